What follows belongs to an exercise in optimizing a design on an open flow for small area; a production flow would make more cautious choices. The RTL was checked by simulation tests, not by an equivalence proof against the original design. The runs stand in the order in which they began. Some may have run side by side, so a run need not build on the results above it, and the first need not be the original design. The series may have gaps, and a smaller design here may also do less where the tests do not look. Power figures rest on the tool's default switching activity, not on a simulated workload.

`design/flow/run.sh`:
```
#!/bin/bash
# synth_recipe.tcl (not shown) runs the flow's synth.tcl, then flattens the netlist and writes it again
# the make line also repeats each setting of config.mk as NAME=value (left out here)
make -C /OpenROAD-flow-scripts/flow DESIGN_CONFIG=/design/flow/config.mk WORK_HOME=/design/flow/orfs CLKGATE_MAP_FILE= SYNTH_SCRIPT=/design/flow/synth_recipe.tcl finish
```
`design/flow/config.mk`:
```
export PLATFORM = sky130hd
export DESIGN_NAME = mipsTop
export DESIGN_NICKNAME = mipsTop
export VERILOG_FILES = /design/flow/design.v
export SDC_FILE = /design/flow/constraint.sdc
export NUM_CORES = 4
export LEC_CHECK = 0
export CAP_MARGIN = 20
export CORE_MARGIN = 2
export CORE_UTILIZATION = 40
export SLEW_MARGIN = 20
```
`design/flow/constraint.sdc`:
```
create_clock -name core_clock -period 10.0 [get_ports {clk}]
set_input_delay 2.0000 -clock core_clock [delete_from_list [all_inputs] [get_ports {clk}]]
set_output_delay 2.0000 -clock core_clock [all_outputs]
set_load 0.01 [all_outputs]
```
`design/flow/design.v`:
```
package cpu_pkg;
	typedef enum logic [2:0] {
		opNop,
		opAddu,
		opSubu,
		opOri,
		opLui,
		opLw,
		opSw,
		opBeq
	} opcodeT;
	typedef enum logic [1:0] {
		aluAdd,      
		aluSub,
		aluOr,
		aluLui       
	} aluOpT;
	typedef enum logic [1:0] {
		fwdReg,      
		fwdFromE,
		fwdFromM,
		fwdFromW
	} fwdSelT;
	typedef enum logic [2:0] {
		stgNone = 3'd0,
		stgD    = 3'd1,
		stgE    = 3'd2,
		stgM    = 3'd3,
		stgW    = 3'd4
	} stageT;
	typedef struct packed {
		opcodeT                 kind;
		logic [5-1:0] rs;
		logic [5-1:0] rt;
		logic [5-1:0] dest;
		logic                   regWrite;     
		logic                   useImm;       
		logic                   zeroExt;
		aluOpT                  aluOp;
		logic                   memRead;
		logic                   memWrite;
		stageT                  rsUseStage;   
		stageT                  rtUseStage;
		stageT                  resultStage;  
	} ctrlT;
	typedef struct packed {
		ctrlT             ctrl;
		logic [32-1:0] pc;
		logic [32-1:0] rsVal;
		logic [32-1:0] rtVal;
		logic [32-1:0] immExt;
	} deRegT;
	typedef struct packed {
		ctrlT             ctrl;
		logic [32-1:0] pc;
		logic [32-1:0] aluResult;   
		logic [32-1:0] rtVal;
	} emRegT;
	typedef struct packed {
		ctrlT             ctrl;
		logic [32-1:0] pc;
		logic [32-1:0] result;      
	} mwRegT;
	typedef struct packed {
		logic                   valid;
		logic [32-1:0]       pc;
		logic [5-1:0] addr;
		logic [32-1:0]       data;
	} regWriteT;
	typedef struct packed {
		logic             valid;
		logic [32-1:0] pc;
		logic [32-1:0] addr;    
		logic [32-1:0] data;
	} memWriteT;
endpackage
`timescale 1ns/1ps
module instrDecode (
	input  logic [32-1:0] instr,
	output cpu_pkg::ctrlT             ctrl
);
	logic [5:0] opField;
	logic [5:0] funct;
	cpu_pkg::opcodeT     kind;
	assign opField = instr[31:26];
	assign funct   = instr[5:0];
	always_comb begin
		case (opField)
			6'b000000: begin  
				case (funct)
					6'b100001: kind = cpu_pkg::opAddu;
					6'b100011: kind = cpu_pkg::opSubu;
					default:   kind = cpu_pkg::opNop;    
				endcase
			end
			6'b001101: kind = cpu_pkg::opOri;
			6'b001111: kind = cpu_pkg::opLui;
			6'b100011: kind = cpu_pkg::opLw;
			6'b101011: kind = cpu_pkg::opSw;
			6'b000100: kind = cpu_pkg::opBeq;
			default:   kind = cpu_pkg::opNop;
		endcase
	end
	always_comb begin
		ctrl      = '0;
		ctrl.kind = kind;
		ctrl.rs   = instr[25:21];
		ctrl.rt   = instr[20:16];
		case (kind)
			cpu_pkg::opAddu, cpu_pkg::opSubu: begin
				ctrl.dest        = instr[15:11];    
				ctrl.regWrite    = 1'b1;
				ctrl.aluOp       = (kind == cpu_pkg::opSubu) ? cpu_pkg::aluSub : cpu_pkg::aluAdd;
				ctrl.rsUseStage  = cpu_pkg::stgE;
				ctrl.rtUseStage  = cpu_pkg::stgE;
				ctrl.resultStage = cpu_pkg::stgE;
			end
			cpu_pkg::opOri: begin
				ctrl.dest        = instr[20:16];
				ctrl.regWrite    = 1'b1;
				ctrl.useImm      = 1'b1;
				ctrl.zeroExt     = 1'b1;
				ctrl.aluOp       = cpu_pkg::aluOr;
				ctrl.rsUseStage  = cpu_pkg::stgE;
				ctrl.resultStage = cpu_pkg::stgE;
			end
			cpu_pkg::opLui: begin
				ctrl.dest        = instr[20:16];
				ctrl.regWrite    = 1'b1;
				ctrl.useImm      = 1'b1;
				ctrl.aluOp       = cpu_pkg::aluLui;       
				ctrl.resultStage = cpu_pkg::stgE;
			end
			cpu_pkg::opLw: begin
				ctrl.dest        = instr[20:16];
				ctrl.regWrite    = 1'b1;
				ctrl.useImm      = 1'b1;
				ctrl.memRead     = 1'b1;
				ctrl.rsUseStage  = cpu_pkg::stgE;         
				ctrl.resultStage = cpu_pkg::stgM;         
			end
			cpu_pkg::opSw: begin
				ctrl.useImm      = 1'b1;
				ctrl.memWrite    = 1'b1;
				ctrl.rsUseStage  = cpu_pkg::stgE;
				ctrl.rtUseStage  = cpu_pkg::stgM;         
			end
			cpu_pkg::opBeq: begin
				ctrl.rsUseStage  = cpu_pkg::stgD;         
				ctrl.rtUseStage  = cpu_pkg::stgD;
			end
			default: ;
		endcase
		ctrl.regWrite = ctrl.regWrite && (ctrl.dest != '0);
	end
endmodule
`timescale 1ns/1ps
module fetchUnit (
	input  logic             clk,
	input  logic             rstN,
	input  logic             stall,
	input  logic             branchTaken,
	input  logic [32-1:0] branchPc,    
	input  logic [15:0]      imm,
	output logic [32-1:0] pc
);
	logic [32-1:0] offset;
	logic [32-1:0] target;
	assign offset = {{(32-18){imm[15]}}, imm, 2'b00};
	assign target = branchPc + 4 + offset;
	always_ff @(posedge clk) begin
		if (!rstN) begin
			pc <= 32'h3000;
		end else if (!stall) begin     
			if (branchTaken)
				pc <= target;            
			else
				pc <= pc + 4;
		end
	end
endmodule
`timescale 1ns/1ps
module regFile (
	input  logic                   clk,
	input  logic                   rstN,
	input  logic [5-1:0] rsAddr,
	input  logic [5-1:0] rtAddr,
	output logic [32-1:0]       rsData,
	output logic [32-1:0]       rtData,
	input  cpu_pkg::regWriteT               wr
);
	logic [32-1:0] regs [32];
	always_ff @(posedge clk) begin
		if (!rstN) begin
			for (int i = 0; i < 32; i++)
				regs[i] <= '0;
		end else if (wr.valid) begin
			regs[wr.addr] <= wr.data;
		end
	end
	assign rsData = (wr.valid && wr.addr == rsAddr) ? wr.data : regs[rsAddr];
	assign rtData = (wr.valid && wr.addr == rtAddr) ? wr.data : regs[rtAddr];
endmodule
`timescale 1ns/1ps
module hazardUnit (
	input  cpu_pkg::ctrlT   dCtrl,
	input  cpu_pkg::ctrlT   eCtrl,
	input  cpu_pkg::ctrlT   mCtrl,
	input  cpu_pkg::ctrlT   wCtrl,
	output logic   stall,     
	output cpu_pkg::fwdSelT fwdDRs,
	output cpu_pkg::fwdSelT fwdDRt,
	output cpu_pkg::fwdSelT fwdERs,
	output cpu_pkg::fwdSelT fwdERt,
	output cpu_pkg::fwdSelT fwdMRt
);
	function automatic logic hits(input cpu_pkg::ctrlT p, input logic [5-1:0] src);
		hits = p.regWrite && (p.dest == src);
	endfunction
	function automatic logic readyIn(input cpu_pkg::ctrlT p, input cpu_pkg::stageT pos);
		readyIn = int'(p.resultStage) < int'(pos);
	endfunction
	function automatic logic lateFor(input cpu_pkg::ctrlT p, input cpu_pkg::stageT pos, input cpu_pkg::stageT useAt);
		lateFor = int'(p.resultStage) >= int'(pos) + int'(useAt) - int'(cpu_pkg::stgD);
	endfunction
	function automatic cpu_pkg::fwdSelT pickSrc(input logic hitE, input logic rdyE,
			input logic hitM, input logic rdyM, input logic hitW, input logic rdyW);
		if (hitE)
			pickSrc = rdyE ? cpu_pkg::fwdFromE : cpu_pkg::fwdReg;
		else if (hitM)
			pickSrc = rdyM ? cpu_pkg::fwdFromM : cpu_pkg::fwdReg;
		else if (hitW)
			pickSrc = rdyW ? cpu_pkg::fwdFromW : cpu_pkg::fwdReg;
		else
			pickSrc = cpu_pkg::fwdReg;
	endfunction
	function automatic logic opStall(input logic [5-1:0] src, input cpu_pkg::stageT useAt,
			input cpu_pkg::ctrlT eC, input cpu_pkg::ctrlT mC, input cpu_pkg::ctrlT wC);
		logic late;
		late = 1'b0;
		if (useAt != cpu_pkg::stgNone) begin
			if (hits(eC, src))
				late = lateFor(eC, cpu_pkg::stgE, useAt);
			else if (hits(mC, src))
				late = lateFor(mC, cpu_pkg::stgM, useAt);
			else if (hits(wC, src))
				late = lateFor(wC, cpu_pkg::stgW, useAt);
		end
		opStall = late;
	endfunction
	assign stall = opStall(dCtrl.rs, dCtrl.rsUseStage, eCtrl, mCtrl, wCtrl)
		|| opStall(dCtrl.rt, dCtrl.rtUseStage, eCtrl, mCtrl, wCtrl);
	assign fwdDRs = pickSrc(hits(eCtrl, dCtrl.rs), readyIn(eCtrl, cpu_pkg::stgE),
		hits(mCtrl, dCtrl.rs), readyIn(mCtrl, cpu_pkg::stgM),
		hits(wCtrl, dCtrl.rs), readyIn(wCtrl, cpu_pkg::stgW));
	assign fwdDRt = pickSrc(hits(eCtrl, dCtrl.rt), readyIn(eCtrl, cpu_pkg::stgE),
		hits(mCtrl, dCtrl.rt), readyIn(mCtrl, cpu_pkg::stgM),
		hits(wCtrl, dCtrl.rt), readyIn(wCtrl, cpu_pkg::stgW));
	assign fwdERs = pickSrc(1'b0, 1'b0, hits(mCtrl, eCtrl.rs), readyIn(mCtrl, cpu_pkg::stgM),
		hits(wCtrl, eCtrl.rs), readyIn(wCtrl, cpu_pkg::stgW));
	assign fwdERt = pickSrc(1'b0, 1'b0, hits(mCtrl, eCtrl.rt), readyIn(mCtrl, cpu_pkg::stgM),
		hits(wCtrl, eCtrl.rt), readyIn(wCtrl, cpu_pkg::stgW));
	assign fwdMRt = pickSrc(1'b0, 1'b0, 1'b0, 1'b0,
		hits(wCtrl, mCtrl.rt), readyIn(wCtrl, cpu_pkg::stgW));
endmodule
`timescale 1ns/1ps
module execUnit (
	input  cpu_pkg::ctrlT             ctrl,
	input  logic [32-1:0] opA,       
	input  logic [32-1:0] rtVal,     
	input  logic [32-1:0] immExt,
	output logic [32-1:0] result
);
	logic [32-1:0] opB;
	assign opB = ctrl.useImm ? immExt : rtVal;
	always_comb begin
		case (ctrl.aluOp)
			cpu_pkg::aluAdd:  result = opA + opB;     
			cpu_pkg::aluSub:  result = opA - opB;
			cpu_pkg::aluOr:   result = opA | opB;
			cpu_pkg::aluLui:  result = {immExt[15:0], {(32-16){1'b0}}};
			default: result = opA + opB;
		endcase
	end
endmodule
`timescale 1ns/1ps
module dataMem (
	input  logic             clk,
	input  logic             rstN,
	input  logic [32-1:0] addr,     
	input  logic [32-1:0] wData,
	input  logic             we,
	output logic [32-1:0] rData
);
	logic [32-1:0]        mem [64];
	logic [6-1:0] wordIdx;
	assign wordIdx = addr[6+1:2];    
	always_ff @(posedge clk) begin
		if (!rstN) begin
			for (int i = 0; i < 64; i++)
				mem[i] <= '0;
		end else if (we) begin
			mem[wordIdx] <= wData;
		end
	end
	assign rData = mem[wordIdx];
endmodule
`timescale 1ns/1ps
module mipsCore (
	input  logic             clk,
	input  logic             rstN,
	output logic [32-1:0] instrAddr,
	input  logic [32-1:0] instr,      
	output cpu_pkg::regWriteT         regWrite,
	output cpu_pkg::memWriteT         memWrite
);
	logic [32-1:0] pc;
	logic [32-1:0] dPc;
	logic [32-1:0] dInstr, eInstr, mInstr, wInstr;
	cpu_pkg::ctrlT             dCtrl, eCtrl, mCtrl, wCtrl;
	logic [32-1:0] rfRs, rfRt;
	logic [32-1:0] dRs, dRt, dImmExt;
	logic [32-1:0] eRs, eRt, aluResult;
	logic [32-1:0] mRt, memRData;
	logic             stall;
	logic             branchTaken;
	cpu_pkg::fwdSelT           fwdDRs, fwdDRt, fwdERs, fwdERt, fwdMRt;
	cpu_pkg::deRegT            deReg;
	cpu_pkg::emRegT            emReg;
	cpu_pkg::mwRegT            mwReg;
	function automatic logic [32-1:0] fwdPick(input cpu_pkg::fwdSelT sel,
			input logic [32-1:0] own, input logic [32-1:0] fromM,
			input logic [32-1:0] fromW);
		case (sel)
			cpu_pkg::fwdFromM: fwdPick = fromM;
			cpu_pkg::fwdFromW: fwdPick = fromW;
			default:           fwdPick = own;
		endcase
	endfunction
	assign instrAddr = pc;
	fetchUnit iFetch (.clk(clk), .rstN(rstN), .stall(stall), .branchTaken(branchTaken),
		.branchPc(dPc), .imm(dInstr[15:0]), .pc(pc));
	instrDecode iDecD (.instr(dInstr), .ctrl(dCtrl));
	instrDecode iDecE (.instr(eInstr), .ctrl(eCtrl));
	instrDecode iDecM (.instr(mInstr), .ctrl(mCtrl));
	instrDecode iDecW (.instr(wInstr), .ctrl(wCtrl));
	regFile iRegs (.clk(clk), .rstN(rstN), .rsAddr(dCtrl.rs), .rtAddr(dCtrl.rt),
		.rsData(rfRs), .rtData(rfRt), .wr(regWrite));
	hazardUnit iHazard (.dCtrl(dCtrl), .eCtrl(eCtrl), .mCtrl(mCtrl), .wCtrl(wCtrl),
		.stall(stall), .fwdDRs(fwdDRs), .fwdDRt(fwdDRt), .fwdERs(fwdERs),
		.fwdERt(fwdERt), .fwdMRt(fwdMRt));
	assign dRs = fwdPick(fwdDRs, rfRs, emReg.aluResult, mwReg.result);
	assign dRt = fwdPick(fwdDRt, rfRt, emReg.aluResult, mwReg.result);
	assign branchTaken = (dCtrl.kind == cpu_pkg::opBeq) && (dRs == dRt);
	assign dImmExt = dCtrl.zeroExt ? {{(32-16){1'b0}}, dInstr[15:0]}
		: {{(32-16){dInstr[15]}}, dInstr[15:0]};
	assign eRs = fwdPick(fwdERs, deReg.rsVal, emReg.aluResult, mwReg.result);
	assign eRt = fwdPick(fwdERt, deReg.rtVal, emReg.aluResult, mwReg.result);
	execUnit iExec (.ctrl(deReg.ctrl), .opA(eRs), .rtVal(eRt), .immExt(deReg.immExt),
		.result(aluResult));
	assign mRt = (fwdMRt == cpu_pkg::fwdFromW) ? mwReg.result : emReg.rtVal;
	dataMem iDmem (.clk(clk), .rstN(rstN), .addr(emReg.aluResult), .wData(mRt),
		.we(emReg.ctrl.memWrite), .rData(memRData));
	always_ff @(posedge clk) begin
		if (!rstN) begin
			dInstr     <= '0;     
			eInstr     <= '0;
			mInstr     <= '0;
			wInstr     <= '0;
			deReg.ctrl <= '0;
			emReg.ctrl <= '0;
			mwReg.ctrl <= '0;
		end else begin
			if (!stall) begin     
				dPc    <= pc;
				dInstr <= instr;
			end
			eInstr       <= stall ? '0 : dInstr;
			deReg.ctrl   <= stall ? '0 : dCtrl;
			deReg.pc     <= dPc;
			deReg.rsVal  <= dRs;
			deReg.rtVal  <= dRt;
			deReg.immExt <= dImmExt;
			mInstr       <= eInstr;
			emReg.ctrl      <= deReg.ctrl;
			emReg.pc        <= deReg.pc;
			emReg.aluResult <= aluResult;
			emReg.rtVal     <= eRt;
			wInstr       <= mInstr;
			mwReg.ctrl      <= emReg.ctrl;
			mwReg.pc        <= emReg.pc;
			mwReg.result    <= emReg.ctrl.memRead ? memRData : emReg.aluResult;
		end
	end
	assign regWrite.valid = mwReg.ctrl.regWrite;    
	assign regWrite.pc    = mwReg.pc;
	assign regWrite.addr  = mwReg.ctrl.dest;
	assign regWrite.data  = mwReg.result;
	assign memWrite.valid = emReg.ctrl.memWrite;    
	assign memWrite.pc    = emReg.pc;
	assign memWrite.addr  = emReg.aluResult;
	assign memWrite.data  = mRt;
endmodule
`timescale 1ns/1ps
module mipsTop (
	input  logic        clk,
	input  logic        rstN,
	output logic [31:0] instrAddr,
	input  logic [31:0] instr,
	output logic        rwValid,
	output logic [31:0] rwPc,
	output logic [4:0]  rwAddr,
	output logic [31:0] rwData,
	output logic        mwValid,
	output logic [31:0] mwPc,
	output logic [31:0] mwAddr,
	output logic [31:0] mwData
);
	cpu_pkg::regWriteT regWrite;
	cpu_pkg::memWriteT memWrite;
	mipsCore iCore (.clk(clk), .rstN(rstN), .instrAddr(instrAddr), .instr(instr),
		.regWrite(regWrite), .memWrite(memWrite));
	assign rwValid = regWrite.valid;
	assign rwPc    = regWrite.pc;
	assign rwAddr  = regWrite.addr;
	assign rwData  = regWrite.data;
	assign mwValid = memWrite.valid;
	assign mwPc    = memWrite.pc;
	assign mwAddr  = memWrite.addr;
	assign mwData  = memWrite.data;
endmodule
```
==> flow_metrics.env, run 1 <==
export IMPL_outcome="finished clean"
export IMPL_place_gp_congestion=0.9049
export IMPL_final_min_clock_period_ns=8.555
export IMPL_dieHeight_um=653.1
export IMPL_path_buf_inv=3
export IMPL_synthArstFlopShare_pct=0
export IMPL_viasPerCell=6.106
export IMPL_worstPathArrival_ns=9.23
export IMPL_grt_max_degree=129
export IMPL_wl_mm=565.0
export IMPL_drc=0
export IMPL_fin_util_pct=45.18
export IMPL_io_buffer_count=232
export IMPL_fin_area_um2=189700
export IMPL_ys_flop_type="edfxtp_1"
export IMPL_leakage_uw=0.06749
export IMPL_cp_slowest_stage_delay_ns=0.70
export IMPL_clk_latency_ns=1.03
export IMPL_min_to="iCore.emReg[94]$_DFFE_PP_"
export IMPL_ir_worst_vdd_mv=0.2576
export IMPL_crit_slowest_cell="or4_1"
export IMPL_postCtsHoldBufs=0
export IMPL_ys_ff_latch=3553
export IMPL_hold_viol=0
export IMPL_end_kind="flip-flop"
export IMPL_synth_cell_types=103
export IMPL_min_delay_start="iCore.deReg[126]$_DFFE_PP_"
export IMPL_hp_class="flip-flop to flip-flop"
export IMPL_p_switching_uw=13220
export IMPL_tritoncts="done"
export IMPL_finalMaxSlewViolations=0
export IMPL_detail_route_antenna_nets=0
export IMPL_clockBufferDepth=4
export IMPL_power_density_nw_per_um2=223.7
export IMPL_drive_gt1_share_pct=21.56
export IMPL_seq_area_frac_synth_pct=62.26
export IMPL_hpwl_mm=338.6
export IMPL_die_w_um=653.1
export IMPL_intPower_uw=29210
export IMPL_grt_pass1_wl_mm=792.9
export IMPL_worstRegToRegCells=28
export IMPL_netSwitchingFraction_pct=31.16
export IMPL_setup_viol=0
export IMPL_syn_area_per_cell_um2=14.74
export IMPL_cts_sinks=3553
export IMPL_place_area_um2=177400
export IMPL_ctsResizeCount=0
export IMPL_cpLargestDelayFamily="compound AO/OA/AOI/OAI gates"
export IMPL_clk_pin_slew_ns=0.06
export IMPL_cts_root_buf="clkbuf_16"
export IMPL_die_area_um2=426500
export IMPL_max_freq_mhz=116.9
export IMPL_area_growth_synth_to_final_pct=12.56
export IMPL_r2r_end="iCore.emReg[63]$_DFFE_PP_"
export IMPL_ioPinCount=233
export IMPL_vias=104200
export IMPL_stdcell_count=17060
export IMPL_power_frac_clock_pct=33.3
export IMPL_whs_ns=0.4178
export IMPL_path_max_fanout=17
export IMPL_std_cell_rows=238
export IMPL_grt_ovfl_total=0
export IMPL_start_kind="flip-flop"
export IMPL_postCtsSetupBuffers=0
export IMPL_maxCapViolations=0
export IMPL_r2r_slack_ns=1.45
export IMPL_yosysWarnings=7
export IMPL_cts_made_buffers=386
export IMPL_hold_depth=0
export IMPL_final_nets=11370
export IMPL_grt_pass1_vias=104900
export IMPL_p_seq_share_pct=41.7
export IMPL_min_period_over_period_pct=85.55
export IMPL_synth_cell_area_um2=168500
export IMPL_combPwrFrac_pct=24.9
export IMPL_grt_total_usage_pct=26.11
export IMPL_dpl_cell_count=16350
export IMPL_fin_worst_skew_ns=0.1113
export IMPL_synth_edf_count=3377
export IMPL_tightest_slew_ns=1.211
export IMPL_rr_startpoint="iCore.mInstr[3]$_SDFF_PN0_"
export IMPL_firstDrtPassIters=6
export IMPL_synthCells=11430
export IMPL_htreeDepth=5
export IMPL_tns_ns=0
export IMPL_initial_core_util_pct=40.14
export IMPL_grt_setup_unrepaired="false"
export IMPL_first_iter_violations=12900
export IMPL_crit_required_ns=10.67
export IMPL_worst_path_most_repeated_cell="o21ai_0"
export IMPL_path_class="flip-flop to flip-flop"
export IMPL_core_area_um2=419900
export IMPL_wl_per_cell_um=33.12
export IMPL_slew_headroom_pct=19.24
export IMPL_grt_antenna_before_repair=34
-- state kept, by name, indices dropped and copies added, names as in the netlist, named ones only --
signal / flops
iCore.iDmem.mem: 2048
iCore.wInstr: 22
iCore.iRegs.regs: 1024
iCore.emReg: 104
iCore.dPc: 32
iCore.mwReg: 70
iCore.iFetch.pc: 32
iCore.mInstr: 22
iCore.dInstr: 32
iCore.eInstr: 27
iCore.deReg: 124
-- metal layers --
metal | global-route usage, % | wire length, µm
met1 | 31.95 | 200100
met2 | 44.27 | 279500
met3 | 4.538 | 50400
met4 | 13.79 | 34850
met5 | 0 | 167
-- metrics by stage --
stage / setup WS (ns) / total power [µW]
6_report: 1.445 / 42430
5_1_grt: 0.7625 / 43490
4_1_cts: 1.566 / 42550
3_5_place_dp: 1.551 / 28530
3_3_place_gp: 1.438 / 28430
2_1_floorplan: 3.226 / 23910
-- worst reg2reg max path: cells and delay by family, from the launching register on --
kind            cells  cell delay (ns)
flops               1             0.31
simple gates        6             2.22
fa+ha+maj           2             0.50
compound gates     15             4.25
xor+xnor            2             0.36
buf+inv             3             0.68
-- cells in the mapped netlist (99+ instances only) --
| library cell | number | share of area [%] |
|---|---|---|
| ha_1 | 112 | 0.83 |
| mux4_2 | 1312 | 18 |
| clkbuf_1 | 841 | 1.9 |
| and2_1 | 1098 | 4.1 |
| a21oi_1 | 99 | 0.29 |
| edfxtp_1 | 3377 | 60 |
| nor2_1 | 2299 | 5.1 |
| o21ai_0 | 121 | 0.36 |
| nand2_1 | 364 | 0.81 |
| mux2i_1 | 134 | 0.80 |
| dfxtp_1 | 176 | 2.1 |
| buf_1 | 252 | 0.56 |
-- layout make-up --
type / count / area (µm²)
Antenna cell: 22 / 55.05
Clock buffer: 471 / 10120
Clock inverter: 217 / 2130
Fill cell: 36460 / 230200
Inverter: 98 / 367.9
Multi-Input combinational cell: 6603 / 59800
Sequential cell: 3553 / 105000
Tap cell: 5520 / 6907
Timing Repair Buffer: 576 / 5330
-- placed cells by master, fill, tap and decap left out, types with 51 or more instances in the layout --
master           netlist  layout
nor3_1                58      56
xnor2_1               78      78
clkdlybuf4s50_1        0     231
and2_1              1098    1098
clkbuf_1             841      76
nand3_1               83      82
nand4_1               52      52
nand2_2                1      51
mux4_2              1312    1312
clkinv_1               1      93
a22oi_1               53      52
dfxtp_1              176     157
clkbuf_16              0     391
ha_1                 112     112
edfxtp_1            3377    3377
xor2_1                67      67
inv_1                 97      95
nand2_1              364     298
o21ai_0              121      89
buf_4                 64     311
and3_1                53      53
a21oi_1               99      99
nor2_1              2299    2265
mux2i_1              134     102
-- logic make-up after synthesis --
| logic type | Yosys count | share of synthesized area (%) |
|---|---|---|
| AOI/OAI and AO/OA | 635 | 2.726 |
| xor gates and xnor gates | 145 | 0.7536 |
| adders and majority gates | 114 | 0.8553 |
| buffers and inverters | 1277 | 3.025 |
| DFF | 3553 | 62.26 |
| muxes | 1485 | 18.59 |
| and+or+nand+nor | 4224 | 11.79 |
-- power groups by stage --
| stage | clock, µW | sequential, µW | combinational, µW |
|---|---|---|---|
| after floorplan | 0 | 17500 | 6390 |
| after global placement | 0 | 18000 | 10400 |
| after detailed placement | 0 | 18000 | 10500 |
| after CTS | 14300 | 17700 | 10500 |
| after global routing | 14800 | 17800 | 10900 |
| final | 14100 | 17700 | 10600 |
-- worst max path at each step --
stage	start	depth (start not counted)	slack [ns]	end
floorplan	iCore.mInstr[3]$_SDFF_PN0_	29	3.23	iCore.emReg[63]$_DFFE_PP_
global placement	iCore.mInstr[3]$_SDFF_PN0_	29	1.44	iCore.emReg[63]$_DFFE_PP_
detailed placement	iCore.mInstr[3]$_SDFF_PN0_	29	1.55	iCore.emReg[63]$_DFFE_PP_
CTS	iCore.mInstr[3]$_SDFF_PN0_	28	1.57	iCore.emReg[63]$_DFFE_PP_
global route	iCore.mInstr[3]$_SDFF_PN0_	29	0.76	iCore.emReg[63]$_DFFE_PP_
finish	iCore.mInstr[3]$_SDFF_PN0_	28	1.45	iCore.emReg[63]$_DFFE_PP_
==> run 2: changes to the inputs <==
==> design/flow/design.v (replaced) <==
package cpu_pkg;
	localparam int RING_LEN = 4;    
endpackage
`timescale 1ns/1ps
module regFile (
	input  logic                   clk,
	input  logic [1:0]             ph,
	input  logic                   clr,       
	input  logic [5-1:0] rsAddr,
	input  logic [5-1:0] rtAddr,
	output logic [32-1:0]       rsData,    
	output logic [32-1:0]       rtData,    
	input  logic                   we,
	input  logic [5-1:0] wAddr,
	input  logic [32-1:0]       wData
);
	logic [32-1:0] head [8];
	for (genvar j = 0; j < 8; j++) begin : gRing
		logic [4*32-1:0] ring;
		logic               hit;
		assign hit     = we && wAddr[4:2] == j && wAddr[1:0] == ph;
		assign head[j] = clr ? '0 : hit ? wData : ring[32-1:0];
		always_ff @(posedge clk)
			ring <= {head[j], ring[4*32-1:32]};
	end
	assign rsData = head[rsAddr[4:2]];
	assign rtData = head[rtAddr[4:2]];
endmodule
`timescale 1ns/1ps
module dataMem (
	input  logic             clk,
	input  logic [1:0]       ph,
	input  logic             clr,
	input  logic [32-1:0] addr,     
	input  logic [32-1:0] wData,
	input  logic             we,       
	output logic [32-1:0] rData     
);
	logic [32-1:0] head [16];
	for (genvar j = 0; j < 16; j++) begin : gRing
		logic [4*32-1:0] ring;
		logic [32-1:0]   din;
		assign head[j] = ring[32-1:0];
		assign din     = clr ? '0 : (we && addr[7:4] == j) ? wData : head[j];
		always_ff @(posedge clk)
			ring <= {din, ring[4*32-1:32]};
	end
	assign rData = head[addr[7:4]];
endmodule
`timescale 1ns/1ps
module mipsCore (
	input  logic             clk,
	input  logic             rstN,
	output logic [32-1:0] instrAddr,
	input  logic [32-1:0] instr,
	output logic             rwValid,
	output logic [32-1:0] rwPc,
	output logic [4:0]       rwAddr,
	output logic [32-1:0] rwData,
	output logic             mwValid,
	output logic [32-1:0] mwPc,
	output logic [32-1:0] mwAddr,
	output logic [32-1:0] mwData
);
	logic [1:0]       ph;        
	logic [1:0]       cnt;       
	logic             fin;       
	logic             clr;       
	logic [31:2]      pc;
	logic             taken;     
	logic [32-1:0] a, b;      
	logic [32-1:0] r;         
	logic [4:0]       rDest;
	logic             rPend;
	logic [5:0]  op, fn;
	logic [4:0]  rs, rt, dest;
	logic [15:0] imm;
	logic        isAddu, isSubu, isOri, isLui, isLw, isSw, isBeq, isR, wr;
	assign op     = instr[31:26];
	assign fn     = instr[5:0];
	assign rs     = instr[25:21];
	assign rt     = instr[20:16];
	assign imm    = instr[15:0];
	assign isR    = op == 6'h00;
	assign isAddu = isR && fn == 6'h21;
	assign isSubu = isR && fn == 6'h23;
	assign isOri  = op == 6'h0d;
	assign isLui  = op == 6'h0f;
	assign isLw   = op == 6'h23;
	assign isSw   = op == 6'h2b;
	assign isBeq  = op == 6'h04;
	assign dest   = isR ? instr[15:11] : rt;
	assign wr     = (isAddu || isSubu || isOri || isLui || isLw) && dest != 5'd0;
	logic             sub;
	logic [32-1:0] opB, sum, alu;
	assign sub = isSubu || isBeq;
	assign opB = isOri ? {16'h0, imm} : (isLw || isSw) ? {{16{imm[15]}}, imm} : b;
	assign sum = a + (sub ? ~opB : opB) + {31'd0, sub};
	always_comb begin
		if (isOri)
			alu = a | opB;
		else if (isLui || isBeq)
			alu = {imm, 16'h0};    
		else
			alu = sum;
	end
	logic [32-1:0] rsVal, rtVal, memVal;
	logic             memOp, done, memWe;
	regFile iRegs (.clk(clk), .ph(ph), .clr(clr), .rsAddr(rs), .rtAddr(rt),
		.rsData(rsVal), .rtData(rtVal), .we(rPend), .wAddr(rDest), .wData(r));
	assign memOp = isLw || isSw;
	assign done  = fin && (!memOp || sum[3:2] == ph);
	assign memWe = done && isSw;
	dataMem iDmem (.clk(clk), .ph(ph), .clr(clr), .addr(sum), .wData(b), .we(memWe),
		.rData(memVal));
	always_ff @(posedge clk) begin
		if (!rstN) begin
			ph    <= 2'd0;
			cnt   <= 2'd0;
			fin   <= 1'b0;
			clr   <= 1'b1;
			pc    <= 32'h3000 >> 2;
			taken <= 1'b0;
			rPend <= 1'b0;
		end else begin
			ph <= ph + 2'd1;
			if (!fin) begin
				cnt <= cnt + 2'd1;
				if (cnt == 2'd3) begin
					fin <= 1'b1;
					clr <= 1'b0;
				end
			end
			if (rPend && rDest[1:0] == ph)
				rPend <= 1'b0;    
			if (done) begin
				fin   <= 1'b0;
				rPend <= wr;
				taken <= isBeq && sum == '0;
				pc    <= pc + (taken ? {{14{r[31]}}, r[31:16]} : 30'd1);
			end
		end
	end
	always_ff @(posedge clk) begin
		if (!fin) begin
			if (rs[1:0] == ph)
				a <= rsVal;
			if (rt[1:0] == ph)
				b <= rtVal;
		end
		if (done) begin
			r     <= isLw ? memVal : alu;
			rDest <= dest;
		end
	end
	assign instrAddr = {pc, 2'b00};
	assign rwValid   = done && wr;
	assign rwPc      = {pc, 2'b00};
	assign rwAddr    = dest;
	assign rwData    = isLw ? memVal : alu;
	assign mwValid   = memWe;
	assign mwPc      = {pc, 2'b00};
	assign mwAddr    = sum;
	assign mwData    = b;
endmodule
`timescale 1ns/1ps
module mipsTop (
	input  logic        clk,
	input  logic        rstN,
	output logic [31:0] instrAddr,
	input  logic [31:0] instr,
	output logic        rwValid,
	output logic [31:0] rwPc,
	output logic [4:0]  rwAddr,
	output logic [31:0] rwData,
	output logic        mwValid,
	output logic [31:0] mwPc,
	output logic [31:0] mwAddr,
	output logic [31:0] mwData
);
	mipsCore iCore (.clk(clk), .rstN(rstN), .instrAddr(instrAddr), .instr(instr),
		.rwValid(rwValid), .rwPc(rwPc), .rwAddr(rwAddr), .rwData(rwData),
		.mwValid(mwValid), .mwPc(mwPc), .mwAddr(mwAddr), .mwData(mwData));
endmodule
==> run 2 against run 1 <==
Effect of this change:
- still clean on timing, DRC and antenna
- register-to-register slack gained 2.4 ns
- total power is 34% lower
- via count down 41%
- clock-buffer cell count down 36
==> flow_metrics.env, run 2 <==
export IMPL_outcome="finished clean"
export IMPL_synth_edf_count=101
export IMPL_vias=61560
export IMPL_worstPathArrival_ns=7.78
export IMPL_dpl_cell_count=11110
export IMPL_viasPerCell=5.276
export IMPL_tritoncts="done"
export IMPL_leakage_uw=0.04024
export IMPL_rr_startpoint="iCore.b[1]$_DFFE_PP_"
export IMPL_final_nets=8543
export IMPL_grt_pass1_vias=58720
export IMPL_grt_total_usage_pct=26.73
export IMPL_tightest_slew_ns=1.209
export IMPL_end_kind="output port"
export IMPL_grt_max_degree=176
export IMPL_place_gp_congestion=0.9644
export IMPL_clk_pin_slew_ns=0.06
export IMPL_clk_latency_ns=0.97
export IMPL_worstRegToRegCells=19
export IMPL_die_w_um=480.7
export IMPL_synth_most_common_cell="dfxtp_1"
export IMPL_mostFrequentLayoutCells="3109 x dfxtp_1, 1628 x nand2_1, 911 x a21oi_1"
export IMPL_path_class="input port to output port"
export IMPL_top_register="iCore.iDmem.gRing.ring"
export IMPL_hold_viol=0
export IMPL_core_area_um2=225300
export IMPL_synth_top_area_share_pct=68.50
export IMPL_cp_slowest_stage_delay_ns=0.54
export IMPL_setup_viol=0
export IMPL_std_cell_rows=174
export IMPL_synth_cell_area_um2=90890
export IMPL_wl_mm=316.5
export IMPL_final_min_clock_period_ns=9.784
export IMPL_first_iter_violations=6415
export IMPL_cts_made_buffers=318
export IMPL_place_area_um2=98570
export IMPL_yosysTopAreaCell="dfxtp_1"
export IMPL_crit_slowest_cell="clkdlybuf4s50_1"
export IMPL_ys_flop_type="dfxtp_1"
export IMPL_maxCapViolations=0
export IMPL_slew_headroom_pct=19.38
export IMPL_dieHeight_um=480.7
export IMPL_synth_cell_types=96
export IMPL_drive_gt1_share_pct=13.23
export IMPL_clockBufferDepth=4
export IMPL_firstDrtPassIters=8
export IMPL_yosys_top_cells_count="3110 x dfxtp_1, 1644 x nand2_1, 911 x a21oi_1, 372 x clkbuf_1, 249 x nor2_1"
export IMPL_syn_area_per_cell_um2=11.36
export IMPL_cts_sinks=3211
export IMPL_crit_required_ns=8.00
export IMPL_stdcell_count=11670
export IMPL_start_kind="input port"
export IMPL_postCtsHoldBufs=0
export IMPL_r2r_slack_ns=3.82
export IMPL_ir_worst_vdd_mv=0.1908
export IMPL_seq_area_frac_synth_pct=71.84
export IMPL_largest_reg_flops=2048
export IMPL_drc=0
export IMPL_reg_largest_list="iCore.iDmem.gRing.ring: 2048 flops, iCore.iRegs.gRing.ring: 1024 flops"
export IMPL_hold_depth=0
export IMPL_htreeDepth=5
export IMPL_grt_pass1_wl_mm=441.9
export IMPL_wl_per_cell_um=27.12
export IMPL_synthTopCellsByArea="dfxtp_1 69%, nand2_1 6.8%, a21oi_1 5.0%, edfxtp_1 3.3%, mux2i_1 1.8%"
export IMPL_grt_antenna_before_repair=19
export IMPL_cts_root_buf="clkbuf_16"
export IMPL_power_density_nw_per_um2=258.1
export IMPL_ys_ff_latch=3211
export IMPL_min_period_over_period_pct=97.84
export IMPL_grt_ovfl_total=0
export IMPL_min_delay_start="iCore.iDmem.gRing[7].ring[37]$_DFF_P_"
export IMPL_io_buffer_count=226
export IMPL_worst_path_most_repeated_cell="buf_4"
export IMPL_mostFrequentLayoutCell="dfxtp_1"
export IMPL_min_to="iCore.iDmem.gRing[7].ring[5]$_DFF_P_"
export IMPL_hpwl_mm=211.5
export IMPL_fillers=19940
export IMPL_fin_worst_skew_ns=0.09412
export IMPL_max_freq_mhz=102.2
export IMPL_initial_core_util_pct=40.34
export IMPL_fin_area_um2=109300
export IMPL_synthCells=8002
export IMPL_grt_setup_unrepaired="false"
export IMPL_finalMaxSlewViolations=0
export IMPL_whs_ns=0.2494
export IMPL_r2r_end="iCore.iDmem.gRing[2].ring[111]$_SDFF_PP0_"
export IMPL_synthArstFlopShare_pct=0
export IMPL_path_max_fanout=12
export IMPL_yosysWarnings=5
export IMPL_hp_class="flip-flop to flip-flop"
export IMPL_area_growth_synth_to_final_pct=20.28
export IMPL_detail_route_antenna_nets=0
export IMPL_die_area_um2=231000
export IMPL_ioPinCount=233
-- run 2: kinds of logic (layout without fill, tap and decap cells) --
logic type | after synthesis | after routing | share of synthesized area, %
other | 1 | 10 | 0.004126
flip-flops | 3211 | 3211 | 71.84
buffers and inverters | 627 | 1292 | 3.095
adder cells (fa/ha/maj) | 67 | 67 | 0.9389
AO/OA/AOI/OAI | 1517 | 1517 | 9.945
multiplexers | 218 | 218 | 2.902
XOR/XNOR | 79 | 79 | 0.7613
AND/OR/NAND/NOR | 2282 | 2282 | 10.52
-- run 2: worst max path at each step --
stage	cells past startpoint	end	startpoint	slack [ns]
2_1_floorplan	20	rwData[5]	instr[26]	1.39
3_3_place_gp	24	rwData[10]	instr[29]	-0.22
3_5_place_dp	23	rwData[5]	instr[29]	-0.19
4_1_cts	25	rwData[24]	instr[31]	0.15
5_1_grt	21	rwData[22]	instr[31]	0.06
6_report	26	rwData[24]	instr[26]	0.22
-- run 2: critical path, delay by kind of cell --
family,cells,cell delay (ns)
simple gates,7,1.56
compound gates,5,1.04
buf+inv,11,2.48
fa+ha+maj,1,0.29
xor+xnor,2,0.39
-- run 2: report_power, final --
part           switching, µW  leakage, µW  total (µW)  internal (µW)
Sequential               130       0.0260       13100          12900
Combinational           2000      0.00903        3040           1040
Clock                   4890      0.00522       12100           7220
-- run 2: layout make-up --
type | count | area (µm²) | share of cell area [%]
sequential | 3211 | 65300 | 59.73
multi-input combinational | 4169 | 23120 | 21.15
clock buffer | 435 | 9128 | 8.350
timing repair buffer | 698 | 6342 | 5.802
tap | 2992 | 3744 | 3.425
clock inverter | 115 | 1505 | 1.377
inverter | 44 | 170.2 | 0.1557
antenna | 4 | 10.01 | 0.009156
-- run 2: per-stage QoR --
| step | utilization [%] | total power, µW | setup TNS, ns | setup WS, ns |
|---|---|---|---|---|
| 4_1_cts | 48.47 | 28260 | 0 | 0.1468 |
| 2_1_floorplan | - | 14300 | 0 | 1.386 |
| 3_3_place_gp | 43.71 | 16300 | -1.411 | -0.2224 |
| 6_report | 48.51 | 28210 | 0 | 0.2161 |
| 5_1_grt | 48.51 | 28900 | 0 | 0.05838 |
| 3_5_place_dp | 43.74 | 16300 | -1.486 | -0.1865 |
-- run 2: timing repair --
action | in CTS | in global routing
setup buffers | 0 | 2
resized for setup | 5 | 3
setup endpoints to repair | 13 | 18
pin swaps | 0 | 1
-- run 2: layer usage --
layer  vias up  share of wire (%)  global-route usage (%)
li1      27570                  -                       -
met1     30350                 44                   37.70
met2      2976                 42                   39.25
met3       663                8.3                   4.960
met4         4                5.5                   13.12
met5         -             0.0073                       0
==> run 3: changes to the inputs <==
--- a/design/flow/design.v
+++ b/design/flow/design.v
@@ -19,5 +19,6 @@
 		logic [4*32-1:0] ring;
-		logic               hit;
-		assign hit     = we && wAddr[4:2] == j && wAddr[1:0] == ph;
-		assign head[j] = clr ? '0 : hit ? wData : ring[32-1:0];
+		logic               wr, keep;
+		assign wr      = we && wAddr[4:2] == j && wAddr[1:0] == ph;
+		assign keep    = !wr && !clr;
+		assign head[j] = ({32{wr}} & wData) | ({32{keep}} & ring[32-1:0]);
 		always_ff @(posedge clk)
@@ -33,3 +34,3 @@
 	input  logic             clr,
-	input  logic [32-1:0] addr,     
+	input  logic [6-1:0] word,
 	input  logic [32-1:0] wData,
@@ -42,4 +43,7 @@
 		logic [32-1:0]   din;
+		logic               wr, keep;
+		assign wr      = we && word[5:2] == j;
+		assign keep    = !wr && !clr;
 		assign head[j] = ring[32-1:0];
-		assign din     = clr ? '0 : (we && addr[7:4] == j) ? wData : head[j];
+		assign din     = ({32{wr}} & wData) | ({32{keep}} & head[j]);
 		always_ff @(posedge clk)
@@ -47,3 +51,3 @@
 	end
-	assign rData = head[addr[7:4]];
+	assign rData = head[word[5:2]];
 endmodule
@@ -73,2 +77,4 @@
 	logic [4:0]       rDest;
+	logic [5:0]       word;      
+	logic [7:0]       addrLo;
 	logic             rPend;
@@ -110,6 +116,7 @@
 		.rsData(rsVal), .rtData(rtVal), .we(rPend), .wAddr(rDest), .wData(r));
-	assign memOp = isLw || isSw;
-	assign done  = fin && (!memOp || sum[3:2] == ph);
+	assign memOp  = isLw || isSw;
+	assign addrLo = rsVal[7:0] + imm[7:0];
+	assign done  = fin && (!memOp || word[1:0] == ph);
 	assign memWe = done && isSw;
-	dataMem iDmem (.clk(clk), .ph(ph), .clr(clr), .addr(sum), .wData(b), .we(memWe),
+	dataMem iDmem (.clk(clk), .ph(ph), .clr(clr), .word(word), .wData(b), .we(memWe),
 		.rData(memVal));
@@ -145,4 +152,6 @@
 		if (!fin) begin
-			if (rs[1:0] == ph)
-				a <= rsVal;
+			if (rs[1:0] == ph) begin
+				a    <= rsVal;
+				word <= addrLo[7:2];    
+			end
 			if (rt[1:0] == ph)
--- a/design/flow/config.mk
+++ b/design/flow/config.mk
@@ -7,2 +7,3 @@
 export LEC_CHECK = 0
+export ABC_AREA = 1
 export CAP_MARGIN = 20
@@ -10,2 +11,4 @@
 export CORE_UTILIZATION = 40
+export CTS_CLUSTER_DIAMETER = 80
+export CTS_CLUSTER_SIZE = 30
 export SLEW_MARGIN = 20
==> run 3 against run 2 <==
Effect of this change:
- clock-buffer cell count down 273
- highest routed layer unchanged
- fmax rose by 3.3%
- cell count down 10%
- core utilization fell by 4.0 points
- critical path depth down 1
- die area decreased by 4.0%
- largest power group unchanged
- area after synthesis is 4.0% lower
- critical path type unchanged
- first-iteration DRC count decreased by 20%
- wire length fell by 20%
- combinational power fell by 45%
- register-to-register slack improved by 0.42 ns
==> flow_metrics.env, run 3 <==
export IMPL_synthCells=7446
export IMPL_grt_max_degree=105
export IMPL_layout_setup_ws_ns=0.5321
export IMPL_io_buffer_count=226
export IMPL_final_min_clock_period_ns=9.468
export IMPL_busiest_layer="met2"
export IMPL_die_w_um=471.1
export IMPL_area_growth_synth_to_final_pct=10.61
export IMPL_first_iter_violations=5132
export IMPL_grt_use_met2_pct=34.73
export IMPL_worstRegToRegCells=19
export IMPL_synth_xor_area_share_pct=0.6625
export IMPL_cts_root_buf="clkbuf_16"
export IMPL_synth_most_common_cell="dfxtp_1"
export IMPL_placement_setup_worst_slack_ns=0.6475
export IMPL_ioPinCount=233
export IMPL_cts_made_buffers=132
export IMPL_whs_ns=0.3048
export IMPL_grt_setup_unrepaired="false"
export IMPL_hold_viol=0
export IMPL_top_register="iCore.iDmem.gRing.ring"
export IMPL_maxCapViolations=0
export IMPL_hold_depth=0
export IMPL_yosysTopAreaCell="dfxtp_1"
export IMPL_synthArstFlopShare_pct=0
export IMPL_slew_headroom_pct=15.59
export IMPL_ys_flop_type="dfxtp_1"
export IMPL_min_period_over_period_pct=94.68
export IMPL_synth_cell_types=57
export IMPL_synth_compound_area_share_pct=11.35
export IMPL_hpwl_mm=166.7
export IMPL_vias=53990
export IMPL_grt_total_usage_pct=22.13
export IMPL_final_nets=7658
export IMPL_start_kind="input port"
export IMPL_hp_class="flip-flop to flip-flop"
export IMPL_fin_util_pct=44.49
export IMPL_tns_ns=0
export IMPL_mostFrequentLayoutCell="dfxtp_1"
export IMPL_yosys_area_share_adder_pct=1.035
export IMPL_tritoncts="done"
export IMPL_drive_gt1_share_pct=5.034
export IMPL_wl_mm=252.3
export IMPL_viasPerCell=5.156
export IMPL_synth_edf_count=107
export IMPL_htreeDepth=4
export IMPL_synth_comb_area_leader="compound AO/OA/AOI/OAI gates"
export IMPL_wl_per_cell_um=24.09
export IMPL_seq_area_frac_synth_pct=75.03
export IMPL_clockBufferDepth=3
export IMPL_fillers=20010
export IMPL_grtUsageMet1_pct=30.78
export IMPL_max_freq_mhz=105.6
export IMPL_grt_pass1_wl_mm=362.4
export IMPL_largest_reg_flops=2048
export IMPL_grt_ovfl_total=0
export IMPL_p_total_uw=21270
export IMPL_grt_antenna_before_repair=13
export IMPL_ctsResizeCount=0
export IMPL_ys_ff_latch=3217
export IMPL_cts_sinks=3217
export IMPL_synth_cell_area_um2=87260
export IMPL_crit_required_ns=8.00
export IMPL_drc=0
export IMPL_globalRouteMet3Util_pct=3.239
export IMPL_reg_largest_list="iCore.iDmem.gRing.ring: 2048 flops, iCore.iRegs.gRing.ring: 1024 flops"
export IMPL_synthTopCellsByArea="dfxtp_1 71%, o22ai_1 4.3%, edfxtp_1 3.7%, inv_1 3.5%, o21ai_0 3.0%"
export IMPL_std_cell_rows=171
export IMPL_synth_top_area_share_pct=71.35
export IMPL_detail_route_antenna_nets=0
export IMPL_path_max_fanout=23
export IMPL_yosys_top_cells_count="3110 x dfxtp_1, 821 x inv_1, 595 x o22ai_1, 528 x o21ai_0, 500 x nand2_1"
export IMPL_leakage_uw=0.03575
export IMPL_synthSimpleGateAreaFrac_pct=6.259
export IMPL_outcome="finished clean"
export IMPL_core_area_um2=217000
export IMPL_syn_area_per_cell_um2=11.72
export IMPL_clk_pin_slew_ns=0.11
export IMPL_tightest_slew_ns=1.255
export IMPL_finalMaxSlewViolations=0
export IMPL_initial_core_util_pct=40.22
export IMPL_dieHeight_um=471.1
export IMPL_power_density_nw_per_um2=220.4
export IMPL_worstPathArrival_ns=7.47
export IMPL_place_gp_congestion=0.9553
export IMPL_setup_viol=0
export IMPL_ir_worst_vdd_mv=0.1756
export IMPL_firstDrtPassIters=6
export IMPL_postCtsSetupBuffers=0
export IMPL_synth_area_mux_share_pct=0.01147
export IMPL_mostFrequentLayoutCells="3110 x dfxtp_1, 814 x inv_1, 595 x o22ai_1"
export IMPL_path_class="input port to output port"
export IMPL_end_kind="output port"
export IMPL_postCtsHoldBufs=0
export IMPL_grt_pass1_vias=51990
export IMPL_fin_worst_skew_ns=0.05196
export IMPL_yosysWarnings=5
export IMPL_clk_latency_ns=0.84
export IMPL_die_area_um2=221900
run 3: worst max-delay path, stage by stage:
cell,delay (ns)
clkdlybuf4s50_1,0.57
nand2_1,0.11
inv_1,0.09
nand3_1,0.34
nand2_1,0.28
buf_4,0.31
o21ai_0,0.17
xnor2_1,0.19
ha_1,0.35
inv_1,0.07
o21bai_1,0.21
a21oi_1,0.15
o21ai_0,0.34
buf_4,0.18
inv_1,0.04
nand2_1,0.10
nand2_1,0.08
nand2_1,0.13
nand2_1,0.09
nand2_1,0.07
nand2_1,0.06
nand2_1,0.20
a21oi_1,0.10
o22ai_1,0.52
clkdlybuf4s50_1,0.67
run 3: cell families (layout without fill, tap and decap cells):
kind of cell | after synthesis | after routing
simple gates | 1231 | 1231
flops | 3217 | 3217
other cells | 1 | 16
xor+xnor | 66 | 66
mux | 1 | 1
fa+ha+maj | 71 | 71
buf+inv | 1233 | 1391
compound gates | 1626 | 1626
run 3: final timing paths:
kind | from | to | slack [ns]
worst max-delay path | instr[27] | rwData[31] | 0.53
worst min-delay path | iCore.iRegs.gRing[0].ring[91]$_DFF_P_ | iCore.iRegs.gRing[0].ring[59]$_DFF_P_ | 0.30
worst max register to register | iCore.b[1]$_DFFE_PP_ | iCore.taken$_SDFFE_PN0P_ | 4.24
worst min register to register | iCore.iRegs.gRing[0].ring[91]$_DFF_P_ | iCore.iRegs.gRing[0].ring[59]$_DFF_P_ | 0.30
run 3: power by group:
part | total (µW) | switching [µW] | internal, µW
clock | 6540 | 3910 | 2620
sequential | 13100 | 101 | 13000
combinational | 1680 | 1190 | 491
total | 21300 | 5200 | 16100
run 3: layout make-up:
type                       count  area (µm²)  area share (%)
multi-input combinational   3001       17050           17.66
antenna                       10       25.02         0.02593
timing repair buffer         362        3293           3.412
tap                         2854        3571           3.700
clock buffer                 162        3481           3.606
sequential                  3217       65470           67.83
clock inverter                28       467.9          0.4848
inverter                     839        3159           3.273
run 3: metal layers:
metal,share of wire (%),up-vias,wire (µm)
met3,6.2,509,15540
met2,44,1978,112100
met4,4.2,6,10710
met1,45,26520,113900
li1,-,24980,-
met5,0.015,-,37
run 3: per-stage QoR:
stage,instances,instance area [µm²]
CTS,10460,96490
detailed placement,10270,92540
finish,10470,96520
floorplan,7451,87280
global placement,10270,92530
global route,10460,96490
==> run 4: changes to the inputs <==
--- a/design/flow/design.v
+++ b/design/flow/design.v
@@ -8,6 +8,4 @@
 	input  logic                   clr,       
-	input  logic [5-1:0] rsAddr,
-	input  logic [5-1:0] rtAddr,
-	output logic [32-1:0]       rsData,    
-	output logic [32-1:0]       rtData,    
+	input  logic [2:0]             rdRing,
+	output logic [32-1:0]       rdData,    
 	input  logic                   we,
@@ -26,4 +24,3 @@
 	end
-	assign rsData = head[rsAddr[4:2]];
-	assign rtData = head[rtAddr[4:2]];
+	assign rdData = head[rdRing];
 endmodule
@@ -31,9 +28,10 @@
 module dataMem (
-	input  logic             clk,
-	input  logic [1:0]       ph,
-	input  logic             clr,
-	input  logic [6-1:0] word,
-	input  logic [32-1:0] wData,
-	input  logic             we,       
-	output logic [32-1:0] rData     
+	input  logic                    clk,
+	input  logic [1:0]              ph,
+	input  logic                    clr,
+	input  logic [6-1:0] rdWord,
+	output logic [32-1:0]        rData,     
+	input  logic                    we,        
+	input  logic [6-1:0] wrWord,
+	input  logic [32-1:0]        wData
 );
@@ -44,3 +42,3 @@
 		logic               wr, keep;
-		assign wr      = we && word[5:2] == j;
+		assign wr      = we && wrWord[5:2] == j;
 		assign keep    = !wr && !clr;
@@ -51,3 +49,3 @@
 	end
-	assign rData = head[word[5:2]];
+	assign rData = head[rdWord[5:2]];
 endmodule
@@ -70,2 +68,3 @@
 	logic [1:0]       cnt;       
+	logic             late;      
 	logic             fin;       
@@ -75,7 +74,6 @@
 	logic [32-1:0] a, b;      
+	logic [5:0]       word;      
 	logic [32-1:0] r;         
-	logic [4:0]       rDest;
-	logic [5:0]       word;      
-	logic [7:0]       addrLo;
-	logic             rPend;
+	logic [5:0]       tag;       
+	logic             rPend, sPend;
 	logic [5:0]  op, fn;
@@ -84,2 +82,3 @@
 	logic        isAddu, isSubu, isOri, isLui, isLw, isSw, isBeq, isR, wr;
+	logic        clash, twoOps;
 	assign op     = instr[31:26];
@@ -99,6 +98,18 @@
 	assign wr     = (isAddu || isSubu || isOri || isLui || isLw) && dest != 5'd0;
+	assign twoOps = isAddu || isSubu || isBeq || isSw;
+	assign clash  = rs[1:0] == rt[1:0] && rs[4:2] != rt[4:2];
+	logic [32-1:0] head;
+	logic [7:0]       addrLo;
+	logic             getRs, getRt;
+	regFile iRegs (.clk(clk), .ph(ph), .clr(clr),
+		.rdRing((!late && rs[1:0] == ph) ? rs[4:2] : rt[4:2]), .rdData(head),
+		.we(rPend), .wAddr(tag[4:0]), .wData(r));
+	assign getRs  = !fin && !late && rs[1:0] == ph;
+	assign getRt  = !fin && !late && rt[1:0] == ph && !clash;
+	assign addrLo = head[7:0] + imm[7:0];
 	logic             sub;
-	logic [32-1:0] opB, sum, alu;
+	logic [32-1:0] y, opB, sum, alu;
+	assign y   = late ? head : b;     
 	assign sub = isSubu || isBeq;
-	assign opB = isOri ? {16'h0, imm} : (isLw || isSw) ? {{16{imm[15]}}, imm} : b;
+	assign opB = isOri ? {16'h0, imm} : (isLw || isSw) ? {{16{imm[15]}}, imm} : y;
 	assign sum = a + (sub ? ~opB : opB) + {31'd0, sub};
@@ -109,2 +120,4 @@
 			alu = {imm, 16'h0};    
+		else if (isSw)
+			alu = y;               
 		else
@@ -112,12 +125,8 @@
 	end
-	logic [32-1:0] rsVal, rtVal, memVal;
-	logic             memOp, done, memWe;
-	regFile iRegs (.clk(clk), .ph(ph), .clr(clr), .rsAddr(rs), .rtAddr(rt),
-		.rsData(rsVal), .rtData(rtVal), .we(rPend), .wAddr(rDest), .wData(r));
-	assign memOp  = isLw || isSw;
-	assign addrLo = rsVal[7:0] + imm[7:0];
-	assign done  = fin && (!memOp || word[1:0] == ph);
-	assign memWe = done && isSw;
-	dataMem iDmem (.clk(clk), .ph(ph), .clr(clr), .word(word), .wData(b), .we(memWe),
-		.rData(memVal));
+	logic [32-1:0] memVal, res;
+	logic             done;
+	dataMem iDmem (.clk(clk), .ph(ph), .clr(clr), .rdWord(word), .rData(memVal),
+		.we(sPend && tag[1:0] == ph), .wrWord(tag), .wData(r));
+	assign done = (fin && (!isLw || word[1:0] == ph)) || (late && rt[1:0] == ph);
+	assign res  = isLw ? memVal : alu;
 	always_ff @(posedge clk) begin
@@ -126,2 +135,3 @@
 			cnt   <= 2'd0;
+			late  <= 1'b0;
 			fin   <= 1'b0;
@@ -131,16 +141,24 @@
 			rPend <= 1'b0;
+			sPend <= 1'b0;
 		end else begin
 			ph <= ph + 2'd1;
-			if (!fin) begin
+			if (!fin && !late) begin
 				cnt <= cnt + 2'd1;
 				if (cnt == 2'd3) begin
-					fin <= 1'b1;
 					clr <= 1'b0;
+					if (twoOps && clash)
+						late <= 1'b1;
+					else
+						fin <= 1'b1;
 				end
 			end
-			if (rPend && rDest[1:0] == ph)
-				rPend <= 1'b0;    
+			if (tag[1:0] == ph) begin    
+				rPend <= 1'b0;
+				sPend <= 1'b0;
+			end
 			if (done) begin
 				fin   <= 1'b0;
+				late  <= 1'b0;
 				rPend <= wr;
+				sPend <= isSw;
 				taken <= isBeq && sum == '0;
@@ -151,13 +169,11 @@
 	always_ff @(posedge clk) begin
-		if (!fin) begin
-			if (rs[1:0] == ph) begin
-				a    <= rsVal;
-				word <= addrLo[7:2];    
-			end
-			if (rt[1:0] == ph)
-				b <= rtVal;
+		if (getRs) begin
+			a    <= head;
+			word <= addrLo[7:2];
 		end
+		if (getRt)
+			b <= head;
 		if (done) begin
-			r     <= isLw ? memVal : alu;
-			rDest <= dest;
+			r   <= res;
+			tag <= isSw ? word : {1'b0, dest};
 		end
@@ -168,7 +184,7 @@
 	assign rwAddr    = dest;
-	assign rwData    = isLw ? memVal : alu;
-	assign mwValid   = memWe;
+	assign rwData    = res;
+	assign mwValid   = done && isSw;
 	assign mwPc      = {pc, 2'b00};
 	assign mwAddr    = sum;
-	assign mwData    = b;
+	assign mwData    = y;
 endmodule
==> run 4 against run 3 <==
Effect of this change:
- clock skew grew 0.0066 ns
- global-route usage down 0.13 points
- final area up 1.6%
- synthesized cell count down 2.2%
- first-iteration DRC count is 13% lower
- fmax fell by 3.8%
- cell count grew 0.69%
- via count fell by 1.8%
- area after synthesis is 1.0% lower
- core utilization is 1.2 points higher
- register-to-register slack worse by 1.5 ns
- sequential power is essentially flat
==> flow_metrics.env, run 4 <==
export IMPL_final_min_clock_period_ns=9.837
export IMPL_path_max_fanout=8
export IMPL_die_area_um2=219600
export IMPL_vias=53030
export IMPL_end_kind="output port"
export IMPL_cp_slowest_stage_delay_ns=0.53
export IMPL_hp_class="flip-flop to flip-flop"
export IMPL_maxCapViolations=0
export IMPL_clk_pin_slew_ns=0.11
export IMPL_synth_most_common_cell="dfxtp_1"
export IMPL_area_growth_synth_to_final_pct=13.54
export IMPL_initial_core_util_pct=40.24
export IMPL_clockBufferDepth=3
export IMPL_regArea_um2=65540
export IMPL_ys_ff_latch=3220
export IMPL_first_iter_violations=4483
export IMPL_synth_compound_area_share_pct=10.24
export IMPL_fin_worst_skew_ns=0.05857
export IMPL_start_kind="input port"
export IMPL_crit_required_ns=8.00
export IMPL_clk_latency_ns=0.83
export IMPL_die_w_um=468.7
export IMPL_worst_path_most_repeated_cell="buf_4"
export IMPL_grt_ovfl_total=0
export IMPL_fin_util_pct=45.69
export IMPL_crit_slowest_cell="clkdlybuf4s50_1"
export IMPL_place_gp_congestion=0.9425
export IMPL_ioPinCount=233
export IMPL_grt_total_usage_pct=22.00
export IMPL_synth_cell_area_um2=86370
export IMPL_synthSimpleGateAreaFrac_pct=6.957
export IMPL_multi_input_area_um2=16900
export IMPL_hold_depth=0
export IMPL_drc=0
export IMPL_worstRegToRegCells=34
export IMPL_synthCells=7281
export IMPL_grt_max_degree=158
export IMPL_grt_setup_unrepaired="true"
export IMPL_wl_mm=247.3
export IMPL_outcome="finished clean"
export IMPL_fin_area_um2=98060
export IMPL_core_area_um2=214600
export IMPL_yosys_area_share_adder_pct=1.003
export IMPL_min_delay_start="iCore.iRegs.gRing[0].ring[34]$_DFF_P_"
export IMPL_synth_edf_count=108
export IMPL_fillers=19300
export IMPL_hold_viol=0
export IMPL_drive_gt1_share_pct=9.842
export IMPL_slew_headroom_pct=22.21
export IMPL_power_density_nw_per_um2=217.6
export IMPL_mostFrequentLayoutCell="dfxtp_1"
export IMPL_seq_area_frac_synth_pct=75.89
export IMPL_finalMaxSlewViolations=0
export IMPL_place_area_um2=93740
export IMPL_top_register="iCore.iDmem.gRing.ring"
export IMPL_max_freq_mhz=101.7
export IMPL_detail_route_antenna_nets=0
export IMPL_synth_xor_area_share_pct=0.9257
export IMPL_critPathCapture="rwData[24]"
export IMPL_wl_per_cell_um=23.45
export IMPL_postCtsHoldBufs=0
export IMPL_syn_area_per_cell_um2=11.86
export IMPL_leakage_uw=0.03761
export IMPL_io_buffer_count=226
export IMPL_tns_ns=0
export IMPL_tritoncts="done"
export IMPL_cts_root_buf="clkbuf_16"
export IMPL_largest_reg_flops=2048
export IMPL_synth_comb_area_leader="compound AO/OA/AOI/OAI gates"
export IMPL_ys_flop_type="dfxtp_1"
export IMPL_grt_pass1_wl_mm=357.1
export IMPL_synth_cell_types=57
export IMPL_setup_viol=0
export IMPL_grt_antenna_before_repair=10
export IMPL_ir_worst_vdd_mv=0.1370
export IMPL_grt_pass1_vias=51730
export IMPL_synth_top_area_share_pct=72.14
export IMPL_dieHeight_um=468.7
export IMPL_mostFrequentLayoutCells="3111 x dfxtp_1, 618 x inv_1, 595 x o21ai_0"
export IMPL_final_nets=7759
export IMPL_yosysWarnings=5
export IMPL_synth_area_mux_share_pct=0
export IMPL_viasPerCell=5.029
export IMPL_htreeDepth=4
export IMPL_std_cell_rows=170
export IMPL_rr_startpoint="iCore.ph[0]$_SDFF_PN0_"
export IMPL_cts_made_buffers=134
export IMPL_tightest_slew_ns=1.164
export IMPL_r2r_end="iCore.taken$_SDFFE_PN0P_"
export IMPL_yosysTopAreaCell="dfxtp_1"
export IMPL_min_period_over_period_pct=98.37
export IMPL_synthTopCellsByArea="dfxtp_1 72%, edfxtp_1 3.8%, o21ai_0 3.5%, o22ai_1 3.5%, nand3_1 2.8%"
export IMPL_hpwl_mm=163.9
export IMPL_cp_startpoint="instr[22]"
export IMPL_r2r_slack_ns=2.79
export IMPL_cts_sinks=3220
export IMPL_firstDrtPassIters=6
export IMPL_reg_largest_list="iCore.iDmem.gRing.ring: 2048 flops, iCore.iRegs.gRing.ring: 1024 flops"
export IMPL_path_class="input port to output port"
export IMPL_synthArstFlopShare_pct=0
export IMPL_yosys_top_cells_count="3112 x dfxtp_1, 629 x inv_1, 607 x o21ai_0, 557 x nand2_1, 483 x o22ai_1"
export IMPL_worstPathArrival_ns=7.84
## run 4: cell count changes in the layout (fill, tap and decap cells not counted), sizes merged, moves of 32 or more
| cell | previous run | this run |
|---|---|---|
| buf | 137 | 437 |
| inv | 836 | 652 |
| o22ai | 597 | 484 |
| o21ai | 538 | 616 |
| nand2 | 512 | 584 |
| a22oi | 1 | 60 |
| o211ai | 59 | 11 |
| a221oi | 112 | 72 |
| xor2 | 23 | 61 |
| a21oi | 184 | 148 |
| nand3 | 450 | 482 |
## run 4: kinds of logic after synthesis
logic type               Yosys count
XOR/XNOR                          87
AND/OR/NAND/NOR                 1339
AO/OA/AOI/OAI                   1493
adder cells (fa/ha/maj)           68
flip-flops                      3220
buffers and inverters           1073
other                              1
## run 4: power breakdown
part	total, µW	leakage, µW	internal, µW	switching [µW]
registers	13000	0.0261	13000	53.1
clock network	6560	0.00195	2650	3910
logic	1770	0.00959	623	1140
## run 4: what timing repair did
action                                  4_1_cts  5_1_grt
endpoints found under the setup margin       19       25
gates resized for setup                      32       43
setup buffers                                 0        4
pin swaps                                     5        3
## run 4: layer usage
metal  GRT usage, %  vias up  part of all wire, %
li1               -    24860                    -
met1          31.13    26230                   46
met2          34.68     1557                   45
met3          2.968      380                  5.5
met4          7.357        2                  3.5
met5              0        -               0.0053
## run 4: how the worst min path moves through the flow
stage	endpoint
finish	iCore.iRegs.gRing[0].ring[2]$_DFF_P_
global route	iCore.iRegs.gRing[0].ring[2]$_DFF_P_
CTS	iCore.iRegs.gRing[0].ring[2]$_DFF_P_
detailed placement	iCore.iDmem.gRing[0].ring[67]$_DFF_P_
global placement	iCore.iDmem.gRing[7].ring[88]$_DFF_P_
floorplan	iCore.iDmem.gRing[0].ring[0]$_DFF_P_
## run 4: area by class of cell
class	count	area share (%)
inverters	645	2.479
repair buffers	663	5.730
clock buffers	150	3.598
flip-flops and latches	3220	66.84
well taps	2838	3.621
diodes	5	0.01276
clock inverters	31	0.4874
multi-input cells	2993	17.23
## run 4: critical path: cells and delay by family
family	cells	cell delay, ns
buffers and inverters	13	2.38
AOI/OAI and AO/OA	12	1.75
and+or+nand+nor	14	1.18
xor gates and xnor gates	2	0.29
adders and majority gates	1	0.22
## run 4: through the flow
step | power [µW] | setup WS, ns | hold slack, ns | instances
floorplan | 13990 | 1.152 | 0.3096 | 7286
global placement | 15020 | -0.6485 | 0.3096 | 10350
detailed placement | 15020 | -0.6348 | 0.3121 | 10350
CTS | 21420 | 0.04275 | 0.2878 | 10540
global route | 21990 | -0.2120 | 0.2940 | 10540
finish | 21330 | 0.1625 | 0.2832 | 10550
==> run 5: changes to the inputs <==
--- a/design/flow/design.v
+++ b/design/flow/design.v
@@ -15,8 +15,9 @@
 	logic [32-1:0] head [8];
+	logic [32-1:0] wd;
+	assign wd = clr ? '0 : wData;    
 	for (genvar j = 0; j < 8; j++) begin : gRing
 		logic [4*32-1:0] ring;
-		logic               wr, keep;
-		assign wr      = we && wAddr[4:2] == j && wAddr[1:0] == ph;
-		assign keep    = !wr && !clr;
-		assign head[j] = ({32{wr}} & wData) | ({32{keep}} & ring[32-1:0]);
+		logic               wr;
+		assign wr      = clr || (we && wAddr[4:2] == j && wAddr[1:0] == ph);
+		assign head[j] = wr ? wd : ring[32-1:0];
 		always_ff @(posedge clk)
@@ -37,15 +38,14 @@
 );
-	logic [32-1:0] head [16];
+	logic [32-1:0] din [16];
+	logic [32-1:0] wd;
+	assign wd = clr ? '0 : wData;    
 	for (genvar j = 0; j < 16; j++) begin : gRing
 		logic [4*32-1:0] ring;
-		logic [32-1:0]   din;
-		logic               wr, keep;
-		assign wr      = we && wrWord[5:2] == j;
-		assign keep    = !wr && !clr;
-		assign head[j] = ring[32-1:0];
-		assign din     = ({32{wr}} & wData) | ({32{keep}} & head[j]);
+		logic               wr;
+		assign wr      = clr || (we && wrWord[5:2] == j);
+		assign din[j]  = wr ? wd : ring[32-1:0];
 		always_ff @(posedge clk)
-			ring <= {din, ring[4*32-1:32]};
-	end
-	assign rData = head[rdWord[5:2]];
+			ring <= {din[j], ring[4*32-1:32]};
+	end
+	assign rData = din[rdWord[5:2]];
 endmodule
@@ -68,4 +68,2 @@
 	logic [1:0]       cnt;       
-	logic             late;      
-	logic             fin;       
 	logic             clr;       
@@ -73,3 +71,4 @@
 	logic             taken;     
-	logic [32-1:0] a, b;      
+	logic             gotA;      
+	logic [32-1:0] a;
 	logic [5:0]       word;      
@@ -81,4 +80,3 @@
 	logic [15:0] imm;
-	logic        isAddu, isSubu, isOri, isLui, isLw, isSw, isBeq, isR, wr;
-	logic        clash, twoOps;
+	logic        isAddu, isSubu, isOri, isLui, isLw, isSw, isBeq, isR, wr, twoOps;
 	assign op     = instr[31:26];
@@ -99,17 +97,13 @@
 	assign twoOps = isAddu || isSubu || isBeq || isSw;
-	assign clash  = rs[1:0] == rt[1:0] && rs[4:2] != rt[4:2];
 	logic [32-1:0] head;
 	logic [7:0]       addrLo;
-	logic             getRs, getRt;
-	regFile iRegs (.clk(clk), .ph(ph), .clr(clr),
-		.rdRing((!late && rs[1:0] == ph) ? rs[4:2] : rt[4:2]), .rdData(head),
-		.we(rPend), .wAddr(tag[4:0]), .wData(r));
-	assign getRs  = !fin && !late && rs[1:0] == ph;
-	assign getRt  = !fin && !late && rt[1:0] == ph && !clash;
+	logic             getRs;
+	assign getRs = !gotA && rs[1:0] == ph;
+	regFile iRegs (.clk(clk), .ph(ph), .clr(clr), .rdRing(getRs ? rs[4:2] : rt[4:2]),
+		.rdData(head), .we(rPend), .wAddr(tag[4:0]), .wData(r));
 	assign addrLo = head[7:0] + imm[7:0];
 	logic             sub;
-	logic [32-1:0] y, opB, sum, alu;
-	assign y   = late ? head : b;     
+	logic [32-1:0] opB, sum, alu;
 	assign sub = isSubu || isBeq;
-	assign opB = isOri ? {16'h0, imm} : (isLw || isSw) ? {{16{imm[15]}}, imm} : y;
+	assign opB = isOri ? {16'h0, imm} : (isLw || isSw) ? {{16{imm[15]}}, imm} : head;
 	assign sum = a + (sub ? ~opB : opB) + {31'd0, sub};
@@ -121,3 +115,3 @@
 		else if (isSw)
-			alu = y;               
+			alu = head;            
 		else
@@ -126,6 +120,17 @@
 	logic [32-1:0] memVal, res;
-	logic             done;
+	logic             rFree, ready, done;
 	dataMem iDmem (.clk(clk), .ph(ph), .clr(clr), .rdWord(word), .rData(memVal),
 		.we(sPend && tag[1:0] == ph), .wrWord(tag), .wData(r));
-	assign done = (fin && (!isLw || word[1:0] == ph)) || (late && rt[1:0] == ph);
+	assign rFree = !(rPend || sPend) || tag[1:0] == ph;    
+	always_comb begin
+		if (twoOps)
+			ready = gotA && rt[1:0] == ph;
+		else if (isLw)
+			ready = gotA && word[1:0] == ph;
+		else if (isOri)
+			ready = gotA;
+		else
+			ready = 1'b1;
+	end
+	assign done = !clr && rFree && ready;
 	assign res  = isLw ? memVal : alu;
@@ -135,4 +140,2 @@
 			cnt   <= 2'd0;
-			late  <= 1'b0;
-			fin   <= 1'b0;
 			clr   <= 1'b1;
@@ -140,2 +143,3 @@
 			taken <= 1'b0;
+			gotA  <= 1'b0;
 			rPend <= 1'b0;
@@ -144,12 +148,9 @@
 			ph <= ph + 2'd1;
-			if (!fin && !late) begin
+			if (clr) begin
 				cnt <= cnt + 2'd1;
-				if (cnt == 2'd3) begin
+				if (cnt == 2'd3)
 					clr <= 1'b0;
-					if (twoOps && clash)
-						late <= 1'b1;
-					else
-						fin <= 1'b1;
-				end
 			end
+			if (getRs)
+				gotA <= 1'b1;
 			if (tag[1:0] == ph) begin    
@@ -159,4 +160,3 @@
 			if (done) begin
-				fin   <= 1'b0;
-				late  <= 1'b0;
+				gotA  <= 1'b0;
 				rPend <= wr;
@@ -173,4 +173,2 @@
 		end
-		if (getRt)
-			b <= head;
 		if (done) begin
@@ -188,3 +186,3 @@
 	assign mwAddr    = sum;
-	assign mwData    = y;
+	assign mwData    = head;
 endmodule
==> design/flow/flow/run.sh (new file) <==
#!/bin/bash
# The standard layout, with two changes: the port buffers are the smallest
# buffer (buf_1) instead of the default choice, and clock tree synthesis
# leaves out dummy loads. Everything else, synthesis included, is the standard flow's.
set -euo pipefail
bash standard.sh \
  "BUFFER_PORTS_ARGS=-buffer_cell sky130_fd_sc_hd__buf_1" \
  "CTS_ARGS=-sink_clustering_enable -repair_clock_nets -sink_clustering_size 30 -sink_clustering_max_diameter 80 -dont_use_dummy_load" \
  finish > standard.log 2>&1
==> design/flow/standard.sh (new file) <==
#!/bin/bash
# synth_recipe.tcl (not shown) runs the flow's synth.tcl, then flattens the netlist and writes it again
# the make line also repeats each setting of config.mk as NAME=value (left out here)
make -C /OpenROAD-flow-scripts/flow DESIGN_CONFIG=/design/flow/config.mk WORK_HOME=/design/flow/orfs CLKGATE_MAP_FILE= SYNTH_SCRIPT=/design/flow/synth_recipe.tcl "${@:-finish}"
removed: design/flow/run.sh
==> run 5 against run 4 <==
Effect of this change:
- clock skew increased by 0.020 ns
- combinational power increased by 18%
- die area decreased by 1.9%
- sequential power increased by 8%
- still clean on timing, DRC and antenna
- clock-buffer cell count decreased by 17
- via count decreased by 6.3%
- final area decreased by 6.0%
- core utilization decreased by 1.8 points
- sequential cell count decreased by 33
==> flow_metrics.env, run 5 <==
export IMPL_outcome="finished clean"
export IMPL_synthCells=7301
export IMPL_initial_core_util_pct=40.34
export IMPL_cts_made_buffers=133
export IMPL_postCtsHoldBufs=0
export IMPL_htreeDepth=4
export IMPL_end_kind="output port"
export IMPL_synth_top_area_share_pct=73.53
export IMPL_tns_ns=0
export IMPL_maxCapViolations=0
export IMPL_clk_pin_slew_ns=0.11
export IMPL_synth_edf_count=76
export IMPL_detail_route_antenna_nets=0
export IMPL_max_freq_mhz=103.7
export IMPL_grt_pass1_wl_mm=331.4
export IMPL_tritoncts="done"
export IMPL_ctsResizeCount=0
export IMPL_clk_latency_ns=0.83
export IMPL_die_w_um=464.2
export IMPL_min_period_over_period_pct=96.47
export IMPL_tightest_slew_ns=1.370
export IMPL_yosys_top_cells_count="3111 x dfxtp_1, 1462 x nand2_1, 892 x o21ai_0, 258 x inv_1, 222 x clkbuf_1"
export IMPL_grt_setup_unrepaired="false"
export IMPL_dieHeight_um=464.2
export IMPL_synthArstFlopShare_pct=0
export IMPL_setup_viol=0
export IMPL_yosysWarnings=5
export IMPL_wl_per_cell_um=22.31
export IMPL_drc=0
export IMPL_firstDrtPassIters=6
export IMPL_regArea_um2=64560
export IMPL_hold_viol=0
export IMPL_grt_pass1_vias=47960
export IMPL_clockBufferDepth=3
export IMPL_worstPathArrival_ns=7.65
export IMPL_reg_largest_list="iCore.iDmem.gRing.ring: 2048 flops, iCore.iRegs.gRing.ring: 1024 flops"
export IMPL_place_gp_congestion=0.9918
export IMPL_crit_required_ns=8.00
export IMPL_slew_headroom_pct=8.096
export IMPL_grt_ovfl_total=0
export IMPL_ys_ff_latch=3187
export IMPL_seq_area_frac_synth_pct=76.22
export IMPL_start_kind="flip-flop"
export IMPL_mostFrequentLayoutCell="dfxtp_1"
export IMPL_fin_worst_skew_ns=0.07904
export IMPL_final_min_clock_period_ns=9.647
export IMPL_synth_most_common_cell="dfxtp_1"
export IMPL_finalMaxSlewViolations=0
export IMPL_crit_slowest_cell="o21ai_0"
export IMPL_grt_max_degree=65
export IMPL_final_nets=7534
export IMPL_drive_gt1_share_pct=5.588
export IMPL_worst_path_most_repeated_cell="nand2_1"
export IMPL_std_cell_rows=168
export IMPL_place_area_um2=88800
export IMPL_leakage_uw=0.03640
export IMPL_fin_util_pct=43.88
export IMPL_ir_worst_vdd_mv=0.2163
export IMPL_io_buffer_count=226
export IMPL_power_density_nw_per_um2=240.8
export IMPL_wl_mm=228.4
export IMPL_grt_antenna_before_repair=19
export IMPL_postCtsSetupBuffers=0
export IMPL_first_iter_violations=4562
export IMPL_fillers=19430
export IMPL_fin_area_um2=92140
export IMPL_core_area_um2=210000
export IMPL_multi_input_area_um2=17450
export IMPL_synthTopCellsByArea="dfxtp_1 74%, nand2_1 6.5%, o21ai_0 5.3%, edfxtp_1 2.7%, inv_1 1.1%"
export IMPL_ys_flop_type="dfxtp_1"
export IMPL_die_area_um2=215500
export IMPL_mostFrequentLayoutCells="3111 x dfxtp_1, 1456 x nand2_1, 891 x o21ai_0"
export IMPL_hpwl_mm=154.9
export IMPL_cts_root_buf="clkbuf_16"
export IMPL_area_growth_synth_to_final_pct=8.780
export IMPL_cp_slowest_stage_delay_ns=0.83
export IMPL_synth_cell_area_um2=84700
export IMPL_yosysTopAreaCell="dfxtp_1"
export IMPL_synth_cell_types=67
export IMPL_grt_total_usage_pct=20.80
export IMPL_ioPinCount=233
export IMPL_top_register="iCore.iDmem.gRing.ring"
export IMPL_largest_reg_flops=2048
export IMPL_vias=49700
export IMPL_cts_sinks=3187
export IMPL_path_max_fanout=24
export IMPL_syn_area_per_cell_um2=11.60
export IMPL_viasPerCell=4.854
export IMPL_hp_class="flip-flop to flip-flop"
export IMPL_path_class="flip-flop to output port"
==> run 5: metal layers <==
metal	track usage (%)	up-vias	part of all wire (%)
li1	-	23880	-
met4	7.058	6	3.4
met2	32.36	1407	44
met1	29.72	24070	48
met3	2.777	330	4.9
met5	0	-	0.018
==> run 5: kinds of logic after synthesis <==
group	Yosys count	share of synthesized area (%)
AO/OA/AOI/OAI	1407	9.371
XOR/XNOR	76	0.7947
adder cells (fa/ha/maj)	71	1.066
buffers and inverters	683	3.519
flip-flops	3187	76.22
other	1	0.004427
AND/OR/NAND/NOR	1876	9.025
==> run 5: critical path: cells and delay by family, from the launching register on <==
family | cells | cell delay [ns]
adder cells (fa/ha/maj) | 1 | 0.38
AND/OR/NAND/NOR | 12 | 2.86
flip-flops | 1 | 0.31
AO/OA/AOI/OAI | 5 | 1.57
XOR/XNOR | 1 | 0.10
buffers and inverters | 7 | 1.59
==> run 5: report_power, final <==
part	switching, µW	internal [µW]
Clock	3630	2400
Combinational	1620	473
Sequential	285	13800
Total	5530	16700
==> run 5: area by class of cell <==
class / instances / share of cell area [%]
clock buffers: 133 / 3.612
flip-flops and latches: 3187 / 70.07
diodes: 6 / 0.01629
repair buffers: 384 / 2.387
well taps: 2805 / 3.809
inverters: 287 / 1.172
multi-input cells: 3436 / 18.94
==> run 5: path summary, 6_finish.rpt <==
path	cells past startpoint	end	slack, ns	start
max	26	rwData[29]	0.35	iCore.clr$_SDFF_PN1_
min	0	iCore.iRegs.gRing[7].ring[81]$_DFF_P_	0.27	iCore.iRegs.gRing[7].ring[113]$_DFF_P_
max reg2reg	31	iCore.taken$_SDFFE_PN0P_	2.87	iCore.clr$_SDFF_PN1_
min reg2reg	0	iCore.iRegs.gRing[7].ring[81]$_DFF_P_	0.27	iCore.iRegs.gRing[7].ring[113]$_DFF_P_
==> run 5: through the flow <==
stage	hold WS [ns]	setup slack, ns	power, µW	cells
after floorplan	0.3096	2.096	15310	7306
after global placement	0.3095	0.3102	16410	10100
after detailed placement	0.3121	0.3310	16430	10100
after CTS	0.2685	0.3187	22320	10230
after global routing	0.2634	0.01955	22990	10240
final	0.2703	0.3526	22190	10240
==> run 6: changes to the inputs <==
==> design/flow/run.sh (new file) <==
#!/bin/bash
# synth_recipe.tcl (not shown) runs the flow's synth.tcl, then flattens the netlist and writes it again
# the make line also repeats each setting of config.mk as NAME=value (left out here)
make -C /OpenROAD-flow-scripts/flow DESIGN_CONFIG=/design/flow/config.mk WORK_HOME=/design/flow/orfs CLKGATE_MAP_FILE= SYNTH_SCRIPT=/design/flow/synth_recipe.tcl finish
removed: design/flow/flow/run.sh
removed: design/flow/standard.sh
==> run 6 against run 5 <==
Effect of this change:
- still clean
- hold slack improved by 0.042 ns
- clock-buffer cell count grew 14
- sequential cell count unchanged
- clock power grew 6.8%
- synthesized cell count is the same
- combinational power is 14% higher
- cell count increased by 0.89%
- final area increased by 2.5%
- critical path depth increased by 3
- critical endpoint is now rwData[8]
- largest cell class unchanged
==> flow_metrics.env, run 6 <==
export IMPL_start_kind="input port"
export IMPL_path_max_fanout=28
export IMPL_hold_viol=0
export IMPL_r2r_slack_ns=2.93
export IMPL_die_w_um=464.2
export IMPL_final_min_clock_period_ns=9.594
export IMPL_core_area_um2=210000
export IMPL_synth_edf_count=76
export IMPL_worstRegToRegCells=33
export IMPL_final_nets=7583
export IMPL_cts_root_buf="clkbuf_16"
export IMPL_grt_ovfl_total=0
export IMPL_maxCapViolations=0
export IMPL_r2r_end="iCore.taken$_SDFFE_PN0P_"
export IMPL_path_class="input port to output port"
export IMPL_viasPerCell=4.850
export IMPL_grt_max_degree=65
export IMPL_cts_made_buffers=130
export IMPL_first_iter_violations=4894
export IMPL_io_buffer_count=226
export IMPL_wl_per_cell_um=22.43
export IMPL_p_total_uw=22870
export IMPL_top_register="iCore.iDmem.gRing.ring"
export IMPL_synth_area_mux_share_pct=0
export IMPL_tns_ns=0
export IMPL_reg_largest_list="iCore.iDmem.gRing.ring: 2048 flops, iCore.iRegs.gRing.ring: 1024 flops"
export IMPL_std_cell_rows=168
export IMPL_max_freq_mhz=104.2
export IMPL_ioPinCount=233
export IMPL_drc=0
export IMPL_multi_input_area_um2=17440
export IMPL_largest_reg_flops=2048
export IMPL_drive_gt1_share_pct=6.597
export IMPL_rr_startpoint="iCore.ph[0]$_SDFF_PN0_"
export IMPL_cts_sinks=3187
export IMPL_postCtsHoldBufs=0
export IMPL_mostFrequentLayoutCells="3111 x dfxtp_1, 1460 x nand2_1, 885 x o21ai_0"
export IMPL_min_delay_start="iCore.iRegs.gRing[0].ring[74]$_DFF_P_"
export IMPL_place_gp_congestion=0.9783
export IMPL_synth_most_common_cell="dfxtp_1"
export IMPL_area_growth_synth_to_final_pct=11.54
export IMPL_leakage_uw=0.03743
export IMPL_ys_flop_type="dfxtp_1"
export IMPL_synthCells=7301
export IMPL_dieHeight_um=464.2
export IMPL_cp_slowest_stage_delay_ns=0.69
export IMPL_grt_total_usage_pct=21.04
export IMPL_yosysTopAreaCell="dfxtp_1"
export IMPL_wl_mm=231.7
export IMPL_grt_antenna_before_repair=13
export IMPL_clk_pin_slew_ns=0.10
export IMPL_detail_route_antenna_nets=0
export IMPL_syn_area_per_cell_um2=11.60
export IMPL_synth_cell_types=67
export IMPL_min_period_over_period_pct=95.94
export IMPL_mostFrequentLayoutCell="dfxtp_1"
export IMPL_tritoncts="done"
export IMPL_crit_slowest_cell="clkdlybuf4s50_1"
export IMPL_min_to="iCore.iRegs.gRing[0].ring[42]$_DFF_P_"
export IMPL_outcome="finished clean"
export IMPL_slew_headroom_pct=18.43
export IMPL_fillers=19200
export IMPL_worst_path_most_repeated_cell="nand2_1"
export IMPL_synth_compound_area_share_pct=9.371
export IMPL_fin_worst_skew_ns=0.04480
export IMPL_worstPathArrival_ns=7.59
export IMPL_grt_pass1_vias=48500
export IMPL_synth_comb_area_leader="compound AO/OA/AOI/OAI gates"
export IMPL_synth_top_area_share_pct=73.53
export IMPL_firstDrtPassIters=7
export IMPL_seq_area_frac_synth_pct=76.22
export IMPL_hp_class="flip-flop to flip-flop"
export IMPL_clockBufferDepth=3
export IMPL_synthTopCellsByArea="dfxtp_1 74%, nand2_1 6.5%, o21ai_0 5.3%, edfxtp_1 2.7%, inv_1 1.1%"
export IMPL_initial_core_util_pct=40.34
export IMPL_setup_viol=0
export IMPL_finalMaxSlewViolations=0
export IMPL_regArea_um2=64560
export IMPL_yosysWarnings=5
export IMPL_ir_worst_vdd_mv=0.2176
export IMPL_hpwl_mm=158.2
export IMPL_ys_ff_latch=3187
export IMPL_yosys_top_cells_count="3111 x dfxtp_1, 1462 x nand2_1, 892 x o21ai_0, 258 x inv_1, 222 x clkbuf_1"
export IMPL_synth_xor_area_share_pct=0.7947
export IMPL_vias=50090
export IMPL_hold_depth=0
export IMPL_grt_setup_unrepaired="false"
export IMPL_clk_latency_ns=0.84
export IMPL_synthSimpleGateAreaFrac_pct=9.025
export IMPL_die_area_um2=215500
export IMPL_htreeDepth=4
export IMPL_power_density_nw_per_um2=242.1
export IMPL_end_kind="output port"
export IMPL_crit_required_ns=8.00
export IMPL_grt_pass1_wl_mm=335.0
export IMPL_synth_cell_area_um2=84700
export IMPL_yosys_area_share_adder_pct=1.066
export IMPL_tightest_slew_ns=1.224
export IMPL_synthArstFlopShare_pct=0
run 6: changes by cell type in the layout (fill, tap and decap cells not counted), moves of 6 or more:
cell | before | now
clkdlybuf4s50_1 | 0 | 226
inv_6 | 0 | 6
buf_1 | 226 | 0
o21ai_1 | 52 | 58
buf_4 | 145 | 195
o21ai_0 | 891 | 885
clkinv_8 | 0 | 7
clkbuf_1 | 0 | 11
run 6: through the flow:
step	worst slack (ns)	utilization, %	hold slack [ns]	instances	cell area [µm²]
2_1_floorplan	2.096	-	0.3096	7306	84720
3_3_place_gp	0.2854	43.04	0.3095	10140	90390
3_5_place_dp	0.2528	43.07	0.3121	10140	90440
4_1_cts	0.2368	44.90	0.3147	10310	94290
5_1_grt	0.06885	44.98	0.3190	10320	94460
6_report	0.4065	44.99	0.3120	10330	94480
run 6: how the worst max path moves through the flow:
stage	from	end	slack (ns)	cells after the start
finish	instr[21]	rwData[8]	0.41	29
floorplan	instr[21]	rwData[28]	2.10	36
global route	instr[22]	rwData[28]	0.07	36
CTS	instr[21]	rwData[8]	0.24	29
detailed placement	instr[21]	rwData[8]	0.25	29
global placement	instr[21]	rwData[8]	0.29	29
run 6: critical path: cells and delay by family:
kind	cells	cell delay [ns]
compound gates	6	1.15
fa+ha+maj	1	0.33
simple gates	14	1.66
buf+inv	6	1.89
xor+xnor	2	0.54
run 6: where the power goes:
group          switching (µW)  internal (µW)  total [µW]
clock                    3840           2590        6430
sequential                281          13800       14100
combinational            1670            703        2380
total                    5790          17100       22900
run 6: cell families (layout without fill, tap and decap cells):
logic type	count (synthesis)	count (layout)
xor+xnor	76	76
buf+inv	683	896
compound gates	1407	1407
flops	3187	3187
fa+ha+maj	71	71
simple gates	1876	1876
other cells	1	11
run 6: area by class of cell:
class                           instances  share of cell area, %
Antenna cell                            5                0.01324
Clock buffer                          147                  3.622
Clock inverter                         26                 0.4569
Inverter                              287                  1.151
Multi-Input combinational cell       3436                  18.46
Sequential cell                      3187                  68.34
Tap cell                             2805                  3.715
Timing Repair Buffer                  436                  4.246
run 6: repair_timing:
action                                  CTS  global route
setup buffers                             0             9
endpoints found under the setup margin    0            17
gates resized for setup                   0             8
run 6: routing by layer:
layer / vias to the layer above / wire [µm] / share of wire, % / GRT usage [%]
li1: 24010 / - / - / -
met1: 24260 / 110400 / 48 / 30.14
met2: 1493 / 100400 / 43 / 32.54
met3: 328 / 13270 / 5.7 / 3.233
met4: 4 / 7556 / 3.3 / 6.682
met5: - / 26 / 0.011 / 0
==> run 7: changes to the inputs <==
--- a/design/flow/design.v
+++ b/design/flow/design.v
@@ -38,3 +38,3 @@
 );
-	logic [32-1:0] din [16];
+	logic [32-1:0] head [16];
 	logic [32-1:0] wd;
@@ -44,8 +44,10 @@
 		logic               wr;
+		logic [32-1:0]   din;
 		assign wr      = clr || (we && wrWord[5:2] == j);
-		assign din[j]  = wr ? wd : ring[32-1:0];
+		assign head[j] = ring[32-1:0];
+		assign din     = wr ? wd : head[j];
 		always_ff @(posedge clk)
-			ring <= {din[j], ring[4*32-1:32]};
-	end
-	assign rData = din[rdWord[5:2]];
+			ring <= {din, ring[4*32-1:32]};
+	end
+	assign rData = head[rdWord[5:2]];
 endmodule
@@ -128,3 +130,3 @@
 		else if (isLw)
-			ready = gotA && word[1:0] == ph;
+			ready = gotA && word[1:0] == ph && !sPend;    
 		else if (isOri)
==> design/flow/flow/run.sh (new file) <==
#!/bin/bash
# The standard layout, with two changes: the port buffers are the smallest
# buffer (buf_1) instead of the default choice, and clock tree synthesis
# leaves out dummy loads. Everything else, synthesis included, is the standard flow's.
set -euo pipefail
bash standard.sh \
  "BUFFER_PORTS_ARGS=-buffer_cell sky130_fd_sc_hd__buf_1" \
  "CTS_ARGS=-sink_clustering_enable -repair_clock_nets -sink_clustering_size 30 -sink_clustering_max_diameter 80 -dont_use_dummy_load" \
  finish > standard.log 2>&1
==> design/flow/standard.sh (new file) <==
#!/bin/bash
# synth_recipe.tcl (not shown) runs the flow's synth.tcl, then flattens the netlist and writes it again
# the make line also repeats each setting of config.mk as NAME=value (left out here)
make -C /OpenROAD-flow-scripts/flow DESIGN_CONFIG=/design/flow/config.mk WORK_HOME=/design/flow/orfs CLKGATE_MAP_FILE= SYNTH_SCRIPT=/design/flow/synth_recipe.tcl "${@:-finish}"
--- a/design/flow/config.mk
+++ b/design/flow/config.mk
@@ -10,3 +10,3 @@
 export CORE_MARGIN = 2
-export CORE_UTILIZATION = 40
+export CORE_UTILIZATION = 60
 export CTS_CLUSTER_DIAMETER = 80
removed: design/flow/run.sh
==> run 7 against run 6 <==
Effect of this change:
- critical path depth increased by 1
- clock power decreased by 7.6%
- fmax increased by 1.3%
- cell count decreased by 10%
- via count increased by 2.8%
- combinational power decreased by 11%
- largest cell class unchanged
- largest power group unchanged
==> flow_metrics.env, run 7 <==
export IMPL_setup_viol=0
export IMPL_synth_edf_count=76
export IMPL_maxCapViolations=0
export IMPL_ir_worst_vdd_mv=0.1888
export IMPL_die_area_um2=144100
export IMPL_area_growth_synth_to_final_pct=7.485
export IMPL_finalMaxSlewViolations=0
export IMPL_detail_route_antenna_nets=0
export IMPL_top_layer_used="met5"
export IMPL_slew_headroom_pct=15.13
export IMPL_dieHeight_um=379.5
export IMPL_tns_ns=0
export IMPL_synth_most_common_cell="dfxtp_1"
export IMPL_worstPathArrival_ns=7.47
export IMPL_firstDrtPassIters=6
export IMPL_first_iter_violations=5465
export IMPL_tritoncts="done"
export IMPL_clockBufferDepth=3
export IMPL_crit_slowest_cell="ha_1"
export IMPL_min_period_over_period_pct=94.72
export IMPL_yosysWarnings=5
export IMPL_largest_reg_flops=2048
export IMPL_ys_flop_type="dfxtp_1"
export IMPL_die_w_um=379.5
export IMPL_max_freq_mhz=105.6
export IMPL_power_density_nw_per_um2=243.7
export IMPL_grt_total_usage_pct=33.42
export IMPL_synth_cell_types=66
export IMPL_syn_area_per_cell_um2=11.65
export IMPL_met3_length_mm=19.28
export IMPL_seq_area_frac_synth_pct=76.30
export IMPL_grt_ovfl_total=0
export IMPL_leakage_uw=0.03630
export IMPL_core_area_um2=139700
export IMPL_hp_class="flip-flop to flip-flop"
export IMPL_path_class="input port to output port"
export IMPL_grt_max_degree=65
export IMPL_htreeDepth=4
export IMPL_yosysTopAreaCell="dfxtp_1"
export IMPL_tightest_slew_ns=1.273
export IMPL_wl_met1_mm=109.6
export IMPL_p_total_uw=22160
export IMPL_cp_slowest_stage_delay_ns=0.41
export IMPL_placement_setup_worst_slack_ns=0.7297
export IMPL_ys_ff_latch=3187
export IMPL_postCtsHoldBufs=0
export IMPL_start_kind="input port"
export IMPL_clk_pin_slew_ns=0.09
export IMPL_wl_mm=245.1
export IMPL_grt_pass1_vias=47980
export IMPL_place_gp_congestion=1.005
export IMPL_outcome="finished clean"
export IMPL_path_max_fanout=20
export IMPL_grt_pass1_wl_mm=347.2
export IMPL_drive_gt1_share_pct=5.609
export IMPL_mostFrequentLayoutCell="dfxtp_1"
export IMPL_synthArstFlopShare_pct=0
export IMPL_fin_worst_skew_ns=0.08570
export IMPL_io_buffer_count=226
export IMPL_drc=0
export IMPL_vias=51510
export IMPL_std_cell_rows=137
export IMPL_cts_sinks=3187
export IMPL_crit_required_ns=8.00
export IMPL_layout_setup_ws_ns=0.5282
export IMPL_cts_root_buf="clkbuf_16"
export IMPL_wl_per_cell_um=26.41
export IMPL_synthTopCellsByArea="dfxtp_1 74%, nand2_1 5.8%, o21ai_0 5.4%, edfxtp_1 2.7%, inv_1 1.4%"
export IMPL_grt_setup_unrepaired="false"
export IMPL_top_register="iCore.iDmem.gRing.ring"
export IMPL_hold_viol=0
export IMPL_grt_antenna_before_repair=21
export IMPL_mostFrequentLayoutCells="3111 x dfxtp_1, 1309 x nand2_1, 917 x o21ai_0"
export IMPL_ctsResizeCount=0
export IMPL_end_kind="output port"
export IMPL_final_min_clock_period_ns=9.472
export IMPL_synthCells=7261
export IMPL_reg_largest_list="iCore.iDmem.gRing.ring: 2048 flops, iCore.iRegs.gRing.ring: 1024 flops"
export IMPL_dr_wl_met2_mm=106.1
export IMPL_cts_made_buffers=130
export IMPL_ioPinCount=233
export IMPL_final_nets=7506
export IMPL_synth_cell_area_um2=84620
export IMPL_synth_top_area_share_pct=73.60
export IMPL_viasPerCell=5.551
export IMPL_postCtsSetupBuffers=0
export IMPL_initial_core_util_pct=60.57
export IMPL_yosys_top_cells_count="3111 x dfxtp_1, 1315 x nand2_1, 919 x o21ai_0, 322 x inv_1, 270 x clkbuf_1"
export IMPL_hpwl_mm=167.6
export IMPL_clk_latency_ns=0.80
run 7: cell count changes after synthesis, moves of 15 or more:
cell,before,now
nand4_1,108,69
a221oi_1,52,85
o21ai_0,892,919
inv_1,258,322
clkbuf_1,222,270
nand2_1,1462,1315
buf_2,94,37
nor2_1,157,180
inv_2,24,9
run 7: power by group:
group / switching, µW / total [µW] / internal (µW)
combinational: 1670 / 2130 / 461
sequential: 325 / 14100 / 13800
clock: 3590 / 5940 / 2350
total: 5580 / 22200 / 16600
run 7: metrics by stage:
stage / std cells / hold slack [ns] / cell area, µm² / util [%]
finish: 9278 / 0.2851 / 90950 / 65.11
global route: 9275 / 0.2762 / 90950 / 65.10
CTS: 9273 / 0.2809 / 90900 / 65.06
detailed placement: 9143 / 0.3121 / 87640 / 62.74
global placement: 9142 / 0.3095 / 87600 / 62.70
floorplan: 7266 / 0.3096 / 84640 / -
run 7: final cells by class:
class	count	area (µm²)
inverters	341	1285
flip-flops and latches	3187	64560
clock buffers	130	3253
diodes	3	7.507
repair buffers	390	2142
multi-input cells	3351	17360
well taps	1876	2347
fillers	11040	48750
run 7: worst paths after layout:
check / from / endpoint / slack [ns] / depth (start not counted)
setup reg to reg: iCore.clr$_SDFF_PN1_ / iCore.taken$_SDFFE_PN0P_ / 2.94 / 28
hold / removal: iCore.iDmem.gRing[14].ring[57]$_DFF_P_ / iCore.iDmem.gRing[14].ring[25]$_DFF_P_ / 0.29 / 0
setup / recovery: instr[21] / rwData[22] / 0.53 / 30
hold reg to reg: iCore.iDmem.gRing[14].ring[57]$_DFF_P_ / iCore.iDmem.gRing[14].ring[25]$_DFF_P_ / 0.29 / 0
run 7: layer usage:
metal,vias up,global-route usage [%]
met3,469,5.713
li1,23800,-
met4,8,11.59
met5,-,0
met2,2029,50.76
met1,25200,48.50
run 7: cell families after synthesis:
group,synth area share (%)
DFF,76.30
buffers and inverters,3.618
other,0.004432
AOI/OAI and AO/OA,9.953
and+or+nand+nor,8.234
adders and majority gates,1.068
xor gates and xnor gates,0.8266
run 7: worst max-delay path, delay by kind of cell:
kind / cells / cell delay [ns]
compound gates: 7 / 1.66
fa+ha+maj: 1 / 0.41
buf+inv: 6 / 0.97
simple gates: 14 / 2.01
xor+xnor: 2 / 0.39

[what the ideal ports hide]
How much do the figures lean on ideal ports? The routed layouts below were timed once more, with nothing changed but the port constraints.
Step 1 sets driving cells, clkbuf_16 on the clock port and buf_2 on the other inputs (assumed; they add their load-dependent delay and slew).
Step 2 adds t to the input delays and takes it off the output delays; t is the mean of the earliest and latest rising clock arrival at the registers after step 1. Input paths then give back, and output paths get back, about the clock's delay inside the block.
a / b / c = no drivers / after step 1 / after step 2; a / b = the first two.
run | t, ns | slack for setup (ns) | worst setup path at the end
run 1 | 1.082 | 1.445 / 1.445 / 1.445 | register to register
run 2 | 1.015 | 0.216 / 0.172 / 0.172 | input to output
run 3 | 0.897 | 0.532 / 0.495 / 0.495 | input to output
run 4 | 0.899 | 0.163 / 0.079 / 0.079 | input to output
run 5 | 0.871 | 0.353 / 0.266 / 0.337 | input to output
run 6 | 0.907 | 0.406 / 0.377 / 0.377 | input to output
run 7 | 0.835 | 0.528 / 0.505 / 0.505 | input to output
After both steps setup and hold are still met in every run listed. The setup slack of run 4, which loses most, moves by -0.084 ns with the drivers and by -0.084 ns with both steps.
